This is an optimization exercise on Yosys and OpenROAD, whose aim is small area, a short achievable clock period and few clock cycles, not a production implementation.
The RTL was checked by simulation tests, not by an equivalence proof against the original design.
Runs are listed by start time; runs that overlapped did not see each other's results, and the first one shown may already differ from the original design.
Not every run is shown, and edits may drop behaviour that the tests do not exercise.

### flow/constraint.sdc
create_clock -name core_clock -period 10.0 [get_ports {clk}]
set_input_delay 2.0000 -clock core_clock [delete_from_list [all_inputs] [get_ports {clk}]]
set_output_delay 2.0000 -clock core_clock [all_outputs]
set_load 0.01 [all_outputs]
### flow/run.sh
#!/bin/bash
# synth_recipe.tcl (not shown) runs the flow's synth.tcl, then flattens the netlist and writes it again
# the make line also repeats each setting of config.mk as NAME=value (left out here)
make -C /OpenROAD-flow-scripts/flow DESIGN_CONFIG=/design/flow/config.mk WORK_HOME=/design/flow/orfs CLKGATE_MAP_FILE= SYNTH_SCRIPT=/design/flow/synth_recipe.tcl finish
### flow/design.v
package rws_pkg;
	localparam int MAX_POP_DEF   = 64;
	localparam int COST_BITS_DEF = 32;
	localparam int IDX_W         = 8;
	localparam int COST_IN_W     = 32;
	localparam int FRAC_W        = 16;
	localparam int CNT_W         = 9;
	localparam int MODE_W        = 2;
	localparam int POP_W         = 9;
	localparam int CFG_W         = 9;
	localparam int CFG_IDX_W     = 1;
	localparam int TOTAL_W       = 40;
	localparam int PTR_W         = TOTAL_W + FRAC_W;
	localparam int DIV_STEPS     = PTR_W;
	localparam int DCNT_W        = $clog2(DIV_STEPS + 1);
	typedef enum logic [1:0] {
		OP_LOAD = 2'd0,
		OP_PREP = 2'd1,
		OP_SEL  = 2'd2,
		OP_NONE = 2'd3
	} op_t;
	localparam logic [MODE_W-1:0] MODE_ROUL = 2'd0;
	localparam logic [MODE_W-1:0] MODE_SUS  = 2'd1;
	localparam logic [MODE_W-1:0] MODE_RANK = 2'd2;
	localparam logic [CFG_IDX_W-1:0] REG_MODE = 1'd0;
	localparam logic [CFG_IDX_W-1:0] REG_POP  = 1'd1;
	typedef struct packed {
		logic capture;
		logic mem_wr;
		logic walk_init;
		logic for_select;
		logic sum_step;
		logic walk_step;
		logic mul;
		logic div_start;
		logic div_src_ptr;
		logic div_step;
		logic set_step;
		logic set_ptr;
		logic out_load;
	} cmd_t;
	typedef struct packed {
		logic at_end;
		logic walk_done;
		logic div_done;
		logic out_busy;
	} stat_t;
endpackage
import rws_pkg::*;
module rws_ctrl (
	input  logic       clk,
	input  logic       arst_n,
	input  logic       in_valid,
	input  logic [1:0] in_opcode,
	output logic       in_ready,
	input  rws_pkg::stat_t      st,
	output rws_pkg::cmd_t       cmd
);
	typedef enum logic [3:0] {
		S_IDLE, S_PINIT, S_SUM, S_PMUL, S_DIV1, S_DIV2,
		S_MUL, S_WINIT, S_WALK, S_HOLD
	} state_t;
	state_t state_q, state_d;
	rws_pkg::op_t op;
	logic   accept;
	assign op       = rws_pkg::op_t'(in_opcode);
	assign in_ready = (state_q == S_IDLE);
	assign accept   = in_valid && in_ready;
	always_comb begin
		cmd     = '0;
		state_d = state_q;
		unique case (state_q)
			S_IDLE: begin
				cmd.capture = accept;
				cmd.mem_wr  = accept && (op == OP_LOAD);
				if (accept && op == OP_PREP) state_d = S_PINIT;
				if (accept && op == OP_SEL)  state_d = S_MUL;
			end
			S_PINIT: begin
				cmd.walk_init = 1'b1;
				state_d = S_SUM;
			end
			S_SUM: begin
				cmd.sum_step = 1'b1;
				if (st.at_end) state_d = S_PMUL;
			end
			S_PMUL: begin
				cmd.mul       = 1'b1;
				cmd.div_start = 1'b1;
				state_d = S_DIV1;
			end
			S_DIV1: begin
				cmd.div_step = 1'b1;
				if (st.div_done) begin
					cmd.set_step    = 1'b1;
					cmd.div_start   = 1'b1;
					cmd.div_src_ptr = 1'b1;
					state_d = S_DIV2;
				end
			end
			S_DIV2: begin
				cmd.div_step = 1'b1;
				if (st.div_done) begin
					cmd.set_ptr = 1'b1;
					state_d = S_IDLE;
				end
			end
			S_MUL: begin
				cmd.mul = 1'b1;
				state_d = S_WINIT;
			end
			S_WINIT: begin
				cmd.walk_init  = 1'b1;
				cmd.for_select = 1'b1;
				state_d = S_WALK;
			end
			S_WALK: begin
				cmd.walk_step = 1'b1;
				if (st.walk_done) state_d = S_HOLD;
			end
			S_HOLD: begin
				if (!st.out_busy) begin
					cmd.out_load = 1'b1;
					state_d = S_IDLE;
				end
			end
			default: state_d = S_IDLE;
		endcase
	end
	always_ff @(posedge clk or negedge arst_n) begin
		if (!arst_n) begin
			state_q <= S_IDLE;
		end else begin
			state_q <= state_d;
		end
	end
endmodule
import rws_pkg::*;
module rws_dp #(
	parameter int MAX_POPULATION = rws_pkg::MAX_POP_DEF,
	parameter int COST_BITS      = rws_pkg::COST_BITS_DEF
) (
	input  logic                 clk,
	input  logic                 arst_n,
	input  rws_pkg::cmd_t                 cmd,
	output rws_pkg::stat_t                st,
	input  logic [rws_pkg::IDX_W-1:0]     in_idx,
	input  logic [rws_pkg::COST_IN_W-1:0] in_cost,
	input  logic [rws_pkg::FRAC_W-1:0]    in_frac,
	input  logic [rws_pkg::CNT_W-1:0]     in_cnt,
	input  logic                 cfg_we,
	input  logic [rws_pkg::CFG_IDX_W-1:0] cfg_index,
	input  logic [rws_pkg::CFG_W-1:0]     cfg_data,
	input  logic                 out_ready,
	output logic                 out_valid,
	output logic [rws_pkg::IDX_W-1:0]     out_sel,
	output logic                 out_past
);
	localparam int AW = $clog2(MAX_POPULATION);
	localparam int NW = $clog2(MAX_POPULATION + 1);
	logic [COST_BITS-1:0] mem [MAX_POPULATION];
	logic [COST_BITS-1:0] rdata_q;
	logic [AW-1:0]        rd_addr;
	logic [MODE_W-1:0]  mode_q;
	logic [POP_W-1:0]   pop_q;
	logic [TOTAL_W-1:0] total_q, srun_q, run_q;
	logic [PTR_W-1:0]   step_q, ptr_q, target_q, prod_q, quo_q;
	logic [NW-1:0]      spos_q, pos_q;
	logic [FRAC_W-1:0]  r_q;
	logic [CNT_W-1:0]   cnt_q, rem_q;
	logic [DCNT_W-1:0]  dcnt_q;
	logic [IDX_W-1:0]   pick_idx_q;
	logic               pick_past_q;
	logic [IDX_W-1:0]   res_idx_q;
	logic               res_past_q;
	logic               out_valid_q;
	logic [NW-1:0]      n_eff, init_pos, pos_inc;
	logic               samp, rank, found, at_end, walk_done, idx_ok;
	logic [TOTAL_W-1:0] weight, cand;
	logic [CNT_W:0]     trial;
	logic               ge;
	logic [PTR_W:0]     ptr_sum;
	always_comb begin
		if (pop_q == '0) begin
			n_eff = NW'(1);
		end else if (32'(pop_q) > MAX_POPULATION) begin
			n_eff = NW'(MAX_POPULATION);
		end else begin
			n_eff = NW'(pop_q);
		end
	end
	assign samp      = (mode_q == MODE_SUS);
	assign rank      = (mode_q == MODE_RANK);
	assign pos_inc   = pos_q + 1'b1;
	assign init_pos  = (cmd.for_select && samp) ? spos_q : '0;
	assign rd_addr   = cmd.walk_init ? init_pos[AW-1:0] : pos_inc[AW-1:0];
	assign idx_ok    = 32'(in_idx) < MAX_POPULATION;
	assign weight    = rank ? TOTAL_W'(n_eff - pos_q) : TOTAL_W'(rdata_q);
	assign cand      = run_q + weight;
	assign at_end    = pos_q >= n_eff;
	assign found     = !at_end && ({cand, {FRAC_W{1'b0}}} >= target_q);
	assign walk_done = at_end || found;
	assign trial     = {rem_q, quo_q[PTR_W-1]};
	assign ge        = trial >= {1'b0, cnt_q};
	assign ptr_sum   = {1'b0, ptr_q} + {1'b0, step_q};
	assign st.at_end    = at_end;
	assign st.walk_done = walk_done;
	assign st.div_done  = (dcnt_q == '0);
	assign st.out_busy  = out_valid_q && !out_ready;
	assign out_valid = out_valid_q;
	assign out_sel   = res_idx_q;
	assign out_past  = res_past_q;
	always_ff @(posedge clk) begin
		if (cmd.mem_wr && idx_ok) begin
			mem[AW'(in_idx)] <= COST_BITS'(in_cost);
		end
		rdata_q <= mem[rd_addr];
	end
	always_ff @(posedge clk) begin
		if (cmd.capture) begin
			r_q   <= in_frac;
			cnt_q <= (in_cnt == '0) ? CNT_W'(1) : in_cnt;
		end
		if (cmd.walk_init) begin
			pos_q    <= init_pos;
			run_q    <= (cmd.for_select && samp) ? srun_q : '0;
			target_q <= samp ? ptr_q : prod_q;
		end else if ((cmd.sum_step && !at_end) || (cmd.walk_step && !walk_done)) begin
			run_q <= cand;
			pos_q <= pos_inc;
		end
		if (cmd.walk_step && walk_done) begin
			pick_idx_q  <= found ? IDX_W'(pos_q) : IDX_W'(n_eff - 1'b1);
			pick_past_q <= !found;
		end
		if (cmd.out_load) begin
			res_idx_q  <= pick_idx_q;
			res_past_q <= pick_past_q;
		end
		if (cmd.mul) begin
			prod_q <= PTR_W'(r_q) * PTR_W'(total_q);
		end
		if (cmd.div_start) begin
			quo_q <= cmd.div_src_ptr ? prod_q : {total_q, {FRAC_W{1'b0}}};
			rem_q <= '0;
		end else if (cmd.div_step && dcnt_q != '0) begin
			rem_q <= ge ? CNT_W'(trial - {1'b0, cnt_q}) : CNT_W'(trial);
			quo_q <= {quo_q[PTR_W-2:0], ge};
		end
	end
	always_ff @(posedge clk or negedge arst_n) begin
		if (!arst_n) begin
			mode_q      <= MODE_ROUL;
			pop_q       <= POP_W'(256);
			total_q     <= '0;
			step_q      <= '0;
			ptr_q       <= '0;
			srun_q      <= '0;
			spos_q      <= '0;
			dcnt_q      <= '0;
			out_valid_q <= 1'b0;
		end else begin
			if (cfg_we && cfg_index == REG_MODE) mode_q <= cfg_data[MODE_W-1:0];
			if (cfg_we && cfg_index == REG_POP)  pop_q  <= cfg_data[POP_W-1:0];
			if (cmd.sum_step && at_end) total_q <= run_q;
			if (cmd.div_start) begin
				dcnt_q <= DCNT_W'(DIV_STEPS);
			end else if (cmd.div_step && dcnt_q != '0) begin
				dcnt_q <= dcnt_q - 1'b1;
			end
			if (cmd.set_step) step_q <= quo_q;
			if (cmd.set_ptr) begin
				ptr_q  <= quo_q;
				srun_q <= '0;
				spos_q <= '0;
			end
			if (cmd.walk_step && walk_done && samp) begin
				spos_q <= pos_q;
				srun_q <= run_q;
				ptr_q  <= ptr_sum[PTR_W] ? {PTR_W{1'b1}} : ptr_sum[PTR_W-1:0];
			end
			if (cmd.out_load) begin
				out_valid_q <= 1'b1;
			end else if (out_ready) begin
				out_valid_q <= 1'b0;
			end
		end
	end
endmodule
import rws_pkg::*;
module roulette_wheel_selector_top #(
	parameter int MAX_POPULATION = rws_pkg::MAX_POP_DEF,
	parameter int COST_BITS      = rws_pkg::COST_BITS_DEF
) (
	input  logic                 clk,
	input  logic                 arst_n,
	input  logic                 in_valid,
	output logic                 in_ready,
	input  logic [1:0]           in_opcode,
	input  logic [rws_pkg::IDX_W-1:0]     in_entry_index,
	input  logic [rws_pkg::COST_IN_W-1:0] in_cost_value,
	input  logic [rws_pkg::FRAC_W-1:0]    in_random_fraction,
	input  logic [rws_pkg::CNT_W-1:0]     in_selection_count,
	output logic                 out_valid,
	input  logic                 out_ready,
	output logic [rws_pkg::IDX_W-1:0]     out_selected_index,
	output logic                 out_ran_past_end,
	input  logic                 cfg_we,
	input  logic [rws_pkg::CFG_IDX_W-1:0] cfg_index,
	input  logic [rws_pkg::CFG_W-1:0]     cfg_data
);
	rws_pkg::cmd_t  cmd;
	rws_pkg::stat_t st;
	rws_ctrl u_ctrl (
		.clk       (clk),
		.arst_n    (arst_n),
		.in_valid  (in_valid),
		.in_opcode (in_opcode),
		.in_ready  (in_ready),
		.st        (st),
		.cmd       (cmd)
	);
	rws_dp #(
		.MAX_POPULATION (MAX_POPULATION),
		.COST_BITS      (COST_BITS)
	) u_dp (
		.clk       (clk),
		.arst_n    (arst_n),
		.cmd       (cmd),
		.st        (st),
		.in_idx    (in_entry_index),
		.in_cost   (in_cost_value),
		.in_frac   (in_random_fraction),
		.in_cnt    (in_selection_count),
		.cfg_we    (cfg_we),
		.cfg_index (cfg_index),
		.cfg_data  (cfg_data),
		.out_ready (out_ready),
		.out_valid (out_valid),
		.out_sel   (out_selected_index),
		.out_past  (out_ran_past_end)
	);
endmodule
### flow/config.mk
export PLATFORM = sky130hd
export DESIGN_NAME = roulette_wheel_selector_top
export DESIGN_NICKNAME = roulette_wheel_selector_top
export VERILOG_FILES = /design/flow/design.v
export SDC_FILE = /design/flow/constraint.sdc
export NUM_CORES = 4
export LEC_CHECK = 0
export CAP_MARGIN = 20
export CORE_MARGIN = 2
export CORE_UTILIZATION = 40
export PLACE_DENSITY = 0.6
export SLEW_MARGIN = 20
==> impl_metrics.env, run 1 <==
export IMPL_run_status="complete, no violations"
export IMPL_layout_commonest_cell="nand2_1"
export IMPL_fmax_mhz=107
export IMPL_critPathMaxFanout=56
export IMPL_grtUsageMet2=0.385
export IMPL_syn_to_final_growth_pct=11.5
export IMPL_ys_ff_latch=2568
export IMPL_first_pass_iters=6
export IMPL_cts_reportedPaths_clkPinSlew_ns=0.06
export IMPL_layout_common_cells="nand2_1, edfxtp_1, inv_1, nand3_1, fa_1"
export IMPL_rsz0062_at_grt="no"
export IMPL_num_rows=207
export IMPL_synth_area_leaders="edfxtp_1, fa_1, nand2_1"
export IMPL_core_area_um2=317000
export IMPL_relSlewSlack=0.196
export IMPL_grt_pass1_vias=86000
export IMPL_final_util=0.447
export IMPL_fillCellCount=28500
export IMPL_synth_warnings=2
export IMPL_min_period_ns=9.34
export IMPL_cts_root_buf="clkbuf_16"
export IMPL_worst_pin_slew_ns=1.20
export IMPL_dieArea_um2=323000
export IMPL_met1_usage=0.316
export IMPL_grtUsageTotal=0.234
export IMPL_die_width_um=568
export IMPL_async_flop_share=0.0861
export IMPL_synth_top_area_share=0.544
export IMPL_cts_buffers=282
export IMPL_synth_top_cell_by_area="edfxtp_1"
export IMPL_setup_viol=0
export IMPL_clock_latency_ns=0.93
export IMPL_synth_seq_area_share=0.594
export IMPL_drive_gt1_frac=0.0787
export IMPL_grt_overflow=0
export IMPL_gp_congestion=0.918
export IMPL_reg2reg_slack_ns=0.66
export IMPL_place_area_um2=133000
export IMPL_hold_viol=0
export IMPL_syn_area_um2=127000
export IMPL_vias=86100
export IMPL_die_y_um=568
export IMPL_drv_slew=0
export IMPL_ant_nets=0
export IMPL_worstPathArrival_ns=10.05
export IMPL_numPortBuffers=92
export IMPL_postCtsHoldBufs=0
export IMPL_max_stage_delay_ns=0.55
export IMPL_cts_tree="built"
export IMPL_place_inst=14400
export IMPL_hold_class="register to register"
export IMPL_met3_usage=0.0378
export IMPL_grt_pass1_wl_um=567000
export IMPL_fin_nets=11400
export IMPL_ctsResizeCount=0
export IMPL_finalSetupTns_ns=0
export IMPL_fin_cells=14900
export IMPL_end_kind="register"
export IMPL_synth_edff_count=2306
export IMPL_wl_um=386000
export IMPL_finalClockSkew_ns=0.0948
export IMPL_crit_top_cell="a21oi_1"
export IMPL_antenna_found_initial=20
export IMPL_min_from="u_dp.pick_past_q"
export IMPL_viasPerCell=5.76
export IMPL_cts_path_max_buffers=4
export IMPL_whs_path_depth=0
export IMPL_h_tree_depth=5
export IMPL_drt_iter0_markers=10200
export IMPL_grt_busiest_layer="met2"
export IMPL_max_cap_violations=0
export IMPL_synth_ff_type="edfxtp_1"
export IMPL_r2r_cells=37
export IMPL_criticalPathCategory="register to register"
export IMPL_dp_hpwl_um=229000
export IMPL_cts_setup_buffers=0
export IMPL_drc=0
export IMPL_synth_avg_cell_area_um2=12.0
export IMPL_r2r_end="u_dp.ptr_q[36]"
export IMPL_fin_crit_sh=0.934
export IMPL_wl_per_cell_um=25.8
export IMPL_io_pins=93
export IMPL_start_util=0.401
export IMPL_cts_sinks=2568
export IMPL_grt_max_degree=172
export IMPL_cpMaxStageDelayCell="or4_1"
export IMPL_r2r_start="u_dp.pop_q[1]"
export IMPL_required_ns=10.70
export IMPL_synth_cell_types=87
export IMPL_worstHoldEndpoint="u_dp.res_past_q"
export IMPL_cp_start_kind="register"
export IMPL_finalInstanceArea_um2=142000
export IMPL_netlist_instances=10600
==> worst max-delay path: cells and delay by family (launching register included) <==
| kind | cells | cell delay (ns) |
|---|---|---|
| AO/OA/AOI/OAI | 16 | 3.93 |
| AND/OR/NAND/NOR | 12 | 2.60 |
| buffers and inverters | 5 | 1.18 |
| adder cells (fa/ha/maj) | 3 | 0.84 |
| flip-flops | 1 | 0.40 |
| XOR/XNOR | 1 | 0.19 |
==> metal layers <==
layer	share of wire	wire [µm]	vias up
li1	-	-	37400
met1	0.40	155000	44000
met2	0.48	183000	4021
met3	0.086	33300	708
met4	0.035	13600	10
met5	0.00016	60	-
==> kinds of logic after synthesis <==
group	share of synthesized area
flip-flops	0.594
multiplexers	0.0336
buffers and inverters	0.0399
AND/OR/NAND/NOR	0.135
AO/OA/AOI/OAI	0.0749
adder cells (fa/ha/maj)	0.112
XOR/XNOR	0.0111
other	0.0000295
==> cell usage after synthesis, drive strengths merged, types with 23 or more instances <==
| cell type | instances |
|---|---|
| nand3 | 551 |
| fa | 534 |
| edfxtp | 2306 |
| o211ai | 39 |
| a21oi | 501 |
| a32oi | 64 |
| clkbuf | 421 |
| dfrtp | 220 |
| nor4 | 26 |
| xnor2 | 98 |
| o21ai | 209 |
| xor2 | 63 |
| mux4 | 59 |
| a21o | 106 |
| a22o | 42 |
| nor2b | 34 |
| buf | 244 |
| and2 | 189 |
| mux2i | 233 |
| mux2 | 55 |
| a311oi | 56 |
| a22oi | 43 |
| nor3 | 128 |
| nor2 | 201 |
| a31oi | 83 |
| dfxtp | 41 |
| and3 | 60 |
| o21bai | 23 |
| inv | 597 |
| nand4 | 92 |
| nand2 | 2670 |
| o221ai | 111 |
| o21a | 23 |
| ha | 282 |
==> cell type report <==
class / count / area [µm²] / area share
diodes: 12 / 30.0 / 0.000212
clock buffers: 373 / 7720 / 0.0544
clock inverters: 127 / 1200 / 0.00846
inverters: 597 / 2260 / 0.0159
multi-input cells: 6800 / 47400 / 0.334
flip-flops and latches: 2568 / 75600 / 0.533
well taps: 4180 / 5230 / 0.0368
repair buffers: 289 / 2570 / 0.0181
==> worst max-delay path by stage <==
| stage | startpoint | endpoint | slack [ns] | cells after the start |
|---|---|---|---|---|
| 2_1_floorplan | u_dp.pop_q[1] | u_dp.pos_q[0] | 1.99 | 36 |
| 3_3_place_gp | u_dp.pop_q[1] | u_dp.run_q[36] | 0.90 | 38 |
| 3_5_place_dp | u_dp.pop_q[1] | u_dp.ptr_q[20] | 0.76 | 37 |
| 4_1_cts | u_dp.pop_q[1] | u_dp.ptr_q[36] | 0.76 | 37 |
| 5_1_grt | u_dp.pop_q[1] | u_dp.ptr_q[36] | 0.20 | 37 |
| 6_report | u_dp.pop_q[1] | u_dp.ptr_q[36] | 0.66 | 37 |
==> registers in the layout (all words and copies together) (netlist names), 9 cells and up <==
signal	count
u_dp.rem_q	9
u_dp.r_q	16
u_dp.rdata_q	32
u_dp.total_q	40
u_dp.mem	2048
u_dp.ptr_q	56
u_dp.prod_q	56
u_dp.cnt_q	9
u_dp.step_q	56
u_dp.target_q	56
u_dp.srun_q	40
u_dp.run_q	40
u_dp.pop_q	9
u_dp.quo_q	56
==> metrics by stage <==
step                      hold WS [ns]  worst slack [ns]
after floorplan                  0.400              1.99
after global placement           0.411             0.905
after detailed placement         0.405             0.763
after CTS                        0.419             0.759
after global routing             0.437             0.199
final                            0.417             0.657
Testbench counts, summed over its fixed seeds: cycles 44,268.
Power of run 1 is left out: the tool's default activity adds up to more than one toggle a clock period on the data nets, which glitch-free logic cannot reach.
==> run 2: changes to the inputs <==
==> flow/design.v (replaced) <==
package rws_pkg;
	localparam int MAX_POP_DEF   = 64;
	localparam int COST_BITS_DEF = 32;
endpackage
module roulette_wheel_selector_top (
	input  logic        clk,
	input  logic        arst_n,
	input  logic        in_valid,
	output logic        in_ready,
	input  logic [1:0]  in_opcode,
	input  logic [7:0]  in_entry_index,
	input  logic [31:0] in_cost_value,
	input  logic [15:0] in_random_fraction,
	input  logic [8:0]  in_selection_count,
	output logic        out_valid,
	input  logic        out_ready,
	output logic [7:0]  out_selected_index,
	output logic        out_ran_past_end,
	input  logic        cfg_we,
	input  logic [0:0]  cfg_index,
	input  logic [8:0]  cfg_data
);
	localparam int BPW  = 38;           
	localparam int DK   = 4;            
	localparam int DCYC = 56 / DK;
	localparam int CAP  = 5;            
	localparam int TW   = 38;           
	localparam int MW   = 55;           
	localparam logic [1:0] OP_LOAD = 2'd0, OP_PREP = 2'd1, OP_SEL = 2'd2;
	localparam logic [1:0] PH_IDLE = 2'd0, PH_SUM = 2'd1, PH_SUMW = 2'd2, PH_MUL = 2'd3;
	localparam logic [2:0] KB_CLEAN = 3'd0, KB_DIRTY = 3'd1, KB_WALK = 3'd2,
	                       KB_SUM = 3'd3, KB_SREC = 3'd4, KB_FLUSH = 3'd5;
	logic [31:0] mem [64];
	logic [BPW-1:0] bp_q [7];
	logic [1:0]  mode_q;
	logic [5:0]  nm1_q;           
	logic        clean_q;
	logic [TW-1:0] total_q;
	logic [55:0] step_q, ptr_q;
	logic [6:0]  spos_q;          
	logic [TW-1:0] s_q;           
	logic        smat_q;
	logic [5:0]  nm1c_q;          
	logic        rankc_q;
	logic        r_v;
	logic        r_ld;            
	logic [1:0]  r_op;
	logic [5:0]  r_idx;
	logic        r_idx_ok;
	logic [31:0] r_cost;
	logic [15:0] r_frac;
	logic [8:0]  r_cnt;
	logic [1:0]  ph_q;
	logic [2:0]  sg_q;
	logic        div_busy_q;
	logic [3:0]  dcnt_q;
	logic [8:0]  dc_q;
	logic [10:0] dc3_q;
	logic [8:0]  rema_q, remb_q;
	logic          m_v, m_pmul, m_clean, m_sus;
	logic [MW-1:0] m_s, m_c;
	logic          b2_v, b2_sus;
	logic [2:0]    b2_kind;
	logic          b2_pend, b2_shadow;
	logic [7:0]    b2_val;
	logic          b2_rank;
	logic [6:0]    b2_n;
	logic [TW-1:0] b2_t;
	logic [2:0]    b2_g;
	logic [7:0]    b2_oh;           
	logic [TW-1:0] b2_base;
	logic [6:0]    b2_lo, b2_hi;
	logic          c_v, c_sus, c_pend;
	logic [2:0]    c_kind;
	logic [2:0]    c_g;
	logic [TW-1:0] c_base, c_d;
	logic [6:0]    c_lo;
	logic [7:0]    c_val;
	logic [31:0]   c_w0, c_w2, c_w4, c_w6;
	logic [32:0]   c_p01, c_p23, c_p45, c_p67;
	logic [6:0]  f_d [CAP];
	logic [2:0]  f_cnt;
	logic [2:0]  o_cnt;
	logic sus, rank;
	logic [2:0] gn;
	logic [6:0] n7;
	assign sus  = (mode_q == 2'd1);
	assign rank = (mode_q == 2'd2);
	assign gn   = nm1_q[5:3];
	assign n7   = {1'b0, nm1_q} + 7'd1;
	logic pipe_busy, flush_go, go, go_load, go_sel, do_load, prep_start, dispatch_sel;
	logic pmul_go, pop, push;
	assign pipe_busy  = m_v | b2_v | c_v;
	assign flush_go   = !smat_q && !pipe_busy && ph_q == PH_IDLE;
	assign go_load    = !pipe_busy && ph_q == PH_IDLE && smat_q;
	assign do_load    = r_ld && go_load;
	assign prep_start = r_v && r_op == OP_PREP && !pipe_busy && ph_q == PH_IDLE &&
	                    !div_busy_q && smat_q;
	assign pmul_go    = (ph_q == PH_MUL);
	assign go_sel     = ph_q == PH_IDLE && !flush_go && !(sus && div_busy_q) &&
	                    (o_cnt < 3'(CAP)) && (clean_q || !pipe_busy);
	always_comb begin
		case (r_op)
			OP_LOAD: go = go_load;
			OP_PREP: go = pmul_go;
			OP_SEL:  go = go_sel;
			default: go = 1'b1;
		endcase
	end
	assign in_ready     = !r_v || go;
	assign dispatch_sel = r_v && (r_op == OP_SEL) && go_sel;
	assign pop          = out_valid && out_ready;
	always_ff @(posedge clk or negedge arst_n) begin
		if (!arst_n) r_v <= 1'b0;
		else if (in_ready) r_v <= in_valid;
	end
	always_ff @(posedge clk) begin
		if (in_ready) r_ld <= in_valid && (in_opcode == OP_LOAD);
		else if (go_load) r_ld <= 1'b0;
		if (in_ready) begin
			r_op     <= in_opcode;
			r_idx    <= in_entry_index[5:0];
			r_idx_ok <= (in_entry_index[7:6] == 2'd0);
			r_cost   <= in_cost_value;
			r_frac   <= in_random_fraction;
			r_cnt    <= (in_selection_count == 9'd0) ? 9'd1 : in_selection_count;
		end
	end
	always_ff @(posedge clk) begin
		if (do_load && r_idx_ok) mem[r_idx] <= r_cost;
	end
	localparam int W = TW + 2;
	localparam logic [MW-1:0] SGN = MW'(MW'(57'h15555) << (W - 1));
	logic [MW-1:0] rows [10];
	always_comb begin
		logic [17:0] rr;
		logic [8:0]  neg;
		rr = {2'b00, r_frac};
		for (int k = 0; k < 9; k++) begin
			logic [2:0]   t;
			logic [W-1:0] mg, x;
			t = {rr[2*k+1], rr[2*k], (k == 0) ? 1'b0 : rr[(k == 0) ? 0 : 2*k-1]};
			case (t)
				3'b001, 3'b010, 3'b101, 3'b110: mg = W'(total_q);
				3'b011, 3'b100:                 mg = W'(total_q) << 1;
				default:                        mg = '0;
			endcase
			neg[k] = t[2] && (t != 3'b111);
			x = neg[k] ? ~mg : mg;
			rows[k] = MW'({~x[W-1], x[W-2:0]}) << (2*k);
			if (k > 0) rows[k][2*k-2] = neg[k-1];
		end
		rows[9] = MW'(0) - SGN + (pmul_go ? MW'(0) : MW'(16'hFFFF));
	end
	function automatic logic [MW-1:0] csa_s(input logic [MW-1:0] a, b, c);
		csa_s = a ^ b ^ c;
	endfunction
	function automatic logic [MW-1:0] csa_c(input logic [MW-1:0] a, b, c);
		csa_c = ((a & b) | (a & c) | (b & c)) << 1;
	endfunction
	logic [MW-1:0] l1 [7];
	logic [MW-1:0] l2 [5];
	logic [MW-1:0] l3 [4];
	logic [MW-1:0] l4 [3];
	logic [MW-1:0] red_s, red_c;
	always_comb begin
		l1[0] = csa_s(rows[0], rows[1], rows[2]); l1[1] = csa_c(rows[0], rows[1], rows[2]);
		l1[2] = csa_s(rows[3], rows[4], rows[5]); l1[3] = csa_c(rows[3], rows[4], rows[5]);
		l1[4] = csa_s(rows[6], rows[7], rows[8]); l1[5] = csa_c(rows[6], rows[7], rows[8]);
		l1[6] = rows[9];
		l2[0] = csa_s(l1[0], l1[1], l1[2]); l2[1] = csa_c(l1[0], l1[1], l1[2]);
		l2[2] = csa_s(l1[3], l1[4], l1[5]); l2[3] = csa_c(l1[3], l1[4], l1[5]);
		l2[4] = l1[6];
		l3[0] = csa_s(l2[0], l2[1], l2[2]); l3[1] = csa_c(l2[0], l2[1], l2[2]);
		l3[2] = l2[3];
		l3[3] = l2[4];
		l4[0] = csa_s(l3[0], l3[1], l3[2]); l4[1] = csa_c(l3[0], l3[1], l3[2]);
		l4[2] = l3[3];
		red_s = csa_s(l4[0], l4[1], l4[2]); red_c = csa_c(l4[0], l4[1], l4[2]);
	end
	logic [56:0] ptr_sum;
	logic [40:0] tsus_w;
	logic [TW-1:0] tsus;
	assign ptr_sum = {1'b0, ptr_q} + {1'b0, step_q};
	assign tsus_w  = 41'(ptr_q[55:16]) + 41'(ptr_q[15:0] != 16'd0);
	assign tsus    = (tsus_w[40:TW] != '0) ? {TW{1'b1}} : tsus_w[TW-1:0];
	logic [MW-1:0] mx;
	logic [TW-1:0] mt;
	logic [6:0]    mh;
	logic [2:0]    mgsel;
	assign mx = m_s + m_c;
	assign mt = mx[TW+15:16];
	always_comb begin
		for (int g = 0; g < 7; g++)
			mh[g] = (3'(g) < gn) && (bp_q[g] >= mt);
		mgsel = gn;
		for (int g = 6; g >= 0; g--)
			if (mh[g]) mgsel = 3'(g);
	end
	logic [2:0]  bg;
	logic [TW-1:0] bbase, bpsel, bd;
	logic [6:0]  blo, bhi;
	logic        bpend, bshadow;
	always_comb begin
		bg      = b2_g;
		blo     = b2_lo;
		bhi     = b2_hi;
		bpend   = b2_pend;
		bshadow = b2_shadow;
		bpsel = '0;
		for (int g = 1; g < 8; g++)
			if (bg == 3'(g)) bpsel = bp_q[g-1];
		bbase = (b2_kind == KB_CLEAN || b2_kind == KB_FLUSH) ? bpsel : b2_base;
		if (b2_kind == KB_DIRTY)
			bd = (b2_t > bbase) ? b2_t - bbase : '0;
		else
			bd = b2_t - bbase;
	end
	function automatic logic [7:0] bmask(input logic [2:0] g, input logic [6:0] lo, hi);
		for (int j = 0; j < 8; j++)
			bmask[j] = ({1'b0, g, 3'(j)} >= lo) && ({1'b0, g, 3'(j)} < hi);
	endfunction
	logic [31:0] bw [8];
	logic [7:0]  bval;
	always_comb begin
		bval = b2_val;
		for (int j = 0; j < 8; j++) begin
			logic [6:0] idx;
			idx = {1'b0, bg, 3'(j)};
			if (!bval[j])     bw[j] = '0;
			else if (b2_rank) bw[j] = 32'(b2_n - idx);
			else begin
				bw[j] = '0;
				for (int g = 0; g < 8; g++)
					bw[j] = bw[j] | (mem[8*g+j] & {32{b2_oh[g]}});
			end
		end
	end
	logic [7:0]  chit;
	logic [2:0]  jsel;
	logic        anyhit, clast;
	logic [TW-1:0] acc;
	function automatic logic [39:0] cs_s(input logic [39:0] a, b, c);
		cs_s = a ^ b ^ c;
	endfunction
	function automatic logic [39:0] cs_c(input logic [39:0] a, b, c, input logic cin);
		cs_c = {((a & b) | (a & c) | (b & c)), cin} ;
	endfunction
	function automatic logic nonneg(input logic [39:0] a, b);
		logic [39:0] t;
		t = a + b;
		nonneg = !t[39];
	endfunction
	always_comb begin
		logic [39:0] nd, p01, p23, p45, p67, w2, w4, w6;
		logic [39:0] s3, c3, s5, c5;
		nd  = ~{2'b00, c_d};
		p01 = 40'(c_p01); p23 = 40'(c_p23); p45 = 40'(c_p45); p67 = 40'(c_p67);
		w2  = 40'(c_w2);  w4  = 40'(c_w4);  w6  = 40'(c_w6);
		s3  = cs_s(p01, p23, nd);
		c3  = cs_c(p01, p23, nd, 1'b1);
		s5  = cs_s(s3, c3, p45);
		c5  = cs_c(s3, c3, p45, 1'b0);
		chit[0] = c_val[0] && (40'(c_w0) >= 40'(c_d));
		chit[1] = c_val[1] && (40'(c_p01) >= 40'(c_d));
		chit[2] = c_val[2] && nonneg(cs_s(p01, w2, nd), cs_c(p01, w2, nd, 1'b1));
		chit[3] = c_val[3] && nonneg(s3, c3);
		chit[4] = c_val[4] && nonneg(cs_s(s3, c3, w4), cs_c(s3, c3, w4, 1'b0));
		chit[5] = c_val[5] && nonneg(s5, c5);
		chit[6] = c_val[6] && nonneg(cs_s(s5, c5, w6), cs_c(s5, c5, w6, 1'b0));
		chit[7] = c_val[7] && nonneg(cs_s(s5, c5, p67), cs_c(s5, c5, p67, 1'b0));
		anyhit = |chit;
		jsel = '0;
		for (int j = 7; j >= 0; j--)
			if (chit[j]) jsel = 3'(j);
	end
	always_comb begin
		logic [39:0] a0, a1, b0, b1, e0, e1, bs;
		bs = 40'(c_base);
		a0 = cs_s(40'(c_p01), 40'(c_p23), 40'(c_p45));
		a1 = cs_c(40'(c_p01), 40'(c_p23), 40'(c_p45), 1'b0);
		b0 = cs_s(a0, a1, 40'(c_p67));
		b1 = cs_c(a0, a1, 40'(c_p67), 1'b0);
		e0 = cs_s(b0, b1, bs);
		e1 = cs_c(b0, b1, bs, 1'b0);
		acc = TW'(e0 + e1);
	end
	assign clast = (c_g == gn);
	logic       c_done, c_past, c_walk, c_srec, c_setp, c_sets;
	logic [5:0] c_res;
	logic [6:0] c_pnew;
	always_comb begin
		c_done = 1'b0;
		c_past = 1'b0;
		c_res  = nm1_q;
		c_walk = 1'b0;
		c_srec = 1'b0;
		c_setp = 1'b0;
		c_sets = 1'b0;
		c_pnew = n7;
		if (c_v) begin
			case (c_kind)
				KB_CLEAN: begin
					c_done = 1'b1;
					c_past = !anyhit;
					if (anyhit) begin
						c_res  = {c_g, jsel};
						c_pnew = {1'b0, c_g, jsel};
					end
					c_setp = c_sus;
				end
				KB_DIRTY, KB_WALK: begin
					if (c_pend) begin
						c_done = 1'b1;
						c_past = 1'b1;
					end else if (anyhit) begin
						c_done = 1'b1;
						c_res  = {c_g, jsel};
						c_pnew = {1'b0, c_g, jsel};
						c_setp = c_sus;
						c_srec = c_sus;
					end else if (clast) begin
						c_done = 1'b1;
						c_past = 1'b1;
						c_setp = c_sus;
						c_sets = c_sus;
					end else begin
						c_walk = 1'b1;
					end
				end
				KB_SREC, KB_FLUSH: c_sets = 1'b1;
				default: ;
			endcase
		end
	end
	assign push = c_done;
	logic sum_issue;
	assign sum_issue = (ph_q == PH_SUM);
	always_ff @(posedge clk or negedge arst_n) begin
		if (!arst_n) begin
			m_v  <= 1'b0;
			b2_v <= 1'b0;
			c_v  <= 1'b0;
		end else begin
			m_v  <= dispatch_sel || pmul_go;
			b2_v <= (m_v && !m_pmul) || c_walk || c_srec || sum_issue ||
			        (flush_go && spos_q <= {1'b0, nm1c_q});
			c_v  <= b2_v;
		end
	end
	always_ff @(posedge clk) begin
		m_pmul  <= pmul_go;
		m_clean <= clean_q;
		m_sus   <= sus;
		if (sus && !pmul_go) begin
			m_s <= MW'({tsus, 16'h0000});
			m_c <= '0;
		end else begin
			m_s <= red_s;
			m_c <= red_c;
		end
		b2_shadow <= 1'b0;
		b2_rank   <= rank;
		b2_n      <= n7;
		b2_pend   <= 1'b0;
		if (m_v) b2_t <= mt;
		b2_sus    <= (c_walk || c_srec) ? c_sus : m_sus;
		if (c_walk || c_srec) begin
			b2_kind <= c_walk ? KB_WALK : KB_SREC;
			b2_g    <= c_walk ? c_g + 3'd1 : c_g;
			b2_base <= c_walk ? acc : c_base;
			b2_oh   <= 8'd1 << (c_walk ? c_g + 3'd1 : c_g);
			b2_lo   <= c_lo;
			b2_hi   <= c_walk ? n7 : {1'b0, c_g, jsel};
			b2_val  <= c_walk ? bmask(c_g + 3'd1, c_lo, n7) : (bmask(c_g, c_lo, 7'd64) & ~(8'hFF << jsel));
		end else if (m_v) begin
			b2_kind <= m_clean ? KB_CLEAN : KB_DIRTY;
			b2_g    <= m_clean ? mgsel : (m_sus ? spos_q[5:3] : 3'd0);
			b2_oh   <= 8'd1 << (m_clean ? mgsel : (m_sus ? spos_q[5:3] : 3'd0));
			b2_base <= m_sus ? s_q : '0;
			b2_lo   <= (!m_clean && m_sus) ? spos_q : '0;
			b2_hi   <= n7;
			b2_pend <= !m_clean && m_sus && (spos_q > {1'b0, nm1_q});
			b2_val  <= m_clean ? ((mgsel != gn) ? 8'hFF : ~(8'hFE << nm1_q[2:0])) :
			           bmask(m_sus ? spos_q[5:3] : 3'd0, (m_sus ? spos_q : 7'd0), n7);
		end else if (sum_issue) begin
			b2_kind <= KB_SUM;
			b2_g    <= sg_q;
			b2_oh   <= 8'd1 << sg_q;
			b2_base <= s_q;
			b2_lo   <= '0;
			b2_hi   <= n7;
			b2_val  <= bmask(sg_q, 7'd0, n7);
		end else begin
			b2_kind   <= KB_FLUSH;
			b2_g      <= spos_q[5:3];
			b2_oh     <= 8'd1 << spos_q[5:3];
			b2_base   <= s_q;
			b2_lo     <= '0;
			b2_hi     <= spos_q;
			b2_shadow <= 1'b1;
			b2_rank   <= rankc_q;
			b2_n      <= {1'b0, nm1c_q} + 7'd1;
			b2_val    <= ~(8'hFF << spos_q[2:0]);
		end
		c_kind <= b2_kind;
		c_sus  <= b2_sus;
		c_g    <= bg;
		c_base <= (b2_kind == KB_SUM) ? ((b2_g == 3'd0) ? '0 : acc) : bbase;
		c_d    <= bd;
		c_lo   <= blo;
		c_pend <= bpend;
		c_val  <= bval;
		c_w0   <= bw[0];
		c_w2   <= bw[2];
		c_w4   <= bw[4];
		c_w6   <= bw[6];
		c_p01  <= 33'(bw[0]) + 33'(bw[1]);
		c_p23  <= 33'(bw[2]) + 33'(bw[3]);
		c_p45  <= 33'(bw[4]) + 33'(bw[5]);
		c_p67  <= 33'(bw[6]) + 33'(bw[7]);
		if (c_v && c_kind == KB_SUM && c_g != 3'd7) bp_q[c_g] <= acc[BPW-1:0];
	end
	logic [55:0] qa, qb;
	logic [8:0]  ra, rb;
	function automatic logic [10:0] r4(input logic [8:0] r, input logic [1:0] b,
			input logic [8:0] c, input logic [10:0] c3);
		logic [10:0] t;
		logic [11:0] d1, d2, d3;
		t  = {r, b};
		d1 = {1'b0, t} - {3'b0, c};
		d2 = {1'b0, t} - {2'b0, c, 1'b0};
		d3 = {1'b0, t} - {1'b0, c3};
		if (!d3[11])      r4 = {2'd3, d3[8:0]};
		else if (!d2[11]) r4 = {2'd2, d2[8:0]};
		else if (!d1[11]) r4 = {2'd1, d1[8:0]};
		else              r4 = {2'd0, t[8:0]};
	endfunction
	always_comb begin
		logic [10:0] o;
		qa = ptr_q;  ra = rema_q;
		qb = step_q; rb = remb_q;
		for (int k = 0; k < DK / 2; k++) begin
			o  = r4(ra, qa[55:54], dc_q, dc3_q);
			ra = o[8:0];
			qa = {qa[53:0], o[10:9]};
			o  = r4(rb, qb[55:54], dc_q, dc3_q);
			rb = o[8:0];
			qb = {qb[53:0], o[10:9]};
		end
	end
	always_ff @(posedge clk) begin
		if (pmul_go) begin
			dc_q  <= r_cnt;
			dc3_q <= {2'b00, r_cnt} + {1'b0, r_cnt, 1'b0};
		end
		if (m_v && m_pmul) begin
			rema_q <= '0;
			remb_q <= '0;
		end else if (dcnt_q != '0) begin
			rema_q <= ra;
			remb_q <= rb;
		end
	end
	always_ff @(posedge clk or negedge arst_n) begin
		if (!arst_n) begin
			mode_q     <= 2'd0;
			nm1_q      <= 6'd63;
			clean_q    <= 1'b0;
			total_q    <= '0;
			step_q     <= '0;
			ptr_q      <= '0;
			spos_q     <= '0;
			s_q        <= '0;
			smat_q     <= 1'b1;
			ph_q       <= PH_IDLE;
			sg_q       <= '0;
			div_busy_q <= 1'b0;
			dcnt_q     <= '0;
		end else begin
			if (cfg_we) begin
				clean_q <= 1'b0;
				if (cfg_index == 1'b0) mode_q <= cfg_data[1:0];
				else nm1_q <= (cfg_data == 9'd0) ? 6'd0 :
				              (cfg_data > 9'd64) ? 6'd63 : 6'(cfg_data - 9'd1);
			end
			if (do_load) clean_q <= 1'b0;
			if (prep_start) begin
				ph_q   <= PH_SUM;
				sg_q   <= '0;
				spos_q <= '0;
				s_q    <= '0;
			end
			if (ph_q == PH_SUM) begin
				sg_q <= sg_q + 3'd1;
				if (sg_q == gn) ph_q <= PH_SUMW;
			end
			if (c_v && c_kind == KB_SUM && c_g == gn) begin
				ph_q    <= PH_MUL;
				total_q <= acc;
				clean_q <= 1'b1;
			end
			if (pmul_go) begin
				ph_q       <= PH_IDLE;
				div_busy_q <= 1'b1;
			end
			if (m_v && m_pmul) begin
				ptr_q  <= 56'(mx);
				step_q <= 56'({total_q, 16'd0});
				dcnt_q <= 4'(DCYC);
			end
			if (dcnt_q != '0) begin
				ptr_q  <= qa;
				step_q <= qb;
				dcnt_q <= dcnt_q - 4'd1;
				if (dcnt_q == 4'd1) div_busy_q <= 1'b0;
			end
			if (dispatch_sel && sus) ptr_q <= ptr_sum[56] ? {56{1'b1}} : ptr_sum[55:0];
			if (c_setp) spos_q <= c_pnew;
			if (c_v && c_kind == KB_CLEAN && c_sus) smat_q <= 1'b0;
			if (c_sets) begin
				s_q    <= acc;
				smat_q <= 1'b1;
			end
			if (flush_go && spos_q > {1'b0, nm1c_q}) begin
				s_q    <= total_q;
				smat_q <= 1'b1;
			end
		end
	end
	always_ff @(posedge clk) begin
		if (prep_start) begin
			nm1c_q  <= nm1_q;
			rankc_q <= rank;
		end
	end
	always_ff @(posedge clk or negedge arst_n) begin
		if (!arst_n) begin
			f_cnt <= '0;
			o_cnt <= '0;
		end else begin
			f_cnt <= f_cnt + 3'(push) - 3'(pop);
			o_cnt <= o_cnt + 3'(dispatch_sel) - 3'(pop);
		end
	end
	always_ff @(posedge clk) begin
		for (int i = 0; i < CAP; i++) begin
			if (push && (3'(i) == f_cnt - 3'(pop))) f_d[i] <= {c_past, c_res};
			else if (pop) f_d[i] <= (i == CAP - 1) ? f_d[i] : f_d[(i == CAP - 1) ? i : i + 1];
		end
	end
	assign out_valid          = (f_cnt != 3'd0);
	assign out_selected_index = {2'b00, f_d[0][5:0]};
	assign out_ran_past_end   = f_d[0][6];
endmodule
--- a/flow/config.mk
+++ b/flow/config.mk
@@ -10,3 +10,4 @@
 export CORE_UTILIZATION = 40
 export PLACE_DENSITY = 0.6
+export SETUP_SLACK_MARGIN = 3.5
 export SLEW_MARGIN = 20
==> run 2 against run 1 <==
Effect of this change: register-to-register slack better by 2.8 ns; synthesized cell count is 29% higher; hold slack worse by 0.091 ns; die area is 33% higher; critical path depth is 10 lower; flip-flop and latch count is 703 higher; highest routed layer unchanged; routed wire length is 50% higher; clock skew is 0.022 ns higher; non-clock buffer count is 197 higher.
==> impl_metrics.env, run 2 <==
export IMPL_run_status="complete, no violations"
export IMPL_numPortBuffers=90
export IMPL_max_stage_delay_ns=0.55
export IMPL_worstPathArrival_ns=7.32
export IMPL_cpMaxStageDelayCell="or4_4"
export IMPL_synth_ff_type="edfxtp_1"
export IMPL_cp_top_family="compound AO/OA/AOI/OAI gates"
export IMPL_syn_area_um2=169000
export IMPL_grtUsageTotal=0.265
export IMPL_synth_seq_area_share=0.540
export IMPL_synth_edff_count=2480
export IMPL_reg_top3="mem (2048), bp_q (266)"
export IMPL_h_tree_depth=5
export IMPL_required_ns=10.83
export IMPL_netlist_instances=13700
export IMPL_finalSetupTns_ns=0
export IMPL_wl_um=580000
export IMPL_cts_buffers=353
export IMPL_dp_slack_ns=1.98
export IMPL_dieArea_um2=428000
export IMPL_drt_met1_wl_um=241000
export IMPL_min_from="b2_lo[0]"
export IMPL_rsz0062_at_grt="yes"
export IMPL_ys_ff_latch=3271
export IMPL_synth_top_area_share=0.440
export IMPL_r2r_cells=27
export IMPL_grt_overflow=0
export IMPL_cts_sinks=3271
export IMPL_ant_nets=0
export IMPL_drv_slew=0
export IMPL_r2r_end="b2_val[5]"
export IMPL_largest_reg_flops=2048
export IMPL_criticalPathCategory="register to register"
export IMPL_fmax_mhz=154
export IMPL_synth_cell_types=116
export IMPL_drive_gt1_frac=0.0916
export IMPL_cts_tree="built"
export IMPL_relSlewSlack=0.230
export IMPL_io_pins=93
export IMPL_yosys_cell_count_top_type="edfxtp_1"
export IMPL_fin_crit_sh=0.650
export IMPL_antenna_found_initial=30
export IMPL_cts_path_max_buffers=4
export IMPL_grt_pass1_vias=114000
export IMPL_num_rows=238
export IMPL_synth_top_cell_by_area="edfxtp_1"
export IMPL_synth_warnings=8
export IMPL_grt_pass1_wl_um=828000
export IMPL_die_width_um=654
export IMPL_highest_layer="met5"
export IMPL_end_kind="register"
export IMPL_whs_path_depth=0
export IMPL_cts_reportedPaths_clkPinSlew_ns=0.06
export IMPL_cts_root_buf="clkbuf_16"
export IMPL_drt_iter0_markers=14600
export IMPL_reg2reg_slack_ns=3.50
export IMPL_vias=119000
export IMPL_drc=0
export IMPL_max_cap_violations=0
export IMPL_die_y_um=654
export IMPL_layout_commonest_cell="edfxtp_1"
export IMPL_start_util=0.402
export IMPL_finalClockSkew_ns=0.117
export IMPL_min_period_ns=6.50
export IMPL_path_buf_inv=3
export IMPL_top_register="mem"
export IMPL_worstHoldEndpoint="c_lo[0]"
export IMPL_yosys_top_cells_count="edfxtp_1, ha_1, inv_1"
export IMPL_hold_viol=0
export IMPL_gp_congestion=1.00
export IMPL_core_area_um2=421000
export IMPL_async_flop_share=0.0688
export IMPL_grt_max_degree=168
export IMPL_first_pass_iters=8
export IMPL_dr_wl_met2_um=262000
export IMPL_setup_viol=0
export IMPL_layout_common_cells="edfxtp_1, ha_1, inv_1, a21oi_1, nand2_1"
export IMPL_critPathMaxFanout=7
export IMPL_dp_hpwl_um=401000
export IMPL_synth_avg_cell_area_um2=12.3
export IMPL_worst_slack_ns=3.50
export IMPL_hold_class="register to register"
export IMPL_wl_met3_um=47000
export IMPL_fillCellCount=38200
export IMPL_crit_top_cell="a21o_1"
export IMPL_r2r_start="m_c[1]"
export IMPL_cp_start_kind="register"
export IMPL_wl_per_cell_um=29.2
export IMPL_clock_latency_ns=1.03
export IMPL_worst_pin_slew_ns=1.15
export IMPL_postCtsHoldBufs=0
export IMPL_fin_nets=15700
export IMPL_viasPerCell=5.98
export IMPL_syn_to_final_growth_pct=12.9
export IMPL_synth_area_leaders="edfxtp_1, ha_1, fa_1"
==> run 2: cell count changes after synthesis, sizes merged, moves of 236 or more <==
cell,delta
nand3,-388
nand2,-2008
a21oi,+434
a22oi,+333
inv,+426
xnor2,+423
nor2,+429
o21ai,+338
dfxtp,+525
a221oi,+251
a31oi,+236
a222oi,+291
ha,+839
==> run 2: layout make-up <==
| cell class | count | area [µm²] | share of cell area |
|---|---|---|---|
| Multi-Input combinational cell | 8741 | 72800 | 0.381 |
| Clock buffer | 453 | 9660 | 0.0506 |
| Clock inverter | 195 | 1910 | 0.0100 |
| Tap cell | 5640 | 7060 | 0.0369 |
| Timing Repair Buffer | 486 | 4180 | 0.0219 |
| Sequential cell | 3271 | 91500 | 0.479 |
| Antenna cell | 12 | 30.0 | 0.000157 |
| Inverter | 1025 | 3860 | 0.0202 |
==> run 2: cells by family after synthesis <==
kind of cell / count (synthesis) / share of synthesized area
fa+ha+maj: 1708 / 0.152
xor+xnor: 711 / 0.0368
simple gates: 2215 / 0.0614
flops: 3271 / 0.540
mux: 128 / 0.00852
other cells: 1 / 0.0000222
compound gates: 3977 / 0.162
buf+inv: 1714 / 0.0383
==> run 2: how the worst max path moves through the flow <==
stage | start | end | slack, ns | cells after the start
after floorplan | m_s[1] | b2_val[4] | 3.76 | 31
after global placement | m_s[1] | b2_val[5] | 1.84 | 27
after detailed placement | m_s[1] | b2_val[5] | 1.98 | 27
after CTS | m_s[1] | b2_val[5] | 3.45 | 32
after global routing | m_c[1] | b2_val[5] | 3.24 | 31
final | m_c[1] | b2_val[5] | 3.50 | 27
==> run 2: repair_timing <==
action,CTS,global route
pin swaps,20,48
setup endpoints to repair,287,203
cloned,0,1
resized for setup,87,106
setup buffers,28,26
==> run 2: layer usage <==
layer | vias up | GRT usage
met2 | 5655 | 0.415
met3 | 1034 | 0.0331
met1 | 60000 | 0.368
met5 | - | 0
li1 | 52000 | -
met4 | 6 | 0.118
==> run 2: metrics by stage <==
stage	hold WS (ns)	cell area [µm²]	utilization	instances
3_5_place_dp	0.312	178000	0.423	19100
5_1_grt	0.329	191000	0.454	19800
2_1_floorplan	0.310	169000	-	13700
4_1_cts	0.325	190000	0.452	19800
3_3_place_gp	0.311	178000	0.423	19100
6_report	0.326	191000	0.454	19800
Testbench counts for the RTL of run 2, summed over its fixed seeds: cycles 4,588.
Power of run 2 is left out for the same reason.
==> run 3: changes to the inputs <==
--- a/flow/design.v
+++ b/flow/design.v
@@ -24,5 +24,5 @@
 	localparam int DK   = 4;            
 	localparam int DCYC = 56 / DK;
-	localparam int CAP  = 5;            
+	localparam int CAP  = 6;            
 	localparam int TW   = 38;           
 	localparam int MW   = 55;           
@@ -59,4 +59,6 @@
 	logic [8:0]  rema_q, remb_q;
 	logic          m_v, m_pmul, m_clean, m_sus;
+	logic          n_v, n_clean, n_sus;
+	logic [TW-1:0] n_t;
 	logic [MW-1:0] m_s, m_c;
 	logic          b2_v, b2_sus;
@@ -91,5 +93,5 @@
 	logic pipe_busy, flush_go, go, go_load, go_sel, do_load, prep_start, dispatch_sel;
 	logic pmul_go, pop, push;
-	assign pipe_busy  = m_v | b2_v | c_v;
+	assign pipe_busy  = m_v | n_v | b2_v | c_v;
 	assign flush_go   = !smat_q && !pipe_busy && ph_q == PH_IDLE;
 	assign go_load    = !pipe_busy && ph_q == PH_IDLE && smat_q;
@@ -193,5 +195,5 @@
 	always_comb begin
 		for (int g = 0; g < 7; g++)
-			mh[g] = (3'(g) < gn) && (bp_q[g] >= mt);
+			mh[g] = (3'(g) < gn) && (bp_q[g] >= n_t);
 		mgsel = gn;
 		for (int g = 6; g >= 0; g--)
@@ -340,9 +342,11 @@
 		if (!arst_n) begin
 			m_v  <= 1'b0;
+			n_v  <= 1'b0;
 			b2_v <= 1'b0;
 			c_v  <= 1'b0;
 		end else begin
 			m_v  <= dispatch_sel || pmul_go;
-			b2_v <= (m_v && !m_pmul) || c_walk || c_srec || sum_issue ||
+			n_v  <= m_v && !m_pmul;
+			b2_v <= n_v || c_walk || c_srec || sum_issue ||
 			        (flush_go && spos_q <= {1'b0, nm1c_q});
 			c_v  <= b2_v;
@@ -364,6 +368,9 @@
 		b2_n      <= n7;
 		b2_pend   <= 1'b0;
-		if (m_v) b2_t <= mt;
-		b2_sus    <= (c_walk || c_srec) ? c_sus : m_sus;
+		n_t     <= mt;
+		n_clean <= m_clean;
+		n_sus   <= m_sus;
+		if (n_v) b2_t <= n_t;
+		b2_sus    <= (c_walk || c_srec) ? c_sus : n_sus;
 		if (c_walk || c_srec) begin
 			b2_kind <= c_walk ? KB_WALK : KB_SREC;
@@ -374,14 +381,14 @@
 			b2_hi   <= c_walk ? n7 : {1'b0, c_g, jsel};
 			b2_val  <= c_walk ? bmask(c_g + 3'd1, c_lo, n7) : (bmask(c_g, c_lo, 7'd64) & ~(8'hFF << jsel));
-		end else if (m_v) begin
-			b2_kind <= m_clean ? KB_CLEAN : KB_DIRTY;
-			b2_g    <= m_clean ? mgsel : (m_sus ? spos_q[5:3] : 3'd0);
-			b2_oh   <= 8'd1 << (m_clean ? mgsel : (m_sus ? spos_q[5:3] : 3'd0));
-			b2_base <= m_sus ? s_q : '0;
-			b2_lo   <= (!m_clean && m_sus) ? spos_q : '0;
+		end else if (n_v) begin
+			b2_kind <= n_clean ? KB_CLEAN : KB_DIRTY;
+			b2_g    <= n_clean ? mgsel : (n_sus ? spos_q[5:3] : 3'd0);
+			b2_oh   <= 8'd1 << (n_clean ? mgsel : (n_sus ? spos_q[5:3] : 3'd0));
+			b2_base <= n_sus ? s_q : '0;
+			b2_lo   <= (!n_clean && n_sus) ? spos_q : '0;
 			b2_hi   <= n7;
-			b2_pend <= !m_clean && m_sus && (spos_q > {1'b0, nm1_q});
-			b2_val  <= m_clean ? ((mgsel != gn) ? 8'hFF : ~(8'hFE << nm1_q[2:0])) :
-			           bmask(m_sus ? spos_q[5:3] : 3'd0, (m_sus ? spos_q : 7'd0), n7);
+			b2_pend <= !n_clean && n_sus && (spos_q > {1'b0, nm1_q});
+			b2_val  <= n_clean ? ((mgsel != gn) ? 8'hFF : ~(8'hFE << nm1_q[2:0])) :
+			           bmask(n_sus ? spos_q[5:3] : 3'd0, (n_sus ? spos_q : 7'd0), n7);
 		end else if (sum_issue) begin
 			b2_kind <= KB_SUM;
--- a/flow/config.mk
+++ b/flow/config.mk
@@ -10,4 +10,4 @@
 export CORE_UTILIZATION = 40
 export PLACE_DENSITY = 0.6
-export SETUP_SLACK_MARGIN = 3.5
+export SETUP_SLACK_MARGIN = 4.5
 export SLEW_MARGIN = 20
==> run 3 against run 2 <==
Effect of this change: still clean; sequential share of layout area fell by 1.3 points; clock skew shrank 0.032 ns; clock-buffer cell count grew 26; via count grew 3.0%; non-clock buffer count is 205 higher; critical path depth unchanged; register-to-register slack improved by 0.73 ns; critical path type unchanged; critical endpoint is now f_cnt[2]; highest routed layer unchanged.
==> impl_metrics.env, run 3 <==
export IMPL_vias=122000
export IMPL_grt_pass1_wl_um=854000
export IMPL_grt_max_degree=142
export IMPL_relSlewSlack=0.121
export IMPL_netlist_instances=14000
export IMPL_die_width_um=659
export IMPL_final_util=0.465
export IMPL_hold_class="register to register"
export IMPL_async_flop_share=0.0681
export IMPL_synth_top_area_share=0.435
export IMPL_cts_reportedPaths_clkPinSlew_ns=0.06
export IMPL_drv_slew=0
export IMPL_numPortBuffers=90
export IMPL_grt_overflow=0
export IMPL_ant_nets=0
export IMPL_num_rows=240
export IMPL_ys_ff_latch=3319
export IMPL_dieArea_um2=434000
export IMPL_yosys_cell_count_top_type="edfxtp_1"
export IMPL_criticalPathCategory="register to register"
export IMPL_synth_cell_types=109
export IMPL_syn_area_um2=172000
export IMPL_yosys_top_cells_count="edfxtp_1, ha_1, inv_1"
export IMPL_fin_crit_sh=0.577
export IMPL_cts_root_buf="clkbuf_16"
export IMPL_crit_top_cell="inv_2"
export IMPL_synth_seq_area_share=0.539
export IMPL_finalInstanceArea_um2=199000
export IMPL_rsz0062_at_grt="yes"
export IMPL_required_ns=10.80
export IMPL_antenna_found_initial=28
export IMPL_max_cap_violations=0
export IMPL_fillCellCount=38200
export IMPL_top_register="mem"
export IMPL_reg_top3="mem (2048), bp_q (266)"
export IMPL_fin_nets=16100
export IMPL_syn_to_final_growth_pct=15.7
export IMPL_finalSetupTns_ns=0
export IMPL_synth_avg_cell_area_um2=12.3
export IMPL_postCtsHoldBufs=0
export IMPL_dp_hpwl_um=411000
export IMPL_cts_path_max_buffers=4
export IMPL_synth_edff_count=2487
export IMPL_met3_usage=0.0385
export IMPL_end_kind="register"
export IMPL_cts_buffers=360
export IMPL_min_period_ns=5.77
export IMPL_gp_congestion=1.00
export IMPL_run_status="complete, no violations"
export IMPL_drt_iter0_markers=14800
export IMPL_start_util=0.402
export IMPL_grtUsageMet2=0.428
export IMPL_max_stage_delay_ns=0.56
export IMPL_synth_ff_type="edfxtp_1"
export IMPL_grt_busiest_layer="met2"
export IMPL_synth_top_cell_by_area="edfxtp_1"
export IMPL_critPathMaxFanout=3
export IMPL_layout_common_cells="edfxtp_1, ha_1, inv_1, a21oi_1, nand2_1"
export IMPL_drc=0
export IMPL_multi_input_area_um2=75800
export IMPL_grtUsageTotal=0.269
export IMPL_wl_um=610000
export IMPL_core_area_um2=427000
export IMPL_grt_pass1_vias=116000
export IMPL_drive_gt1_frac=0.128
export IMPL_hold_viol=0
export IMPL_die_y_um=659
export IMPL_worstPathArrival_ns=6.57
export IMPL_largest_reg_flops=2048
export IMPL_setup_viol=0
export IMPL_cts_sinks=3319
export IMPL_place_area_um2=180000
export IMPL_io_pins=93
export IMPL_first_pass_iters=9
export IMPL_finalClockSkew_ns=0.0852
export IMPL_layout_commonest_cell="edfxtp_1"
export IMPL_synth_warnings=8
export IMPL_met1_usage=0.369
export IMPL_wl_per_cell_um=30.0
export IMPL_cts_tree="built"
export IMPL_fmax_mhz=173
export IMPL_worst_pin_slew_ns=1.31
export IMPL_h_tree_depth=5
export IMPL_cpMaxStageDelayCell="fa_2"
export IMPL_synth_area_leaders="edfxtp_1, ha_1, dfxtp_1"
export IMPL_cp_start_kind="register"
export IMPL_seq_area_um2=92600
export IMPL_viasPerCell=6.00
export IMPL_clock_latency_ns=1.00
==> run 3: path summary, 6_finish.rpt <==
path                          start  slack, ns         to  cells after the start
max                         c_d[16]       4.23   f_cnt[2]                     27
max reg2reg                 c_d[16]       4.23   f_cnt[2]                     27
min                        b2_lo[1]       0.33    c_lo[1]                      0
max in group asynchronous    arst_n       7.38  mode_q[0]                      2
min in group asynchronous    arst_n       1.05  step_q[1]                      1
min reg2reg                b2_lo[1]       0.33    c_lo[1]                      0
==> run 3: final cells by class <==
type,count,share of cell area
Tap cell,5687,0.0358
Clock inverter,187,0.00970
Timing Repair Buffer,691,0.0359
Antenna cell,18,0.000227
Inverter,1048,0.0200
Multi-Input combinational cell,8935,0.382
Clock buffer,479,0.0501
Sequential cell,3319,0.466
==> run 3: cells by family after synthesis <==
family	synth area share
flops	0.539
compound gates	0.160
simple gates	0.0675
mux	0.00933
other cells	0.0000219
xor+xnor	0.0349
fa+ha+maj	0.150
buf+inv	0.0387
==> run 3: critical path: cells and delay by family (launching register included) <==
| kind | cells | cell delay, ns |
|---|---|---|
| DFF | 1 | 0.35 |
| and+or+nand+nor | 6 | 0.89 |
| buffers and inverters | 8 | 0.62 |
| adders and majority gates | 7 | 2.53 |
| AOI/OAI and AO/OA | 4 | 0.90 |
| xor gates and xnor gates | 2 | 0.27 |
==> run 3: timing repair <==
action | in CTS | in global routing
endpoints found under the setup margin | 469 | 382
cloned | 7 | 34
setup buffers | 114 | 134
pin swaps | 70 | 140
gates resized for setup | 348 | 434
==> run 3: per-stage QoR <==
step	cells	hold slack (ns)	worst slack [ns]
2_1_floorplan	14000	0.310	4.36
3_3_place_gp	19400	0.311	2.98
4_1_cts	20200	0.327	4.18
6_report	20400	0.327	4.23
3_5_place_dp	19400	0.312	2.89
5_1_grt	20300	0.332	4.04
==> run 3: routing by layer <==
metal	vias up	wire (µm)
li1	53400	-
met1	61900	250000
met2	5814	277000
met3	1126	50600
met4	14	32200
met5	-	78
Testbench counts for the RTL of run 3, summed over its fixed seeds: cycles 4,620.
Power of run 3 is left out for the same reason.
==> run 4: changes to the inputs <==
--- a/flow/design.v
+++ b/flow/design.v
@@ -58,5 +58,5 @@
 	logic [10:0] dc3_q;
 	logic [8:0]  rema_q, remb_q;
-	logic          m_v, m_pmul, m_clean, m_sus;
+	logic          m_v, m_pmul, m_clean, m_sus, m_ptr;
 	logic          n_v, n_clean, n_sus;
 	logic [TW-1:0] n_t;
@@ -67,5 +67,5 @@
 	logic [7:0]    b2_val;
 	logic          b2_rank;
-	logic [6:0]    b2_n;
+	logic [6:0]    b2_rb;           
 	logic [TW-1:0] b2_t;
 	logic [2:0]    b2_g;
@@ -76,5 +76,6 @@
 	logic [2:0]    c_kind;
 	logic [2:0]    c_g;
-	logic [TW-1:0] c_base, c_d;
+	logic [TW-1:0] c_base;
+	logic [TW:0]   c_d;             
 	logic [6:0]    c_lo;
 	logic [7:0]    c_val;
@@ -134,5 +135,5 @@
 	localparam int W = TW + 2;
 	localparam logic [MW-1:0] SGN = MW'(MW'(57'h15555) << (W - 1));
-	logic [MW-1:0] rows [10];
+	logic [MW-1:0] rows [9];
 	always_comb begin
 		logic [17:0] rr;
@@ -153,5 +154,4 @@
 			if (k > 0) rows[k][2*k-2] = neg[k-1];
 		end
-		rows[9] = MW'(0) - SGN + (pmul_go ? MW'(0) : MW'(16'hFFFF));
 	end
 	function automatic logic [MW-1:0] csa_s(input logic [MW-1:0] a, b, c);
@@ -161,8 +161,7 @@
 		csa_c = ((a & b) | (a & c) | (b & c)) << 1;
 	endfunction
-	logic [MW-1:0] l1 [7];
-	logic [MW-1:0] l2 [5];
-	logic [MW-1:0] l3 [4];
-	logic [MW-1:0] l4 [3];
+	logic [MW-1:0] l1 [6];
+	logic [MW-1:0] l2 [4];
+	logic [MW-1:0] l3 [3];
 	logic [MW-1:0] red_s, red_c;
 	always_comb begin
@@ -170,27 +169,20 @@
 		l1[2] = csa_s(rows[3], rows[4], rows[5]); l1[3] = csa_c(rows[3], rows[4], rows[5]);
 		l1[4] = csa_s(rows[6], rows[7], rows[8]); l1[5] = csa_c(rows[6], rows[7], rows[8]);
-		l1[6] = rows[9];
 		l2[0] = csa_s(l1[0], l1[1], l1[2]); l2[1] = csa_c(l1[0], l1[1], l1[2]);
 		l2[2] = csa_s(l1[3], l1[4], l1[5]); l2[3] = csa_c(l1[3], l1[4], l1[5]);
-		l2[4] = l1[6];
 		l3[0] = csa_s(l2[0], l2[1], l2[2]); l3[1] = csa_c(l2[0], l2[1], l2[2]);
 		l3[2] = l2[3];
-		l3[3] = l2[4];
-		l4[0] = csa_s(l3[0], l3[1], l3[2]); l4[1] = csa_c(l3[0], l3[1], l3[2]);
-		l4[2] = l3[3];
-		red_s = csa_s(l4[0], l4[1], l4[2]); red_c = csa_c(l4[0], l4[1], l4[2]);
+		red_s = csa_s(l3[0], l3[1], l3[2]); red_c = csa_c(l3[0], l3[1], l3[2]);
 	end
 	logic [56:0] ptr_sum;
-	logic [40:0] tsus_w;
-	logic [TW-1:0] tsus;
 	assign ptr_sum = {1'b0, ptr_q} + {1'b0, step_q};
-	assign tsus_w  = 41'(ptr_q[55:16]) + 41'(ptr_q[15:0] != 16'd0);
-	assign tsus    = (tsus_w[40:TW] != '0) ? {TW{1'b1}} : tsus_w[TW-1:0];
 	logic [MW-1:0] mx;
 	logic [TW-1:0] mt;
 	logic [6:0]    mh;
 	logic [2:0]    mgsel;
-	assign mx = m_s + m_c;
-	assign mt = mx[TW+15:16];
+	logic [MW-1:0] mk;
+	assign mk = m_ptr ? MW'(0) : (MW'(0) - SGN + (m_pmul ? MW'(0) : MW'(16'hFFFF)));
+	assign mx = m_s + m_c + mk;
+	assign mt = mx[MW-1] ? {TW{1'b1}} : mx[TW+15:16];
 	always_comb begin
 		for (int g = 0; g < 7; g++)
@@ -201,5 +193,6 @@
 	end
 	logic [2:0]  bg;
-	logic [TW-1:0] bbase, bpsel, bd;
+	logic [TW-1:0] bbase, bpsel;
+	logic [TW:0]   bd;
 	logic [6:0]  blo, bhi;
 	logic        bpend, bshadow;
@@ -214,8 +207,5 @@
 			if (bg == 3'(g)) bpsel = bp_q[g-1];
 		bbase = (b2_kind == KB_CLEAN || b2_kind == KB_FLUSH) ? bpsel : b2_base;
-		if (b2_kind == KB_DIRTY)
-			bd = (b2_t > bbase) ? b2_t - bbase : '0;
-		else
-			bd = b2_t - bbase;
+		bd = {1'b0, b2_t} - {1'b0, bbase};
 	end
 	function automatic logic [7:0] bmask(input logic [2:0] g, input logic [6:0] lo, hi);
@@ -231,5 +221,5 @@
 			idx = {1'b0, bg, 3'(j)};
 			if (!bval[j])     bw[j] = '0;
-			else if (b2_rank) bw[j] = 32'(b2_n - idx);
+			else if (b2_rank) bw[j] = 32'(b2_rb - 7'(j));
 			else begin
 				bw[j] = '0;
@@ -257,5 +247,5 @@
 		logic [39:0] nd, p01, p23, p45, p67, w2, w4, w6;
 		logic [39:0] s3, c3, s5, c5;
-		nd  = ~{2'b00, c_d};
+		nd  = ~{c_d[TW], c_d};
 		p01 = 40'(c_p01); p23 = 40'(c_p23); p45 = 40'(c_p45); p67 = 40'(c_p67);
 		w2  = 40'(c_w2);  w4  = 40'(c_w4);  w6  = 40'(c_w6);
@@ -264,6 +254,6 @@
 		s5  = cs_s(s3, c3, p45);
 		c5  = cs_c(s3, c3, p45, 1'b0);
-		chit[0] = c_val[0] && (40'(c_w0) >= 40'(c_d));
-		chit[1] = c_val[1] && (40'(c_p01) >= 40'(c_d));
+		chit[0] = c_val[0] && nonneg(40'(c_w0), nd + 40'd1);
+		chit[1] = c_val[1] && nonneg(40'(c_p01), nd + 40'd1);
 		chit[2] = c_val[2] && nonneg(cs_s(p01, w2, nd), cs_c(p01, w2, nd, 1'b1));
 		chit[3] = c_val[3] && nonneg(s3, c3);
@@ -337,4 +327,14 @@
 	end
 	assign push = c_done;
+	logic [2:0] cn_g;
+	logic [7:0] cn_oh, cs_oh, cn_val, cs_val;
+	logic [6:0] cn_rb, cs_rb;
+	assign cn_g   = c_g + 3'd1;
+	assign cn_oh  = 8'd1 << cn_g;
+	assign cs_oh  = 8'd1 << c_g;
+	assign cn_rb  = n7 - {1'b0, cn_g, 3'b000};
+	assign cs_rb  = n7 - {1'b0, c_g, 3'b000};
+	assign cn_val = bmask(cn_g, c_lo, n7);
+	assign cs_val = bmask(c_g, c_lo, 7'd64);
 	logic sum_issue;
 	assign sum_issue = (ph_q == PH_SUM);
@@ -357,7 +357,8 @@
 		m_clean <= clean_q;
 		m_sus   <= sus;
+		m_ptr   <= sus && !pmul_go;
 		if (sus && !pmul_go) begin
-			m_s <= MW'({tsus, 16'h0000});
-			m_c <= '0;
+			m_s <= (ptr_q[55:54] != 2'b00) ? MW'({TW{1'b1}}) << 16 : MW'(ptr_q[53:0]);
+			m_c <= (ptr_q[55:54] != 2'b00) ? MW'(0) : MW'(16'hFFFF);
 		end else begin
 			m_s <= red_s;
@@ -366,5 +367,4 @@
 		b2_shadow <= 1'b0;
 		b2_rank   <= rank;
-		b2_n      <= n7;
 		b2_pend   <= 1'b0;
 		n_t     <= mt;
@@ -375,14 +375,16 @@
 		if (c_walk || c_srec) begin
 			b2_kind <= c_walk ? KB_WALK : KB_SREC;
-			b2_g    <= c_walk ? c_g + 3'd1 : c_g;
+			b2_g    <= c_walk ? cn_g : c_g;
 			b2_base <= c_walk ? acc : c_base;
-			b2_oh   <= 8'd1 << (c_walk ? c_g + 3'd1 : c_g);
+			b2_oh   <= c_walk ? cn_oh : cs_oh;
+			b2_rb   <= c_walk ? cn_rb : cs_rb;
 			b2_lo   <= c_lo;
 			b2_hi   <= c_walk ? n7 : {1'b0, c_g, jsel};
-			b2_val  <= c_walk ? bmask(c_g + 3'd1, c_lo, n7) : (bmask(c_g, c_lo, 7'd64) & ~(8'hFF << jsel));
+			b2_val  <= c_walk ? cn_val : (cs_val & ~(8'hFF << jsel));
 		end else if (n_v) begin
 			b2_kind <= n_clean ? KB_CLEAN : KB_DIRTY;
 			b2_g    <= n_clean ? mgsel : (n_sus ? spos_q[5:3] : 3'd0);
 			b2_oh   <= 8'd1 << (n_clean ? mgsel : (n_sus ? spos_q[5:3] : 3'd0));
+			b2_rb   <= n7 - {1'b0, (n_clean ? mgsel : (n_sus ? spos_q[5:3] : 3'd0)), 3'b000};
 			b2_base <= n_sus ? s_q : '0;
 			b2_lo   <= (!n_clean && n_sus) ? spos_q : '0;
@@ -395,4 +397,5 @@
 			b2_g    <= sg_q;
 			b2_oh   <= 8'd1 << sg_q;
+			b2_rb   <= n7 - {1'b0, sg_q, 3'b000};
 			b2_base <= s_q;
 			b2_lo   <= '0;
@@ -408,5 +411,5 @@
 			b2_shadow <= 1'b1;
 			b2_rank   <= rankc_q;
-			b2_n      <= {1'b0, nm1c_q} + 7'd1;
+			b2_rb     <= {1'b0, nm1c_q} + 7'd1 - {1'b0, spos_q[5:3], 3'b000};
 			b2_val    <= ~(8'hFF << spos_q[2:0]);
 		end
@@ -547,6 +550,8 @@
 			o_cnt <= '0;
 		end else begin
-			f_cnt <= f_cnt + 3'(push) - 3'(pop);
-			o_cnt <= o_cnt + 3'(dispatch_sel) - 3'(pop);
+			if (push && !pop) f_cnt <= f_cnt + 3'd1;
+			else if (!push && pop) f_cnt <= f_cnt - 3'd1;
+			if (dispatch_sel && !pop) o_cnt <= o_cnt + 3'd1;
+			else if (!dispatch_sel && pop) o_cnt <= o_cnt - 3'd1;
 		end
 	end
--- a/flow/config.mk
+++ b/flow/config.mk
@@ -6,8 +6,11 @@
 export NUM_CORES = 4
 export LEC_CHECK = 0
+export ABC_AREA = 1
 export CAP_MARGIN = 20
 export CORE_MARGIN = 2
-export CORE_UTILIZATION = 40
-export PLACE_DENSITY = 0.6
-export SETUP_SLACK_MARGIN = 4.5
+export CORE_UTILIZATION = 55
+export CTS_CLUSTER_DIAMETER = 100
+export CTS_CLUSTER_SIZE = 30
+export PLACE_DENSITY = 0.7
+export SETUP_SLACK_MARGIN = 5
 export SLEW_MARGIN = 20
==> run 4 against run 3 <==
Effect of this change: synthesized cell count increased by 17%; core utilization rose by 15 points; worst setup slack gained 0.19 ns; flip-flop and latch count down 1; critical path type unchanged; critical endpoint is now f_cnt[1].
==> impl_metrics.env, run 4 <==
export IMPL_run_status="complete, no violations"
export IMPL_cts_buffers=157
export IMPL_clock_latency_ns=1.00
export IMPL_synth_top_area_share=0.427
export IMPL_cts_root_buf="clkbuf_16"
export IMPL_synth_top_cell_by_area="edfxtp_1"
export IMPL_antenna_found_initial=42
export IMPL_first_pass_iters=8
export IMPL_cts_reportedPaths_clkPinSlew_ns=0.11
export IMPL_end_kind="register"
export IMPL_die_y_um=568
export IMPL_wl_per_cell_um=28.4
export IMPL_vias=130000
export IMPL_start_util=0.552
export IMPL_grt_overflow=0
export IMPL_fmax_mhz=179
export IMPL_ant_nets=0
export IMPL_grt_max_degree=124
export IMPL_fin_nets=18500
export IMPL_rsz0062_at_grt="yes"
export IMPL_hold_viol=0
export IMPL_hold_class="register to register"
export IMPL_drive_gt1_frac=0.0927
export IMPL_layout_commonest_cell="nand2_1"
export IMPL_synth_warnings=7
export IMPL_grt_pass1_wl_um=850000
export IMPL_drt_iter0_markers=15600
export IMPL_synth_ff_type="edfxtp_1"
export IMPL_max_cap_violations=0
export IMPL_cp_start_kind="register"
export IMPL_numPortBuffers=90
export IMPL_drv_slew=0
export IMPL_critPathMaxFanout=5
export IMPL_fin_cells=21000
export IMPL_io_pins=93
export IMPL_yosys_top_cells_count="nand2_1, edfxtp_1, inv_1"
export IMPL_core_area_um2=317000
export IMPL_syn_to_final_growth_pct=10.7
export IMPL_synth_area_leaders="edfxtp_1, ha_1, nand2_1"
export IMPL_gp_congestion=1.03
export IMPL_h_tree_depth=4
export IMPL_cts_sinks=3318
export IMPL_wl_um=595000
export IMPL_synth_seq_area_share=0.528
export IMPL_criticalPathCategory="register to register"
export IMPL_drc=0
export IMPL_min_period_ns=5.58
export IMPL_setup_viol=0
export IMPL_cts_tree="built"
export IMPL_largest_reg_flops=2048
export IMPL_num_rows=207
export IMPL_finalSetupTns_ns=0
export IMPL_dp_hpwl_um=415000
export IMPL_yosys_cell_count_top_type="nand2_1"
export IMPL_worstPathArrival_ns=6.37
export IMPL_required_ns=10.79
export IMPL_finalClockSkew_ns=0.125
export IMPL_syn_area_um2=175000
export IMPL_cts_path_max_buffers=4
export IMPL_fillCellCount=25500
export IMPL_synth_avg_cell_area_um2=10.7
export IMPL_dieArea_um2=323000
export IMPL_grt_pass1_vias=123000
export IMPL_synth_edff_count=2487
export IMPL_synth_cell_types=76
export IMPL_netlist_instances=16400
export IMPL_reg_top3="mem (2048), bp_q (266)"
export IMPL_fin_crit_sh=0.558
export IMPL_viasPerCell=6.20
export IMPL_relSlewSlack=0.199
export IMPL_worst_pin_slew_ns=1.19
export IMPL_ys_ff_latch=3318
export IMPL_layout_common_cells="nand2_1, edfxtp_1, inv_1, ha_1, a21oi_1"
export IMPL_top_register="mem"
export IMPL_die_width_um=568
export IMPL_place_inst=20400
export IMPL_async_flop_share=0.0681
export IMPL_grtUsageTotal=0.360
## run 4: repair_timing
item,4_1_cts,5_1_grt
gates cloned,25,11
gates resized for setup,508,460
hold buffers,0,0
pin swaps,77,135
setup buffers,134,117
endpoints found under the setup margin,876,448
## run 4: routing by layer
metal,share of wire,track usage,vias up
met2,0.45,0.563,6828
met1,0.39,0.488,64000
li1,-,-,57900
met4,0.060,0.179,28
met5,0.00030,0,-
met3,0.097,0.0603,1288
## run 4: area by class of cell
class | instances | area, µm² | area share
sequential | 3318 | 92600 | 0.478
multi-input combinational | 10700 | 77000 | 0.398
inverter | 1836 | 7070 | 0.0365
timing repair buffer | 637 | 6500 | 0.0336
tap | 4180 | 5230 | 0.0270
clock buffer | 208 | 4210 | 0.0217
clock inverter | 61 | 1050 | 0.00543
antenna | 22 | 55.1 | 0.000284
timing repair inverter | 1 | 8.76 | 0.0000452
## run 4: stage by stage
step / hold WS [ns] / setup slack, ns / cell area (µm²) / util
2_1_floorplan: 0.310 / 5.11 / 175000 / -
3_3_place_gp: 0.311 / 3.39 / 182000 / 0.573
3_5_place_dp: 0.312 / 3.38 / 182000 / 0.573
4_1_cts: 0.337 / 4.54 / 191000 / 0.601
5_1_grt: 0.340 / 4.32 / 194000 / 0.610
6_report: 0.339 / 4.42 / 194000 / 0.611
## run 4: cells by family (layout without fill, tap and decap cells)
kind of cell	after synthesis	after routing	share of synthesized area
xor gates and xnor gates	709	709	0.0355
and+or+nand+nor	5038	5051	0.120
buffers and inverters	2420	2743	0.0523
DFF	3318	3318	0.528
adders and majority gates	1723	1723	0.149
muxes	45	45	0.00260
AOI/OAI and AO/OA	3164	3164	0.113
other	1	24	0.0000214
## run 4: path summary, 6_finish.rpt
kind | start | endpoint | slack (ns) | depth (start not counted)
max | c_d[4] | f_cnt[1] | 4.42 | 26
min | b2_lo[1] | c_lo[1] | 0.34 | 0
max reg2reg | c_d[4] | f_cnt[1] | 4.42 | 26
min reg2reg | b2_lo[1] | c_lo[1] | 0.34 | 0
max in group asynchronous | arst_n | c_v | 7.29 | 2
min in group asynchronous | arst_n | step_q[3] | 1.06 | 1
## run 4: critical path, stage by stage (launching register included)
cell and delay (ns):
dfxtp_2 0.39, fa_1 0.55, inv_2 0.06, fa_2 0.59
fa_1 0.43, ha_1 0.32, nand2_1 0.06, nor2_1 0.03
o21ai_1 0.09, o211ai_1 0.35, nand2_1 0.18, o211ai_1 0.19
nand2_1 0.12, nand3_2 0.09, nand2_4 0.11, nand2_8 0.09
nor2_4 0.24, nand4_4 0.20, nor2_4 0.20, nand2_2 0.10
nand2_4 0.11, inv_6 0.05, ha_4 0.16, inv_4 0.06
fa_2 0.42, nor2_1 0.13, a21oi_1 0.06
Testbench counts for the RTL of run 4, summed over its fixed seeds: cycles 4,620.
Power of run 4 is left out for the same reason.
==> run 5: changes to the inputs <==
--- a/flow/config.mk
+++ b/flow/config.mk
@@ -6,11 +6,10 @@
 export NUM_CORES = 4
 export LEC_CHECK = 0
-export ABC_AREA = 1
 export CAP_MARGIN = 20
 export CORE_MARGIN = 2
-export CORE_UTILIZATION = 55
-export CTS_CLUSTER_DIAMETER = 100
-export CTS_CLUSTER_SIZE = 30
-export PLACE_DENSITY = 0.7
+export CORE_UTILIZATION = 50
+export CTS_CLUSTER_DIAMETER = 80
+export CTS_CLUSTER_SIZE = 24
+export PLACE_DENSITY = 0.65
 export SETUP_SLACK_MARGIN = 5
 export SLEW_MARGIN = 20
==> run 5 against run 4 <==
Effect of this change: synthesized cell count decreased by 15%; core utilization fell by 4.2 points; sequential share of layout area shrank 0.14 points; die area rose by 8.1%; global-route usage shrank 2.7 points; synthesized area decreased by 1.7%.
==> impl_metrics.env, run 5 <==
export IMPL_hold_viol=0
export IMPL_max_stage_delay_ns=0.55
export IMPL_cts_tree="built"
export IMPL_worstPathCellList="inv_1 -> fa_1 -> inv_1 -> ha_1 -> nand4_1 -> nor3_1 -> a2111oi_2 -> buf_4 -> o211ai_1 -> o221ai_2 -> o311ai_2 -> a211o_4 -> nor2_8 -> buf_6 -> a31oi_4 -> nor3b_4 -> buf_12 -> bufbuf_16 -> a221o_1"
export IMPL_cts_sinks=3318
export IMPL_hold_class="register to register"
export IMPL_worstPathArrival_ns=6.25
export IMPL_grt_overflow=0
export IMPL_synth_cell_types=105
export IMPL_dieArea_um2=349000
export IMPL_vias=123000
export IMPL_finalSetupTns_ns=0
export IMPL_grt_pass1_vias=116000
export IMPL_wl_um=600000
export IMPL_cts_buffers=189
export IMPL_grtUsageTotal=0.333
export IMPL_grt_pass1_wl_um=842000
export IMPL_cts_path_max_buffers=4
export IMPL_synth_ff_type="edfxtp_1"
export IMPL_wl_per_cell_um=31.7
export IMPL_cp_start_kind="register"
export IMPL_netlist_instances=13900
export IMPL_rsz0062_at_grt="yes"
export IMPL_start_util=0.502
export IMPL_drive_gt1_frac=0.143
export IMPL_run_status="complete, no violations"
export IMPL_syn_to_final_growth_pct=13.2
export IMPL_ant_nets=0
export IMPL_num_rows=215
export IMPL_synth_warnings=7
export IMPL_ys_ff_latch=3318
export IMPL_reg_top3="mem (2048), bp_q (266)"
export IMPL_max_cap_violations=0
export IMPL_layout_common_cells="edfxtp_1, ha_1, inv_1, a21oi_1, nand2_1"
export IMPL_finalClockSkew_ns=0.124
export IMPL_synth_avg_cell_area_um2=12.4
export IMPL_syn_area_um2=172000
export IMPL_die_y_um=591
export IMPL_die_width_um=591
export IMPL_grt_max_degree=100
export IMPL_critPathMaxFanout=9
export IMPL_io_pins=93
export IMPL_yosys_cell_count_top_type="edfxtp_1"
export IMPL_clock_latency_ns=1.01
export IMPL_top_register="mem"
export IMPL_finalInstanceArea_um2=195000
export IMPL_gp_congestion=1.04
export IMPL_fillCellCount=28100
export IMPL_place_area_um2=179000
export IMPL_fin_nets=16000
export IMPL_core_area_um2=343000
export IMPL_relSlewSlack=0.188
export IMPL_numPortBuffers=90
export IMPL_criticalPathCategory="register to register"
export IMPL_drt_iter0_markers=15300
export IMPL_yosys_top_cells_count="edfxtp_1, ha_1, inv_1"
export IMPL_min_period_ns=5.40
export IMPL_antenna_found_initial=34
export IMPL_dp_hpwl_um=406000
export IMPL_async_flop_share=0.0681
export IMPL_synth_area_leaders="edfxtp_1, ha_1, dfxtp_1"
export IMPL_setup_viol=0
export IMPL_drv_slew=0
export IMPL_fmax_mhz=185
export IMPL_end_kind="register"
export IMPL_cpMaxStageDelayCell="fa_1"
export IMPL_crit_top_cell="inv_1"
export IMPL_synth_top_cell_by_area="edfxtp_1"
export IMPL_viasPerCell=6.49
export IMPL_layout_commonest_cell="edfxtp_1"
export IMPL_synth_edff_count=2487
export IMPL_cts_reportedPaths_clkPinSlew_ns=0.09
export IMPL_synth_top_area_share=0.434
export IMPL_largest_reg_flops=2048
export IMPL_cts_root_buf="clkbuf_16"
export IMPL_required_ns=10.85
export IMPL_first_pass_iters=10
export IMPL_synth_seq_area_share=0.537
export IMPL_drc=0
export IMPL_h_tree_depth=4
export IMPL_fin_crit_sh=0.540
export IMPL_worst_pin_slew_ns=1.19
[run 5: cell count changes in the layout (fill, tap and decap cells not counted), sizes merged, moves of 229 or more]
| cell | change |
|---|---|
| a22o | +229 |
| a22oi | +381 |
| a31oi | +243 |
| inv | -821 |
| nand2 | -2595 |
| nand4 | -254 |
| o22ai | -340 |
| xnor2 | +382 |
| xor2 | -354 |
[run 5: through the flow]
stage / std cells / utilization / setup WS [ns] / hold WS (ns)
3_5_place_dp: 18200 / 0.523 / 2.43 / 0.312
3_3_place_gp: 18200 / 0.523 / 2.44 / 0.311
4_1_cts: 18700 / 0.556 / 4.60 / 0.316
5_1_grt: 18900 / 0.568 / 4.52 / 0.323
6_report: 18900 / 0.568 / 4.60 / 0.320
2_1_floorplan: 13900 / - / 4.94 / 0.310
[run 5: kinds of logic after synthesis]
logic type | after synthesis | synth area share
other cells | 1 | 0.0000218
compound gates | 4037 | 0.165
flops | 3318 | 0.537
simple gates | 2275 | 0.0623
mux | 146 | 0.00977
buf+inv | 1677 | 0.0369
fa+ha+maj | 1723 | 0.151
xor+xnor | 737 | 0.0375
[run 5: path summary, 6_finish.rpt]
path / startpoint / end / slack, ns / cells after the start
max in group asynchronous: arst_n / ptr_q[55] / 7.46 / 2
min: b2_sus / c_sus / 0.32 / 0
max reg2reg: c_w2[22] / s_q[2] / 4.60 / 19
max: c_w2[22] / s_q[2] / 4.60 / 19
min reg2reg: b2_sus / c_sus / 0.32 / 0
min in group asynchronous: arst_n / step_q[3] / 1.03 / 1
[run 5: layout make-up]
type,instances,area (µm²),share of cell area
clock inverters,76,1010,0.00520
multi-input cells,8927,78200,0.402
flip-flops and latches,3318,92800,0.477
repair buffers,810,8200,0.0421
well taps,4557,5700,0.0293
inverters,960,3660,0.0188
diodes,10,25.0,0.000129
clock buffers,269,5140,0.0264
[run 5: routing by layer]
layer | track usage | share of wire
met4 | 0.164 | 0.060
met1 | 0.456 | 0.39
met3 | 0.0586 | 0.10
met2 | 0.512 | 0.45
met5 | 0.000958 | 0.00041
[run 5: timing repair]
| item | 4_1_cts | 5_1_grt |
|---|---|---|
| pin swaps | 157 | 242 |
| setup endpoints to repair | 860 | 499 |
| setup buffers | 192 | 178 |
| hold buffers | 0 | 0 |
| gates resized for setup | 750 | 536 |
| gates cloned | 17 | 19 |
| endpoints found under the hold margin | 0 | 0 |
[run 5: critical path: cells and delay by family, from the launching register on]
family | cells | cell delay (ns)
AOI/OAI and AO/OA | 7 | 2.12
buffers and inverters | 6 | 1.10
adders and majority gates | 2 | 0.87
and+or+nand+nor | 4 | 0.69
DFF | 1 | 0.47
Power of run 5 is left out for the same reason.
==> run 6: changes to the inputs <==
--- a/flow/config.mk
+++ b/flow/config.mk
@@ -6,4 +6,5 @@
 export NUM_CORES = 4
 export LEC_CHECK = 0
+export ABC_AREA = 1
 export CAP_MARGIN = 20
 export CORE_MARGIN = 2
==> run 6 against run 5 <==
Effect of this change: still clean on timing, DRC and antenna; synthesized cell count is 18% higher; die area is 1.7% higher; sequential share of layout area decreased by 0.27 points; global-route usage grew 0.067 points.
==> impl_metrics.env, run 6 <==
export IMPL_syn_to_final_growth_pct=11.7
export IMPL_syn_area_um2=175000
export IMPL_grt_max_degree=81
export IMPL_h_tree_depth=4
export IMPL_synth_area_leaders="edfxtp_1, ha_1, nand2_1"
export IMPL_criticalPathCategory="register to register"
export IMPL_synth_xor_xnor_area_share=0.0355
export IMPL_grt_overflow=0
export IMPL_setup_viol=0
export IMPL_relSlewSlack=0.193
export IMPL_layout_commonest_cell="nand2_1"
export IMPL_required_ns=10.81
export IMPL_reg2reg_slack_ns=4.80
export IMPL_ys_ff_latch=3318
export IMPL_grt_pass1_wl_um=864000
export IMPL_start_util=0.502
export IMPL_min_from="m_sus"
export IMPL_synthMuxAreaShare=0.00260
export IMPL_synthAdderAreaFrac=0.149
export IMPL_num_rows=217
export IMPL_cts_sinks=3318
export IMPL_r2r_start="c_d[0]"
export IMPL_die_width_um=596
export IMPL_drc=0
export IMPL_run_status="complete, no violations"
export IMPL_rsz0062_at_grt="yes"
export IMPL_cts_buffers=195
export IMPL_finalSetupTns_ns=0
export IMPL_end_kind="register"
export IMPL_hold_class="register to register"
export IMPL_yosys_top_cells_count="nand2_1, edfxtp_1, inv_1"
export IMPL_grtUsageTotal=0.334
export IMPL_reg_top3="mem (2048), bp_q (266)"
export IMPL_layout_common_cells="nand2_1, edfxtp_1, inv_1, ha_1, a21oi_1"
export IMPL_worstHoldEndpoint="n_sus"
export IMPL_clock_latency_ns=1.00
export IMPL_yosys_cell_count_top_type="nand2_1"
export IMPL_hold_viol=0
export IMPL_synth_seq_area_share=0.528
export IMPL_synth_warnings=7
export IMPL_synth_compound_area_share=0.113
export IMPL_grt_pass1_vias=122000
export IMPL_antenna_found_initial=40
export IMPL_r2r_cells=25
export IMPL_fin_crit_sh=0.520
export IMPL_ant_nets=0
export IMPL_whs_path_depth=0
export IMPL_viasPerCell=6.03
export IMPL_synth_simple_area_share=0.120
export IMPL_cts_reportedPaths_clkPinSlew_ns=0.10
export IMPL_synth_cell_types=76
export IMPL_top_register="mem"
export IMPL_synth_edff_count=2487
export IMPL_drive_gt1_frac=0.0996
export IMPL_die_y_um=596
export IMPL_largest_reg_flops=2048
export IMPL_critPathMaxFanout=5
export IMPL_fin_nets=18500
export IMPL_first_pass_iters=7
export IMPL_r2r_end="f_cnt[1]"
export IMPL_worst_pin_slew_ns=1.20
export IMPL_async_flop_share=0.0681
export IMPL_cts_tree="built"
export IMPL_min_period_ns=5.20
export IMPL_fmax_mhz=192
export IMPL_finalClockSkew_ns=0.101
export IMPL_cts_path_max_buffers=4
export IMPL_vias=130000
export IMPL_dieArea_um2=355000
export IMPL_synth_top_cell_by_area="edfxtp_1"
export IMPL_dp_hpwl_um=427000
export IMPL_postCtsHoldBufs=0
export IMPL_numPortBuffers=90
export IMPL_wl_per_cell_um=28.2
export IMPL_io_pins=93
export IMPL_gp_congestion=1.04
export IMPL_cts_root_buf="clkbuf_16"
export IMPL_synth_top_area_share=0.427
export IMPL_synth_avg_cell_area_um2=10.7
export IMPL_drt_iter0_markers=14900
export IMPL_worstPathArrival_ns=6.01
export IMPL_max_cap_violations=0
export IMPL_synth_comb_area_leader="adder cells"
export IMPL_core_area_um2=349000
export IMPL_wl_um=607000
export IMPL_drv_slew=0
export IMPL_netlist_instances=16400
export IMPL_synth_ff_type="edfxtp_1"
export IMPL_cp_start_kind="register"
run 6: cells by family (layout without fill, tap and decap cells):
logic type,count (synthesis),after routing
xor gates and xnor gates,709,709
adders and majority gates,1723,1723
and+or+nand+nor,5038,5051
AOI/OAI and AO/OA,3164,3164
other,1,29
DFF,3318,3318
buffers and inverters,2420,2858
muxes,45,45
run 6: how the worst max path moves through the flow:
stage	startpoint	endpoint	slack (ns)
2_1_floorplan	c_p01[20]	f_cnt[1]	5.11
3_3_place_gp	b2_rank	c_p23[32]	3.49
3_5_place_dp	b2_oh[4]	c_p01[32]	3.67
4_1_cts	c_d[24]	f_cnt[1]	4.77
5_1_grt	c_p23[16]	f_cnt[1]	4.64
6_report	c_d[0]	f_cnt[1]	4.80
run 6: through the flow:
| stage | instance area, µm² | utilization | setup WS, ns | hold WS (ns) | instances |
|---|---|---|---|---|---|
| 6_report | 196000 | 0.560 | 4.80 | 0.333 | 21500 |
| 5_1_grt | 195000 | 0.560 | 4.64 | 0.344 | 21500 |
| 4_1_cts | 192000 | 0.551 | 4.77 | 0.335 | 21300 |
| 3_3_place_gp | 182000 | 0.523 | 3.49 | 0.311 | 20800 |
| 2_1_floorplan | 175000 | - | 5.11 | 0.310 | 16400 |
| 3_5_place_dp | 183000 | 0.523 | 3.67 | 0.312 | 20800 |
run 6: layout make-up:
type	count	area, µm²
Antenna cell	27	67.6
Clock buffer	269	5300
Clock inverter	77	1140
Fill cell	29500	153000
Inverter	1836	7060
Multi-Input combinational cell	10700	76900
Sequential cell	3318	92600
Tap cell	4599	5750
Timing Repair Buffer	675	6700
Timing Repair inverter	1	5.00
run 6: metal layers:
| metal | up-vias | part of all wire | track usage |
|---|---|---|---|
| met1 | 64300 | 0.41 | 0.460 |
| met2 | 6022 | 0.45 | 0.519 |
| met5 | - | 0.00013 | 0 |
| met4 | 14 | 0.057 | 0.159 |
| met3 | 1157 | 0.085 | 0.0497 |
| li1 | 58100 | - | - |
run 6: timing repair:
action / in CTS / in global routing
setup endpoints to repair: 560 / 405
gates resized for setup: 495 / 484
gates cloned: 10 / 19
setup buffers: 162 / 108
pin swaps: 84 / 147
run 6: critical path, stage by stage (launching register included):
cell and delay [ns]:
dfxtp_2 0.51, inv_1 0.12, ha_1 0.26, nand2_2 0.22, nor2_2 0.08, nand2_2 0.20
nor2_4 0.10, xnor2_2 0.25, ha_1 0.33, a21oi_1 0.18, o21ai_0 0.25, nor2_2 0.29
nand3_1 0.20, nand4_1 0.15, nand3_2 0.21, nand2_2 0.29, nand4_4 0.19, nor2_4 0.15
nand2_2 0.09, nand2_4 0.10, inv_4 0.06, ha_4 0.16, inv_4 0.06, fa_2 0.44
nor2_2 0.11, a21oi_1 0.05
Power of run 6 is left out for the same reason.

==> separate check: timing with driven ports <==
In the flow no input, the clock included, has a driving cell. The finished layouts below were timed again as built, in two steps.
Step 1: set_driving_cell puts a clkbuf_16 on clk and a buf_2 on each other input, an assumption about the parent block.
Step 2 moves the port delays by t, midway between the first and last clock arrival at a register: inputs arrive t later, outputs are due t later. That takes back most of the time a late clock gives input paths.
a / b / c = ideal / step 1 / step 2; a / b = the first two.
| run | shift t [ns] | setup WS [ns] | latest minus earliest clock arrival (ns) | slew at the worst register clock pin (ns) | worst slew at a driven data input, ns |
|---|---|---|---|---|---|
| run 1 | 0.981 | 0.657 / 0.657 / 0.657 | 0.098 / 0.098 | 0.07 / 0.07 | 0.20 |
| run 2 | 1.082 | 3.501 / 3.501 / 3.501 | 0.126 / 0.126 | 0.07 / 0.07 | 0.14 |
| run 3 | 1.075 | 4.229 / 4.229 / 4.229 | 0.088 / 0.087 | 0.07 / 0.07 | 0.15 |
| run 4 | 1.042 | 4.419 / 4.419 / 4.419 | 0.126 / 0.126 | 0.12 / 0.12 | 0.07 |
| run 5 | 1.055 | 4.605 / 4.605 / 4.605 | 0.124 / 0.124 | 0.11 / 0.11 | 0.07 |
| run 6 | 1.055 | 4.801 / 4.801 / 4.775 | 0.105 / 0.105 | 0.11 / 0.11 | 0.07 |
After both steps setup and hold are still met in every run listed. For run 6, which loses most, drivers alone change the setup slack by 0.000 ns; drivers and shift together by -0.026 ns.
